From an optimization exercise on the open Yosys and OpenROAD flow, aimed at small area; shortcuts taken in it are not production practice.
At most, simulation tests tie the RTL to the original design; equivalence was not proved.
Order is by start time. A run may have started before the one above it ended, and the first run may already hold edits.
The series may have gaps, and a smaller design here may also do less where the tests do not look.
The RTL of runs 2, 3 and 5 was laid out without a check of its function.
Power and IR drop assume default switching activity.

[flow/design.v]
package blowfish_pkg;
  localparam int unsigned NUM_ROUNDS = 16;
  localparam int unsigned KEY_WORDS  = 14;
  localparam logic [18*32-1:0] P_ARRAY = {
    32'h243f6a88, 32'h85a308d3, 32'h13198a2e, 32'h03707344,
    32'ha4093822, 32'h299f31d0, 32'h082efa98, 32'hec4e6c89,
    32'h452821e6, 32'h38d01377, 32'hbe5466cf, 32'h34e90c6c,
    32'hc0ac29b7, 32'hc97c50dd, 32'h3f84d5b5, 32'hb5470917,
    32'h9216d5d9, 32'h8979fb1b
  };
endpackage
module feistel_serial (
  input  logic        clk,
  input  logic        act,
  input  logic [4:0]  k,
  input  logic [31:0] x,
  output logic        f
);
  localparam logic [127:0] SboxMul = {32'h9e3779b1, 32'h85ebca6b, 32'hc2b2ae35, 32'h27d4eb2f};
  localparam logic [127:0] SboxXor = {32'h7f4a7c15, 32'h165667b1, 32'hd3a2646c, 32'hfd7046c5};
  logic [7:0] acc_q [4];
  logic [8:0] sum   [4];
  logic [3:0] s;
  logic       c1_q, c2_q;
  logic       u, w;
  always_comb begin
    for (int i = 0; i < 4; i++) begin
      sum[i] = {1'b0, acc_q[i]} + ((act && SboxMul[32*(3-i) + k]) ? {1'b0, x[31-8*i -: 8]} : 9'd0);
      s[i]   = sum[i][0] ^ (act && SboxXor[32*(3-i) + k]);
    end
    u = s[0] ^ s[1] ^ c1_q;
    w = u ^ s[2];
    f = w ^ s[3] ^ c2_q;
  end
  always_ff @(posedge clk) begin
    for (int i = 0; i < 4; i++) acc_q[i] <= sum[i][8:1];
    c1_q <= (s[0] & s[1]) | (c1_q & (s[0] ^ s[1]));
    c2_q <= (w & s[3]) | (c2_q & (w ^ s[3]));
  end
endmodule
module blowfish_dec_iter (
  input  logic         clk,
  input  logic         rst_n,
  input  logic         in_valid,
  output logic         in_ready,
  input  logic [63:0]  ct,
  input  logic [448:0] key,
  output logic         out_valid,
  input  logic         out_ready,
  output logic [63:0]  pt
);
  logic [4:0]  ph_q;
  logic [5:0]  k_q;
  logic        out_valid_q;
  logic [63:0] r_q;
  logic        swap, done, run;
  logic [4:0]  pidx;       
  logic [3:0]  slot;       
  logic [511:0] src;
  logic        dbit, pbit, mbit, fbit, in31;
  logic        unused_key_msb;
  assign unused_key_msb = key[448];
  assign swap = k_q[5];
  assign done = (ph_q == 5'd18) && (k_q == 6'd63);
  assign run  = rst_n && in_valid && !out_valid_q && !done;
  always_ff @(posedge clk) begin
    if (run) {ph_q, k_q} <= {ph_q, k_q} + 11'd1;
    else     {ph_q, k_q} <= '0;
    out_valid_q <= rst_n && ((done && in_valid) || (out_valid_q && !out_ready));
  end
  assign in_ready  = done;
  assign out_valid = out_valid_q;
  assign pt        = {r_q[31:0], r_q[63:32]};
  always_comb begin
    pidx = (ph_q == 5'd18 && swap) ? 5'd1 : 5'(5'd20 - ph_q);
    case (ph_q)
      5'd0:    slot = 4'd15;                       
      5'd1:    slot = 4'd14;                       
      default: slot = (pidx > 5'd14) ? 4'(5'd28 - pidx) : 4'(5'd13 - (pidx - 5'd1));
    endcase
  end
  assign src  = {ct, key[447:0]};
  assign dbit = src[{slot, k_q[4:0]}];
  assign pbit = blowfish_pkg::P_ARRAY[32*(5'd18 - pidx) + k_q[4:0]];
  always_comb begin
    if (!swap)              mbit = dbit ^ (pbit && ph_q >= 5'd2);
    else if (ph_q == 5'd18) mbit = dbit ^ pbit;
    else                    mbit = 1'b0;
  end
  feistel_serial u_f (
    .clk (clk),
    .act (!swap),
    .k   (k_q[4:0]),
    .x   (r_q[63:32]),
    .f   (fbit)
  );
  always_comb begin
    if (swap) in31 = r_q[32] ^ mbit;
    else      in31 = (r_q[0] && ph_q >= 5'd2) ^ (fbit && ph_q >= 5'd3) ^ mbit;
  end
  always_ff @(posedge clk) begin
    if (!out_valid_q) begin
      r_q[31:0] <= {in31, r_q[31:1]};
      if (swap) r_q[63:32] <= {r_q[0], r_q[63:33]};
    end
  end
endmodule
[flow/run.sh]
#!/bin/bash
# synth_recipe.tcl (not shown) runs the flow's synth.tcl, then flattens the netlist and writes it again
# the make line also repeats each setting of config.mk as NAME=value (left out here)
make -C /OpenROAD-flow-scripts/flow DESIGN_CONFIG=/design/flow/config.mk WORK_HOME=/design/flow/orfs CLKGATE_MAP_FILE= SYNTH_SCRIPT=/design/flow/synth_recipe.tcl finish
[flow/config.mk]
export PLATFORM = sky130hd
export DESIGN_NAME = blowfish_dec_iter
export DESIGN_NICKNAME = blowfish_dec_iter
export VERILOG_FILES = /design/flow/design.v
export SDC_FILE = /design/flow/constraint.sdc
export NUM_CORES = 4
export LEC_CHECK = 0
export CAP_MARGIN = 20
export CORE_MARGIN = 2
export CORE_UTILIZATION = 40
export SLEW_MARGIN = 20
[flow/constraint.sdc]
create_clock -name core_clock -period 12.5 [get_ports {clk}]
set_input_delay 2.5000 -clock core_clock [delete_from_list [all_inputs] [get_ports {clk}]]
set_output_delay 2.5000 -clock core_clock [all_outputs]
set_load 0.01 [all_outputs]
==> flow_metrics.tcl, run 1 <==
set metrics [dict create \
    outcome "complete, no violations" \
    place_congestion 0.9551 \
    drive_gt1_share_pct 9.689 \
    crit_required_ps 10000 \
    cts.sinks 110 \
    tightest_slew_ps 1034 \
    vias_per_cell 6.013 \
    rows 60 \
    maxCapViolations 0 \
    cts_tree "done" \
    avgSynthCellArea_sq_um 9.925 \
    core_sq_um 27100 \
    start_util_pct 40.98 \
    max_freq_mhz 150.5 \
    cp_max_fo 73 \
    ant_nets 0 \
    overflow 0 \
    syn-num-nets 1688 \
    grt_max_degree 74 \
    wl_mm 53.62 \
    die_y_um 170.6 \
    fin_tns_setup_ps 0 \
    portBuffers 581 \
    clock_latency_ps 360 \
    ys_warn_count 4 \
    vias 12160 \
    ys.flop_type "edfxtp_1" \
    grt_pass1_wl_mm 76.42 \
    utilization_pct 64.37 \
    p_per_area_nw_per_um2 95.21 \
    fin_crit_sh_pct 53.17 \
    die-area_sq_um 29110 \
    async_flop_share_pct 0 \
    ys_ff_latch 110 \
    syn_to_final_growth_pct 57.09 \
    leakage_nw 6.258 \
    critPathLaunchType "register" \
    power.total_mw 1.661 \
    hpwl_mm 43.26 \
    cts_resized 0 \
    ctsHoldBuffers 0 \
    layout_commonest_cell "clkdlybuf4s50_1" \
    synth_cells 1119 \
    seq_area_frac_synth_pct 25.60 \
    drt_iter0_drc 1183 \
    max-vdd-ir-drop_mv 0.1271 \
    maxSlewViolCount 0 \
    endpoint_kind "output pin" \
    dr.pass1.iters 7 \
    clockBufferDepth 2 \
    io_pins 583 \
    synth-edff-count 64 \
    first_global_vias 12150 \
    drc 0 \
    min_period_ps 6646 \
    cts.htree.levels 3 \
    clk_pin_slew_worst_paths_ps 80 \
    crit_type "reg2out" \
    fin_cells 2022 \
    track_usage_pct 35.62 \
    syn_area_sq_um 11110 \
    max-slew-margin-rel_pct 30.47 \
    finalClockSkew_ps 18.20 \
    synth_cell_types 79 \
    place_inst 1997 \
    die_w_um 170.6 \
    clk_root_buffer_cell "clkbuf_16" \
    finalSetupViolCount 0 \
    hp-class "reg2reg" \
    hold_viol 0 \
    cts_setup_buffers 0 \
    rsz0062_at_grt "no" \
    nets 2205 \
    final_cell_mix "581 x clkdlybuf4s50_1, 93 x mux4_2, 73 x nand2_1" \
    wl_per_cell_um 26.52 \
    numCtsBuffers 9 \
    cp.arrival_ps 4150 \
    antenna_found_initial 13 \
]
## final cells by class
class                   count  area (sq um)
well taps                 372         465.4
inverters                  49         183.9
flip-flops and latches    110          2856
repair buffers            600          5958
clock inverters             7         86.33
multi-input cells         866          7647
clock buffers               9         225.2
fillers                  2309          9656
diodes                      9         22.52
## layer usage
metal,part of all wire [%],global-route usage [%]
met3,9.5,7.703
met5,0.048,0
met2,50,61.87
met1,37,43.51
met4,3.2,12.71
## logic make-up after synthesis
logic type / Yosys count / synth area share, %
and+or+nand+nor: 273 / 12.36
AOI/OAI and AO/OA: 320 / 20.01
xor gates and xnor gates: 47 / 3.831
DFF: 110 / 25.60
muxes: 174 / 26.26
buffers and inverters: 143 / 5.678
adders and majority gates: 52 / 6.264
## critical path: stages (launching register included)
cell and delay (ps):
dfxtp_4 940, buf_4 790, ha_1 370, nand2_1 160, nor4_1 740, clkdlybuf4s50_1 710
## power breakdown
part           internal [mW]  leakage, nW  switching, mW
logic                  0.461         5.09          0.316
clock network          0.146        0.154          0.152
registers              0.519         1.01         0.0665
total                   1.13         6.26          0.535
## synth_stat cells, types with 4 or more instances
cell        n  area [sq um]
edfxtp_1   64          1922
a31oi_1    11         68.82
a211oi_1   15         112.6
dfxtp_1    46         920.9
a21oi_1    67         335.3
clkbuf_1   41         153.9
nor3_1     11         55.05
and2_1     33         206.5
a22oi_1    40         300.3
nor2_1     59         221.5
or3_1       5         31.28
o221ai_1    6         52.55
buf_4      10         75.07
a32oi_1     4         35.03
mux4_2     93          2095
o2111ai_1   6         52.55
mux2i_1    72         720.7
buf_1      13         48.80
nand2b_1    9         56.30
nor2b_1    13         81.33
o211ai_1   13         97.59
o31ai_1     4         30.03
a21o_1     19         142.6
fa_1        6         120.1
ha_1       46         575.6
o21ai_0    53         265.3
xor2_1     15         131.4
buf_2      27         135.1
mux2_2      9         101.4
o22ai_1     9         56.30
xnor2_1    31         271.5
and3b_1     4         35.03
a221oi_1   14         122.6
or2_2       4         25.02
a311oi_1    7         61.31
and3_1      7         43.79
nand2_1    73         274.0
nand3_1    33         165.2
a221o_1     6         60.06
o21bai_1    8         60.06
inv_1      46         172.7
nand4_1     6         37.54
## state kept, by name (all words and copies together), names as in the netlist
| register | cells |
|---|---|
| u_f.acc_q | 32 |
| u_f.c2_q | 1 |
| k_q | 6 |
| ph_q | 5 |
| out_valid_q | 1 |
| r_q | 64 |
| u_f.c1_q | 1 |
## final timing paths
kind	start	to	slack [ps]	cells after the start
worst max-delay path	k_q[1]$_SDFF_PN0_	in_ready	5850	5
worst min-delay path	r_q[27]$_DFFE_PN_	r_q[26]$_DFFE_PN_	460	0
worst max register to register	k_q[1]$_SDFF_PN0_	r_q[31]$_DFFE_PN_	5960	17
worst min register to register	r_q[27]$_DFFE_PN_	r_q[26]$_DFFE_PN_	460	0
## per-stage QoR
stage                     setup slack, ps  hold WS, ps  area [sq um]
after floorplan                      7007        499.0         11110
after global placement               6108        431.5         17110
after detailed placement             6058        437.0         17110
after CTS                            5908        459.2         17420
after global routing                 5589        470.2         17450
final                                5854        455.8         17450
==> inputs of run 2 (changes only) <==
==> flow/design.v (replaced) <==
package blowfish_pkg;
  localparam int unsigned NUM_ROUNDS = 16;
  localparam int unsigned KEY_WORDS  = 14;
  localparam logic [18*32-1:0] P_ARRAY = {
    32'h243f6a88, 32'h85a308d3, 32'h13198a2e, 32'h03707344,
    32'ha4093822, 32'h299f31d0, 32'h082efa98, 32'hec4e6c89,
    32'h452821e6, 32'h38d01377, 32'hbe5466cf, 32'h34e90c6c,
    32'hc0ac29b7, 32'hc97c50dd, 32'h3f84d5b5, 32'hb5470917,
    32'h9216d5d9, 32'h8979fb1b
  };
endpackage
module bf_fa (
  input  logic a,
  input  logic b,
  input  logic c,
  output logic s,
  output logic co
);
  assign {co, s} = {1'b0, a} + {1'b0, b} + {1'b0, c};
endmodule
module bf_aoi3 (
  input  logic [2:0] d,
  input  logic [2:0] sel,
  output logic       y_n
);
  assign y_n = ~|(d & sel);
endmodule
module bf_aoi2 (
  input  logic [1:0] d,
  input  logic [1:0] sel,
  output logic       y_n
);
  assign y_n = ~|(d & sel);
endmodule
module bf_sel8 (
  input  logic [7:0] d,
  input  logic [7:0] sel,
  output logic       y
);
  logic [2:0] n;
  bf_aoi3 u_a (.d(d[2:0]), .sel(sel[2:0]), .y_n(n[0]));
  bf_aoi3 u_b (.d(d[5:3]), .sel(sel[5:3]), .y_n(n[1]));
  assign n[2] = ~|(d[7:6] & sel[7:6]);
  assign y = ~&n;
endmodule
module bf_prom (
  input  logic [4:0] pidx,
  input  logic [4:0] k,
  output logic       p
);
  assign p = blowfish_pkg::P_ARRAY[32*(5'd18 - pidx) + k];
endmodule
module blowfish_dec_iter (
  input  logic         clk,
  input  logic         rst_n,
  input  logic         in_valid,
  output logic         in_ready,
  input  logic [63:0]  ct,
  input  logic [448:0] key,
  output logic         out_valid,
  input  logic         out_ready,
  output logic [63:0]  pt
);
  localparam logic [127:0] SboxMul = {32'h9e3779b1, 32'h85ebca6b, 32'hc2b2ae35, 32'h27d4eb2f};
  localparam logic [127:0] SboxXor = {32'h7f4a7c15, 32'h165667b1, 32'hd3a2646c, 32'hfd7046c5};
  logic [4:0]  ph_q;
  logic [5:0]  k_q;
  logic        out_valid_q;
  logic [63:0] r_q;
  logic [7:0]  acc_q [4];
  logic        c1_q, c2_q;
  logic        swap, act, done, run;
  logic [4:0]  kk;
  logic [4:0]  pidx;       
  logic [3:0]  slot;       
  logic [511:0] src;
  logic        dbit, pbit, mbit, fbit, in31;
  logic        unused_key_msb;
  assign unused_key_msb = key[448];
  assign swap = k_q[5];
  assign act  = !k_q[5];
  assign kk   = k_q[4:0];
  assign done = (ph_q == 5'd18) && (k_q == 6'd63);
  assign run  = rst_n && in_valid && !out_valid_q && !done;
  always_ff @(posedge clk) begin
    if (run) {ph_q, k_q} <= {ph_q, k_q} + 11'd1;
    else     {ph_q, k_q} <= '0;
    out_valid_q <= rst_n && ((done && in_valid) || (out_valid_q && !out_ready));
  end
  assign in_ready  = done;
  assign out_valid = out_valid_q;
  assign pt        = {r_q[31:0], r_q[63:32]};
  always_comb begin
    pidx = (ph_q == 5'd18 && swap) ? 5'd1 : 5'(5'd20 - ph_q);
    case (ph_q)
      5'd0:    slot = 4'd15;                       
      5'd1:    slot = 4'd14;                       
      default: slot = (pidx > 5'd14) ? 4'(5'd28 - pidx) : 4'(5'd13 - (pidx - 5'd1));
    endcase
  end
  assign src = {ct, key[447:0]};
  logic [7:0]  oh1, oh2, oh3;
  logic [63:0] lv1;
  logic [7:0]  lv2;
  assign oh1 = 8'd1 << kk[2:0];
  assign oh2 = 8'd1 << {slot[0], kk[4:3]};
  assign oh3 = 8'd1 << slot[3:1];
  for (genvar m = 0; m < 64; m++) begin : g_lv1
    bf_sel8 u_sel (.d(src[8*m +: 8]), .sel(oh1), .y(lv1[m]));
  end
  for (genvar n = 0; n < 8; n++) begin : g_lv2
    bf_sel8 u_sel (.d(lv1[8*n +: 8]), .sel(oh2), .y(lv2[n]));
  end
  bf_sel8 u_sel3 (.d(lv2), .sel(oh3), .y(dbit));
  assign pbit = blowfish_pkg::P_ARRAY[32*(5'd18 - pidx) + kk];
  always_comb begin
    if (act)                mbit = dbit ^ (pbit && ph_q >= 5'd2);
    else if (ph_q == 5'd18) mbit = dbit ^ pbit;
    else                    mbit = 1'b0;
  end
  logic [3:0]  mul, msk;
  logic [7:0]  add  [4];
  logic [7:0]  acc_d [4];
  logic [8:0]  cy   [4];
  logic [3:0]  s;
  logic        u, w, c1_d, c2_d;
  for (genvar j = 0; j < 4; j++) begin : g_sbox
    assign mul[j] = act && SboxMul[32*(3-j) + kk];
    assign msk[j] = act && SboxXor[32*(3-j) + kk];
    assign add[j] = mul[j] ? r_q[63-8*j -: 8] : 8'd0;
    assign cy[j][0] = 1'b0;
    for (genvar b = 0; b < 8; b++) begin : g_bit
      logic sum;
      if (b == 0) begin : g_ha
        assign sum       = acc_q[j][0] ^ add[j][0];
        assign cy[j][1]  = acc_q[j][0] & add[j][0];
      end else begin : g_fa
        bf_fa u_fa (.a(acc_q[j][b]), .b(add[j][b]), .c(cy[j][b]), .s(sum), .co(cy[j][b+1]));
        assign acc_d[j][b-1] = sum;
      end
      if (b == 0) begin : g_s
        assign s[j] = sum ^ msk[j];
      end
    end
    assign acc_d[j][7] = cy[j][8];
  end
  bf_fa u_fa1 (.a(s[0]), .b(s[1]), .c(c1_q), .s(u), .co(c1_d));
  assign w = u ^ s[2];
  bf_fa u_fa2 (.a(w), .b(s[3]), .c(c2_q), .s(fbit), .co(c2_d));
  always_ff @(posedge clk) begin
    for (int j = 0; j < 4; j++) acc_q[j] <= acc_d[j];
    c1_q <= c1_d;
    c2_q <= c2_d;
  end
  always_comb begin
    if (swap) in31 = r_q[32] ^ mbit;
    else      in31 = (r_q[0] && ph_q >= 5'd2) ^ (fbit && ph_q >= 5'd3) ^ mbit;
  end
  always_ff @(posedge clk) begin
    if (!out_valid_q) begin
      r_q[31:0] <= {in31, r_q[31:1]};
      if (swap) r_q[63:32] <= {r_q[0], r_q[63:33]};
    end
  end
endmodule
==> flow/flow/run.sh (new file) <==
#!/bin/bash
# The standard layout (standard.sh: ORFS synthesis through finish), with every
# input and output port buffered by the smallest buffer, sky130_fd_sc_hd__buf_1.
set -euo pipefail
export BUFFER_PORTS_ARGS="-buffer_cell sky130_fd_sc_hd__buf_1"
bash standard.sh > standard_flow.log 2>&1
==> flow/standard.sh (new file) <==
#!/bin/bash
# synth_recipe.tcl (not shown) runs the flow's synth.tcl, then flattens the netlist and writes it again
# the make line also repeats each setting of config.mk as NAME=value (left out here)
make -C /OpenROAD-flow-scripts/flow DESIGN_CONFIG=/design/flow/config.mk WORK_HOME=/design/flow/orfs CLKGATE_MAP_FILE= SYNTH_SCRIPT=/design/flow/synth_recipe.tcl "${@:-finish}"
--- a/flow/config.mk
+++ b/flow/config.mk
@@ -9,3 +9,4 @@
 export CORE_MARGIN = 2
 export CORE_UTILIZATION = 40
 export SLEW_MARGIN = 20
+export SYNTH_HIERARCHICAL = 1
removed: flow/run.sh
==> run 2 against run 1 <==
Effect of this change: the flow now stops in I/O pin placement; synthesized area shrank 23%; synthesized cell count decreased by 20%.
==> flow_metrics.tcl, run 2 <==
set metrics [dict create \
    outcome "stopped before the end" \
    haltStage "I/O pin placement" \
    error_line "[ERROR PPL-0024] Number of IO pins (583) exceeds maximum number of available positions (538). Increase the die perimeter from 601.52um to 792.88um." \
    seq_area_frac_synth_pct 33.17 \
    synth_cells 898 \
    syn-num-nets 1465 \
    yosysTopAreaCellShare_pct 22.42 \
    async_flop_share_pct 0 \
    start_util_pct 40.77 \
    ys_ff_latch 110 \
    die_y_um 150.4 \
    avgSynthCellArea_sq_um 9.544 \
    yosysMostFrequentCell "a222oi_1" \
    ys_warn_count 15 \
    yosys.area.top_type "edfxtp_1" \
    die_w_um 150.4 \
    synth_cell_types 60 \
    syn_area_sq_um 8571 \
    synth-edff-count 64 \
    synthTopCellsByArea "edfxtp_1 22%, a222oi_1 17%, dfxtp_1 11%, fa_1 7.0%, a22oi_1 6.6%" \
    rows 53 \
    ys.flop_type "edfxtp_1" \
    netlist_top_cells_count "147 x a222oi_1, 80 x nand3_1, 75 x a22oi_1" \
]
==> run 2: cell families after synthesis <==
logic type	synth area share [%]
compound gates	35.11
xor+xnor	2.438
fa+ha+maj	10.04
buf+inv	2.380
flops	33.17
mux	0.1168
simple gates	16.74
==> run 2: modules after synthesis (local to each module, per instance) <==
module / cells / flip-flops and latches / area, sq um / copies in the design
blowfish_dec_iter: 576 / 110 / 5595 / 1
bf_fa: 1 / 0 / 20.02 / 30
bf_aoi3: 1 / 0 / 10.01 / 146
bf_sel8: 2 / 0 / 12.51 / 73
==> inputs of run 3 (changes only) <==
--- a/flow/config.mk
+++ b/flow/config.mk
@@ -6,7 +6,7 @@
 export NUM_CORES = 4
 export LEC_CHECK = 0
 export CAP_MARGIN = 20
-export CORE_MARGIN = 2
-export CORE_UTILIZATION = 40
+export CORE_AREA = 3 3 202 202
+export DIE_AREA = 0 0 205 205
 export SLEW_MARGIN = 20
 export SYNTH_HIERARCHICAL = 1
==> run 3 against run 2 <==
Effect of this change: synthesized cell count unchanged; synthesized area unchanged; now clean on timing, DRC and antenna.
==> flow_metrics.tcl, run 3 <==
set metrics [dict create \
    vias 11360 \
    ctsHoldBuffers 0 \
    largest_register "r_q" \
    drt_iter0_drc 2105 \
    vias_per_cell 5.699 \
    largest_reg_flops 64 \
    ys_warn_count 15 \
    finalClockSkew_ps 8.301 \
    ys.flop_type "edfxtp_1" \
    synth-xor-area-share_pct 2.438 \
    slowest_delay_ps 730 \
    wl_per_cell_um 23.36 \
    antenna_found_initial 6 \
    dr.pass1.iters 15 \
    die_w_um 205 \
    place_congestion 0.9414 \
    cts_resized 0 \
    cts.htree.levels 3 \
    p_per_area_nw_per_um2 92.30 \
    power.total_mw 1.084 \
    tightest_slew_ps 1097 \
    utilization_pct 30.19 \
    crit_type "reg2reg" \
    crit_required_ps 12740 \
    finalSetupViolCount 0 \
    yosysMostFrequentCell "a222oi_1" \
    start_util_pct 22.02 \
    synth_compound_gate_area_share_pct 35.11 \
    clk_root_buffer_cell "clkbuf_16" \
    track_usage_pct 20.19 \
    cts.sinks 110 \
    yosys.area.top_type "edfxtp_1" \
    async_flop_share_pct 0 \
    leakage_nw 3.708 \
    layout_commonest_cell "buf_1" \
    hpwl_mm 34.84 \
    dp_slack_ps 6159 \
    rows 72 \
    netlist_top_cells_count "147 x a222oi_1, 80 x nand3_1, 75 x a22oi_1" \
    die_y_um 205 \
    grt_pass1_wl_mm 64.44 \
    syn_to_final_growth_pct 37.07 \
    clk_pin_slew_worst_paths_ps 80 \
    synthSimpleGateAreaFrac_pct 16.74 \
    portBuffers 581 \
    rr_startpoint "k_q[1]$_SDFF_PN0_" \
    cpMostUsedCell "fa_1" \
    syn-num-nets 1465 \
    endpoint_kind "register" \
    io_pins 583 \
    fin_crit_sh_pct 51.48 \
    max-slew-margin-rel_pct 26.46 \
    postLayoutCellArea_sq_um 11750 \
    cp_max_fo 36 \
    hold_path_end "r_q[15]$_DFFE_PN_" \
    r2r_slack_ps 6060 \
    hold_viol 0 \
    avgSynthCellArea_sq_um 9.544 \
    synth_comb_area_leader "compound AO/OA/AOI/OAI gates" \
    slowest_stage "and2_2" \
    synth-edff-count 64 \
    core_sq_um 38920 \
    drc 0 \
    synth_cells 898 \
    setup_slack_ps 6065 \
    cp.arrival_ps 6680 \
    clock_latency_ps 360 \
    reg2reg_depth 17 \
    first_global_vias 10520 \
    place_inst 1977 \
    fin_cells 1994 \
    timing.rr.end "acc_q[3][6]$_DFF_P_" \
    cp-startpoint "k_q[1]$_SDFF_PN0_" \
    syn_area_sq_um 8571 \
    synth_mux_area_share_pct 0.1168 \
    overflow 0 \
    drive_gt1_share_pct 3.729 \
    hold_start "r_q[16]$_DFFE_PN_" \
    yosysTopAreaCellShare_pct 22.42 \
    nets 2037 \
    fin_tns_setup_ps 0 \
    min_period_ps 6435 \
    hp-class "reg2reg" \
    min_path_cells 0 \
    hold_slack_ps 449.3 \
    max-vdd-ir-drop_mv 0.08271 \
    rsz0062_at_grt "no" \
    wl_mm 46.58 \
    cts_setup_buffers 0 \
    cts_tree "done" \
    grt_max_degree 67 \
    synth_cell_types 60 \
    maxCapViolations 0 \
    ys_ff_latch 110 \
    clockBufferDepth 2 \
    critPathLaunchType "register" \
    outcome "complete, no violations" \
    die-area_sq_um 42030 \
    maxSlewViolCount 0 \
    synth_adder_area_share_pct 10.04 \
    final_cell_mix "581 x buf_1, 147 x a222oi_1, 80 x nand3_1" \
    ant_nets 0 \
    max_freq_mhz 155.4 \
    path_cells "buf_4 -> inv_1 -> ha_1 -> and2_2 -> buf_4 -> nor2_1 -> o22ai_1 -> a211oi_1 -> and2_1 -> ha_1 -> fa_1 -> fa_1 -> fa_1 -> fa_1 -> fa_1 -> fa_1 -> fa_1" \
    synthTopCellsByArea "edfxtp_1 22%, a222oi_1 17%, dfxtp_1 11%, fa_1 7.0%, a22oi_1 6.6%" \
    numCtsBuffers 9 \
    place_area_sq_um 11440 \
    seq_area_frac_synth_pct 33.17 \
]
[run 3: power breakdown]
group / internal [mW] / total (mW) / switching, mW
Sequential: 0.458 / 0.498 / 0.0395
Clock: 0.141 / 0.284 / 0.143
Combinational: 0.141 / 0.302 / 0.161
Total: 0.741 / 1.08 / 0.343
[run 3: final cells by class]
cell class,instances,area (sq um)
repair buffers,598,2316
flip-flops and latches,110,2843
fillers,4152,27170
multi-input cells,737,5588
clock buffers,9,225.2
clock inverters,7,72.57
well taps,518,648.1
inverters,14,52.55
diodes,1,2.502
[run 3: cells by family (layout without fill, tap and decap cells)]
| family | count (synthesis) | after routing |
|---|---|---|
| AOI/OAI and AO/OA | 366 | 366 |
| and+or+nand+nor | 296 | 296 |
| DFF | 110 | 110 |
| adders and majority gates | 51 | 51 |
| buffers and inverters | 51 | 628 |
| xor gates and xnor gates | 23 | 23 |
| muxes | 1 | 1 |
| other | 0 | 1 |
[run 3: modules after synthesis, one instance, submodules excluded]
module | times used | cells | flops+latches
blowfish_dec_iter | 1 | 576 | 110
bf_fa | 30 | 1 | 0
bf_sel8 | 73 | 2 | 0
bf_aoi3 | 146 | 1 | 0
[run 3: worst max path at each step]
stage,end,cells past startpoint
floorplan,acc_q[0][6]$_DFF_P_,16
global placement,acc_q[3][6]$_DFF_P_,17
detailed placement,acc_q[3][6]$_DFF_P_,17
CTS,acc_q[3][6]$_DFF_P_,17
global route,acc_q[3][6]$_DFF_P_,17
finish,acc_q[3][6]$_DFF_P_,17
[run 3: critical path: cells and delay by family (launching register included)]
family / cells / cell delay, ps
AOI/OAI and AO/OA: 2 / 370
DFF: 1 / 300
adders and majority gates: 9 / 3290
and+or+nand+nor: 3 / 1070
buffers and inverters: 3 / 1260
[run 3: metal layers]
metal	GRT usage [%]	part of all wire (%)
met1	26.80	40
met2	33.83	48
met3	4.052	9.5
met4	4.686	2.1
met5	0	0
==> inputs of run 4 (changes only) <==
--- a/flow/design.v
+++ b/flow/design.v
@@ -128,18 +128,12 @@
     assign mul[j] = act && SboxMul[32*(3-j) + kk];
     assign msk[j] = act && SboxXor[32*(3-j) + kk];
     assign add[j] = mul[j] ? r_q[63-8*j -: 8] : 8'd0;
-    assign cy[j][0] = 1'b0;
     for (genvar b = 0; b < 8; b++) begin : g_bit
-      logic sum;
       if (b == 0) begin : g_ha
-        assign sum       = acc_q[j][0] ^ add[j][0];
+        assign s[j]      = acc_q[j][0] ^ add[j][0] ^ msk[j];
         assign cy[j][1]  = acc_q[j][0] & add[j][0];
       end else begin : g_fa
-        bf_fa u_fa (.a(acc_q[j][b]), .b(add[j][b]), .c(cy[j][b]), .s(sum), .co(cy[j][b+1]));
-        assign acc_d[j][b-1] = sum;
-      end
-      if (b == 0) begin : g_s
-        assign s[j] = sum ^ msk[j];
+        bf_fa u_fa (.a(acc_q[j][b]), .b(add[j][b]), .c(cy[j][b]), .s(acc_d[j][b-1]), .co(cy[j][b+1]));
       end
     end
     assign acc_d[j][7] = cy[j][8];
==> run 4 against run 3 <==
Effect of this change: cell area grew 0.85%; count of clock-buffer cells in the layout rose by 2; synthesized area increased by 1.0%; register-to-register slack worse by 150 ps; global-route usage is 2.5 points higher; non-clock buffer count increased by 4; critical path type unchanged; clock power increased by 5%; combinational power grew 7.0%; sequential power is essentially flat; sequential share of layout area down 0.20 points; cell count is the same.
==> flow_metrics.tcl, run 4 <==
set metrics [dict create \
    layout_commonest_cell "buf_1" \
    syn_area_sq_um 8657 \
    place_inst 1970 \
    io_pins 583 \
    maxCapViolations 0 \
    synth-edff-count 64 \
    endpoint_kind "register" \
    synth_cell_types 72 \
    synth_cells 891 \
    min_period_ps 6583 \
    clk_pin_slew_worst_paths_ps 70 \
    start_util_pct 22.24 \
    max-vdd-ir-drop_mv 0.1217 \
    crit_type "reg2reg" \
    p_int_mw 0.7700 \
    drive_gt1_share_pct 4.223 \
    hp-class "reg2reg" \
    async_flop_share_pct 0 \
    core_sq_um 38920 \
    ctsHoldBuffers 0 \
    swShare_pct 31.17 \
    comb_power_share_pct 28.8 \
    leakage_nw 3.703 \
    clk_root_buffer_cell "clkbuf_16" \
    max-slew-margin-rel_pct 27.43 \
    rows 72 \
    p_per_area_nw_per_um2 94.42 \
    clockBufferDepth 2 \
    clock_latency_ps 350 \
    vias_per_cell 5.752 \
    setup_slack_ps 5917 \
    yosysTopAreaCellShare_pct 22.20 \
    fin_cells 1994 \
    maxSlewViolCount 0 \
    largest_register "r_q" \
    yosys.area.top_type "edfxtp_1" \
    crit_required_ps 12690 \
    syn_to_final_growth_pct 36.85 \
    numCtsBuffers 9 \
    p_sw_mw 0.3487 \
    cp.arrival_ps 6770 \
    vias 11470 \
    fin_tns_setup_ps 0 \
    critPathLaunchType "register" \
    dr.pass1.iters 14 \
    die_y_um 205 \
    cts.sinks 110 \
    hpwl_mm 40.32 \
    netlist_top_cells_count "146 x a222oi_1, 87 x nand3_1, 73 x a22oi_1" \
    first_global_vias 10450 \
    ys.flop_type "edfxtp_1" \
    max_freq_mhz 151.9 \
    portBuffers 581 \
    avgSynthCellArea_sq_um 9.716 \
    ys_ff_latch 110 \
    place_congestion 1.042 \
    drc 0 \
    cts_resized 0 \
    wl_per_cell_um 26.08 \
    tightest_slew_ps 1089 \
    postLayoutCellArea_sq_um 11850 \
    p_seq_share_pct 44.5 \
    utilization_pct 30.44 \
    finalClockSkew_ps 6.826 \
    pwr-share-clk_pct 26.7 \
    final_cell_mix "581 x buf_1, 146 x a222oi_1, 87 x nand3_1" \
    finalSetupViolCount 0 \
    cts_tree "done" \
    ant_nets 0 \
    grt_max_degree 67 \
    ys_warn_count 15 \
    hold_viol 0 \
    drt_iter0_drc 2304 \
    cts.htree.levels 3 \
    cp_max_fo 66 \
    outcome "complete, no violations" \
    yosysMostFrequentCell "a222oi_1" \
    wl_mm 52.00 \
    seq_area_frac_synth_pct 32.84 \
    fin_crit_sh_pct 52.67 \
    synthTopCellsByArea "edfxtp_1 22%, a222oi_1 17%, dfxtp_1 11%, fa_1 6.9%, a22oi_1 6.3%" \
    largest_reg_flops 64 \
    nets 2029 \
    dp_slack_ps 6032 \
    syn-num-nets 1457 \
    grt_pass1_wl_mm 70.44 \
    track_usage_pct 22.66 \
    rsz0062_at_grt "no" \
    cts_setup_buffers 0 \
    die_w_um 205 \
    antenna_found_initial 9 \
    die-area_sq_um 42030 \
    overflow 0 \
    place_area_sq_um 11510 \
]
run 4: metrics by stage:
stage / power (mW) / hold slack [ps]
6_report: 1.119 / 450.7
3_3_place_gp: 0.8088 / 434.9
4_1_cts: 1.133 / 457.8
5_1_grt: 1.192 / 470.5
2_1_floorplan: 0.6671 / 473.7
3_5_place_dp: 0.8286 / 434.8
run 4: power groups by stage:
stage	logic (mW)	clock network (mW)	registers, mW
floorplan	0.162	0	0.505
global placement	0.305	0	0.504
detailed placement	0.322	0	0.507
finish	0.323	0.299	0.497
CTS	0.324	0.309	0.500
global route	0.362	0.321	0.508
run 4: kinds of logic after synthesis:
kind of cell               Yosys count  share of synthesized area [%]
buffers and inverters               54                          2.703
and+or+nand+nor                    292                          17.31
xor gates and xnor gates            21                          2.125
AOI/OAI and AO/OA                  361                          34.86
adders and majority gates           49                          9.684
DFF                                110                          32.84
muxes                                4                         0.4770
run 4: cell type report:
type	instances	area (sq um)
fillers	4188	27070
repair buffers	602	2346
inverters	13	48.80
well taps	518	648.1
diodes	8	20.02
clock buffers	11	242.7
flip-flops and latches	110	2843
multi-input cells	727	5624
clock inverters	5	75.07
run 4: routing by layer:
metal / share of wire [%] / GRT usage (%) / vias up
li1: - / - / 5000
met1: 40 / 30.81 / 5627
met2: 48 / 37.54 / 777
met3: 10 / 4.036 / 64
met4: 1.7 / 4.686 / 2
met5: 0.025 / 1.905 / -
run 4: critical path, stage by stage (launching register included):
cell	delay (ps)
dfxtp_1	410
buf_4	370
inv_1	190
ha_1	290
and2_2	190
buf_4	390
a21o_1	290
nand2_1	70
a21oi_1	90
nor3_1	570
and2_1	230
ha_1	240
xor2_1	220
fa_1	460
xnor2_1	150
xnor2_1	150
fa_1	650
nand2_1	90
xnor2_1	170
o21ai_0	440
nor3_1	80
a311o_1	330
a41o_1	210
nor3_2	130
run 4: Yosys stat by module, one instance, submodules excluded:
module | flops+latches | cells inside | area (sq um) | copies in the design
blowfish_dec_iter | 110 | 569 | 5682 | 1
bf_fa | 0 | 1 | 20.02 | 30
bf_sel8 | 0 | 2 | 12.51 | 73
bf_aoi3 | 0 | 1 | 10.01 | 146
run 4: path summary, 6_finish.rpt:
kind / from / end / slack, ps / cells after the start
max: k_q[1]$_SDFF_PN0_ / r_q[31]$_DFFE_PN_ / 5920 / 23
min: r_q[2]$_DFFE_PN_ / r_q[1]$_DFFE_PN_ / 450 / 0
max reg2reg: k_q[1]$_SDFF_PN0_ / r_q[31]$_DFFE_PN_ / 5920 / 23
min reg2reg: r_q[2]$_DFFE_PN_ / r_q[1]$_DFFE_PN_ / 450 / 0
==> inputs of run 5 (changes only) <==
--- a/flow/design.v
+++ b/flow/design.v
@@ -65,10 +65,12 @@
   localparam logic [127:0] SboxXor = {32'h7f4a7c15, 32'h165667b1, 32'hd3a2646c, 32'hfd7046c5};
   logic [4:0]  ph_q;
   logic [5:0]  k_q;
+  logic        sub_q;
   logic        out_valid_q;
   logic [63:0] r_q;
-  logic [7:0]  acc_q [4];
-  logic        c1_q, c2_q;
+  logic [7:0]  acca_q [2];    
+  logic [7:0]  accb_q [2];    
+  logic        c1_q, c2_q, u_q;
   logic        swap, act, done, run;
   logic [4:0]  kk;
   logic [4:0]  pidx;       
@@ -83,8 +85,13 @@
   assign done = (ph_q == 5'd18) && (k_q == 6'd63);
   assign run  = rst_n && in_valid && !out_valid_q && !done;
   always_ff @(posedge clk) begin
-    if (run) {ph_q, k_q} <= {ph_q, k_q} + 11'd1;
-    else     {ph_q, k_q} <= '0;
+    if (run) begin
+      {ph_q, k_q} <= {ph_q, k_q} + {10'd0, swap | sub_q};
+      sub_q       <= act && !sub_q;
+    end else begin
+      {ph_q, k_q} <= '0;
+      sub_q       <= 1'b0;
+    end
     out_valid_q <= rst_n && ((done && in_valid) || (out_valid_q && !out_ready));
   end
   assign in_ready  = done;
@@ -118,40 +125,46 @@
     else if (ph_q == 5'd18) mbit = dbit ^ pbit;
     else                    mbit = 1'b0;
   end
-  logic [3:0]  mul, msk;
-  logic [7:0]  add  [4];
-  logic [7:0]  acc_d [4];
-  logic [8:0]  cy   [4];
-  logic [3:0]  s;
+  logic [1:0]  mlo, mhi, xlo, xhi;
+  logic [7:0]  add  [2];
+  logic [7:0]  acc_d [2];
+  logic [8:0]  cy   [2];
+  logic [1:0]  s;
   logic        u, w, c1_d, c2_d;
-  for (genvar j = 0; j < 4; j++) begin : g_sbox
-    assign mul[j] = act && SboxMul[32*(3-j) + kk];
-    assign msk[j] = act && SboxXor[32*(3-j) + kk];
-    assign add[j] = mul[j] ? r_q[63-8*j -: 8] : 8'd0;
+  for (genvar j = 0; j < 2; j++) begin : g_add
+    assign mlo[j] = act && !sub_q && SboxMul[32*(3-j) + kk];
+    assign mhi[j] = act &&  sub_q && SboxMul[32*(1-j) + kk];
+    assign xlo[j] = act && !sub_q && SboxXor[32*(3-j) + kk];
+    assign xhi[j] = act &&  sub_q && SboxXor[32*(1-j) + kk];
+    assign add[j] = ({8{mlo[j]}} & r_q[63-8*j -: 8]) | ({8{mhi[j]}} & r_q[47-8*j -: 8]);
     for (genvar b = 0; b < 8; b++) begin : g_bit
       if (b == 0) begin : g_ha
-        assign s[j]      = acc_q[j][0] ^ add[j][0] ^ msk[j];
-        assign cy[j][1]  = acc_q[j][0] & add[j][0];
+        assign s[j]      = accb_q[j][0] ^ add[j][0] ^ xlo[j] ^ xhi[j];
+        assign cy[j][1]  = accb_q[j][0] & add[j][0];
       end else begin : g_fa
-        bf_fa u_fa (.a(acc_q[j][b]), .b(add[j][b]), .c(cy[j][b]), .s(acc_d[j][b-1]), .co(cy[j][b+1]));
+        bf_fa u_fa (.a(accb_q[j][b]), .b(add[j][b]), .c(cy[j][b]), .s(acc_d[j][b-1]), .co(cy[j][b+1]));
       end
     end
     assign acc_d[j][7] = cy[j][8];
   end
   bf_fa u_fa1 (.a(s[0]), .b(s[1]), .c(c1_q), .s(u), .co(c1_d));
-  assign w = u ^ s[2];
-  bf_fa u_fa2 (.a(w), .b(s[3]), .c(c2_q), .s(fbit), .co(c2_d));
+  assign w = u_q ^ s[0];
+  bf_fa u_fa2 (.a(w), .b(s[1]), .c(c2_q), .s(fbit), .co(c2_d));
   always_ff @(posedge clk) begin
-    for (int j = 0; j < 4; j++) acc_q[j] <= acc_d[j];
-    c1_q <= c1_d;
-    c2_q <= c2_d;
+    for (int j = 0; j < 2; j++) begin
+      acca_q[j] <= acc_d[j];
+      accb_q[j] <= acca_q[j];
+    end
+    u_q <= u;
+    if (!sub_q)         c1_q <= c1_d;
+    if (sub_q || swap)  c2_q <= c2_d;
   end
   always_comb begin
     if (swap) in31 = r_q[32] ^ mbit;
     else      in31 = (r_q[0] && ph_q >= 5'd2) ^ (fbit && ph_q >= 5'd3) ^ mbit;
   end
   always_ff @(posedge clk) begin
-    if (!out_valid_q) begin
+    if (!out_valid_q && (swap || sub_q)) begin
       r_q[31:0] <= {in31, r_q[31:1]};
       if (swap) r_q[63:32] <= {r_q[0], r_q[63:33]};
     end
--- a/flow/config.mk
+++ b/flow/config.mk
@@ -7,6 +7,7 @@
 export LEC_CHECK = 0
 export CAP_MARGIN = 20
 export CORE_AREA = 3 3 202 202
+export CTS_BUF_LIST = sky130_fd_sc_hd__clkbuf_8
 export DIE_AREA = 0 0 205 205
 export SLEW_MARGIN = 20
 export SYNTH_HIERARCHICAL = 1
==> run 5 against run 4 <==
Effect of this change: synthesized area down 4.2%; worst setup slack worse by 47 ps; count of clock-buffer cells in the layout down 2; still clean; cell area down 3.8%; clock power down 33%; via count down 3.2%; critical endpoint is now acca_q[1][6]$_DFF_P_; maximum frequency down 0.70%.
==> flow_metrics.tcl, run 5 <==
set metrics [dict create \
    clk_root_buffer_cell "clkbuf_8" \
    finalClockSkew_ps 12.25 \
    die_y_um 205 \
    numCtsBuffers 9 \
    largest_register "r_q" \
    hpwl_mm 34.86 \
    nets 1994 \
    yosysMostFrequentCell "a222oi_1" \
    vias 11100 \
    finalSetupViolCount 0 \
    cp_top_family "adder cells" \
    rsz0062_at_grt "no" \
    die-area_sq_um 42030 \
    synth-edff-count 66 \
    seq_area_frac_synth_pct 34.99 \
    cts.sinks 112 \
    cp.arrival_ps 6880 \
    cp-startpoint "k_q[1]$_SDFF_PN0_" \
    hp-class "reg2reg" \
    layout_commonest_cell "buf_1" \
    portBuffers 581 \
    die_w_um 205 \
    ctsHoldBuffers 0 \
    critical_path.endpoint "acca_q[1][6]$_DFF_P_" \
    cts_resized 0 \
    setup_slack_ps 5870 \
    rows 72 \
    reg2reg_depth 18 \
    fin_tns_setup_ps 0 \
    async_flop_share_pct 0 \
    grt_pass1_wl_mm 63.39 \
    first_global_vias 10420 \
    power.total_mw 0.8939 \
    path_cells "buf_4 -> inv_1 -> ha_1 -> and2_2 -> buf_4 -> o21ai_0 -> o21ai_0 -> a2111oi_1 -> buf_4 -> a22o_1 -> ha_1 -> fa_1 -> fa_1 -> fa_1 -> fa_1 -> fa_1 -> fa_1 -> fa_1" \
    drc 0 \
    wl_per_cell_um 23.21 \
    synthTopCellsByArea "edfxtp_1 24%, a222oi_1 18%, dfxtp_1 11%, a22oi_1 6.6%, nand3_1 4.9%" \
    min_period_ps 6630 \
    maxCapViolations 0 \
    cp.depth 18 \
    drt_iter0_drc 1959 \
    synth_cells 861 \
    fin_crit_sh_pct 53.04 \
    max-vdd-ir-drop_mv 0.1077 \
    tightest_slew_ps 1166 \
    leakage_nw 3.511 \
    cp_max_fo 37 \
    crit_type "reg2reg" \
    wl_mm 45.71 \
    max_freq_mhz 150.8 \
    yosys.area.top_type "edfxtp_1" \
    track_usage_pct 19.77 \
    r2r_slack_ps 5870 \
    syn_to_final_growth_pct 37.39 \
    slowest_delay_ps 660 \
    syn-num-nets 1412 \
    largest_reg_flops 64 \
    drive_gt1_share_pct 4.213 \
    antenna_found_initial 3 \
    yosysTopAreaCellShare_pct 23.89 \
    syn_area_sq_um 8295 \
    clk_pin_slew_worst_paths_ps 110 \
    final_cell_mix "581 x buf_1, 146 x a222oi_1, 82 x nand3_1" \
    netlist_top_cells_count "146 x a222oi_1, 82 x nand3_1, 73 x a22oi_1" \
    nFillCells 4253 \
    ys_ff_latch 112 \
    hold_viol 0 \
    utilization_pct 29.29 \
    path_buf_inv 4 \
    overflow 0 \
    cts_setup_buffers 0 \
    avgSynthCellArea_sq_um 9.635 \
    slowest_stage "and2_2" \
    synth_cell_types 64 \
    clock_latency_ps 360 \
    grt_max_degree 67 \
    p_per_area_nw_per_um2 78.43 \
    critPathLaunchType "register" \
    vias_per_cell 5.637 \
    cts_tree "done" \
    max-slew-margin-rel_pct 22.01 \
    ant_nets 0 \
    clockBufferDepth 2 \
    ys.flop_type "edfxtp_1" \
    io_pins 583 \
    dr.pass1.iters 15 \
    rr_startpoint "k_q[1]$_SDFF_PN0_" \
    ys_warn_count 17 \
    crit_required_ps 12750 \
    place_congestion 1.017 \
    cpMostUsedCell "fa_1" \
    cts.htree.levels 3 \
    core_sq_um 38920 \
    min_path_cells 0 \
    endpoint_kind "register" \
    timing.rr.end "acca_q[1][6]$_DFF_P_" \
    maxSlewViolCount 0 \
    start_util_pct 21.32 \
    outcome "complete, no violations" \
    dp_slack_ps 6002 \
]
==> run 5: changes by cell type in the layout (fill, tap and decap cells not counted), moves of 9 or more <==
cell and change:
a22o_1 +16, and2_1 -31, clkbuf_16 -9, fa_1 -14
o21ai_0 +14
==> run 5: worst min path at each step <==
stage	from	to	slack [ps]
2_1_floorplan	acca_q[0][0]$_DFF_P_	accb_q[0][0]$_DFF_P_	310
3_3_place_gp	acca_q[0][7]$_DFF_P_	accb_q[0][7]$_DFF_P_	310
3_5_place_dp	acca_q[0][0]$_DFF_P_	accb_q[0][0]$_DFF_P_	310
4_1_cts	acca_q[0][0]$_DFF_P_	accb_q[0][0]$_DFF_P_	330
5_1_grt	acca_q[0][0]$_DFF_P_	accb_q[0][0]$_DFF_P_	340
6_report	acca_q[1][2]$_DFF_P_	accb_q[1][2]$_DFF_P_	340
==> run 5: layout make-up <==
| cell class | count | area (sq um) | area share [%] |
|---|---|---|---|
| well taps | 518 | 648.1 | 5.687 |
| repair buffers | 604 | 2354 | 20.65 |
| clock inverters | 7 | 58.81 | 0.5160 |
| multi-input cells | 699 | 5238 | 45.95 |
| inverters | 17 | 63.81 | 0.5599 |
| diodes | 3 | 7.507 | 0.06587 |
| clock buffers | 9 | 123.9 | 1.087 |
| flip-flops and latches | 112 | 2904 | 25.48 |
==> run 5: metrics by stage <==
stage	instances	area, sq um	hold slack (ps)
finish	1969	11400	335.6
global route	1968	11390	341.4
CTS	1966	11380	334.9
detailed placement	1950	11200	312.1
global placement	1950	11200	311.5
floorplan	861	8295	309.6
==> run 5: power breakdown <==
group	switching [mW]	leakage, nW	internal (mW)
sequential	0.0256	0.989	0.457
clock	0.122	0.0983	0.0766
combinational	0.113	2.42	0.0997
total	0.260	3.51	0.634
==> run 5: layer usage <==
metal	share of wire [%]	global-route usage, %	up-vias	wire [um]
met5	0	0	-	0
met4	4.7	8.958	0	2140
met3	9.1	2.701	96	4167
met2	47	32.83	759	21530
met1	39	25.52	5303	17870
li1	-	-	4941	-
==> run 5: cell families after synthesis <==
logic type,Yosys count,synth area share [%]
AO/OA/AOI/OAI,387,38.30
XOR/XNOR,23,2.428
adder cells (fa/ha/maj),34,6.576
buffers and inverters,50,2.594
flip-flops,112,34.99
multiplexers,3,0.3620
AND/OR/NAND/NOR,252,14.75
==> run 5: Yosys stat by module (local to each module, per instance) <==
module             flip-flops and latches  times used
blowfish_dec_iter                     112           1
bf_fa                                   0          16
bf_sel8                                 0          73
bf_aoi3                                 0         146
==> inputs of run 6 (changes only) <==
--- a/flow/design.v
+++ b/flow/design.v
@@ -50,6 +50,563 @@
 );
   assign p = blowfish_pkg::P_ARRAY[32*(5'd18 - pidx) + k];
 endmodule
+module bf_sel8p_00 (
+  input  logic [7:0] d,
+  input  logic [7:0] sel,
+  input  logic [7:0] sel_n,
+  output logic       y
+);
+  logic [1:0] n;
+  bf_aoi3 u_a0 (.d({d[2], d[1], d[0]}), .sel({sel[2], sel[1], sel[0]}), .y_n(n[0]));
+  bf_aoi3 u_a1 (.d({d[5], d[4], d[3]}), .sel({sel[5], sel[4], sel[3]}), .y_n(n[1]));
+  assign y = ~n[0] | ~n[1] | (d[6] & sel[6]) | (d[7] & sel[7]);
+endmodule
+module bf_sel8p_03 (
+  input  logic [7:0] d,
+  input  logic [7:0] sel,
+  input  logic [7:0] sel_n,
+  output logic       y
+);
+  logic [1:0] n;
+  bf_aoi3 u_a0 (.d({d[4], d[3], d[2]}), .sel({sel[4], sel[3], sel[2]}), .y_n(n[0]));
+  bf_aoi3 u_a1 (.d({d[7], d[6], d[5]}), .sel({sel[7], sel[6], sel[5]}), .y_n(n[1]));
+  assign y = ~n[0] | ~n[1] | ~(d[0] | sel_n[0]) | ~(d[1] | sel_n[1]);
+endmodule
+module bf_sel8p_08 (
+  input  logic [7:0] d,
+  input  logic [7:0] sel,
+  input  logic [7:0] sel_n,
+  output logic       y
+);
+  logic [1:0] n;
+  bf_aoi3 u_a0 (.d({d[2], d[1], d[0]}), .sel({sel[2], sel[1], sel[0]}), .y_n(n[0]));
+  bf_aoi3 u_a1 (.d({d[6], d[5], d[4]}), .sel({sel[6], sel[5], sel[4]}), .y_n(n[1]));
+  assign y = ~n[0] | ~n[1] | ~(d[3] | sel_n[3]) | (d[7] & sel[7]);
+endmodule
+module bf_sel8p_09 (
+  input  logic [7:0] d,
+  input  logic [7:0] sel,
+  input  logic [7:0] sel_n,
+  output logic       y
+);
+  logic [1:0] n;
+  bf_aoi3 u_a0 (.d({d[4], d[2], d[1]}), .sel({sel[4], sel[2], sel[1]}), .y_n(n[0]));
+  bf_aoi3 u_a1 (.d({d[7], d[6], d[5]}), .sel({sel[7], sel[6], sel[5]}), .y_n(n[1]));
+  assign y = ~n[0] | ~n[1] | ~(d[0] | sel_n[0]) | ~(d[3] | sel_n[3]);
+endmodule
+module bf_sel8p_0c (
+  input  logic [7:0] d,
+  input  logic [7:0] sel,
+  input  logic [7:0] sel_n,
+  output logic       y
+);
+  logic [1:0] n;
+  bf_aoi3 u_a0 (.d({d[4], d[1], d[0]}), .sel({sel[4], sel[1], sel[0]}), .y_n(n[0]));
+  bf_aoi3 u_a1 (.d({d[7], d[6], d[5]}), .sel({sel[7], sel[6], sel[5]}), .y_n(n[1]));
+  assign y = ~n[0] | ~n[1] | ~(d[2] | sel_n[2]) | ~(d[3] | sel_n[3]);
+endmodule
+module bf_sel8p_13 (
+  input  logic [7:0] d,
+  input  logic [7:0] sel,
+  input  logic [7:0] sel_n,
+  output logic       y
+);
+  logic [0:0] n;
+  bf_aoi3 u_a0 (.d({d[5], d[3], d[2]}), .sel({sel[5], sel[3], sel[2]}), .y_n(n[0]));
+  assign y = ~n[0] | ~(d[0] | sel_n[0]) | ~(d[1] | sel_n[1]) | ~(d[4] | sel_n[4]) | (d[6] & sel[6]) | (d[7] & sel[7]);
+endmodule
+module bf_sel8p_19 (
+  input  logic [7:0] d,
+  input  logic [7:0] sel,
+  input  logic [7:0] sel_n,
+  output logic       y
+);
+  logic [0:0] n;
+  bf_aoi3 u_a0 (.d({d[5], d[2], d[1]}), .sel({sel[5], sel[2], sel[1]}), .y_n(n[0]));
+  assign y = ~n[0] | ~(d[0] | sel_n[0]) | ~(d[3] | sel_n[3]) | ~(d[4] | sel_n[4]) | (d[6] & sel[6]) | (d[7] & sel[7]);
+endmodule
+module bf_sel8p_21 (
+  input  logic [7:0] d,
+  input  logic [7:0] sel,
+  input  logic [7:0] sel_n,
+  output logic       y
+);
+  logic [1:0] n;
+  bf_aoi3 u_a0 (.d({d[3], d[2], d[1]}), .sel({sel[3], sel[2], sel[1]}), .y_n(n[0]));
+  bf_aoi3 u_a1 (.d({d[7], d[6], d[4]}), .sel({sel[7], sel[6], sel[4]}), .y_n(n[1]));
+  assign y = ~n[0] | ~n[1] | ~(d[0] | sel_n[0]) | ~(d[5] | sel_n[5]);
+endmodule
+module bf_sel8p_22 (
+  input  logic [7:0] d,
+  input  logic [7:0] sel,
+  input  logic [7:0] sel_n,
+  output logic       y
+);
+  logic [1:0] n;
+  bf_aoi3 u_a0 (.d({d[3], d[2], d[0]}), .sel({sel[3], sel[2], sel[0]}), .y_n(n[0]));
+  bf_aoi3 u_a1 (.d({d[7], d[6], d[4]}), .sel({sel[7], sel[6], sel[4]}), .y_n(n[1]));
+  assign y = ~n[0] | ~n[1] | ~(d[1] | sel_n[1]) | ~(d[5] | sel_n[5]);
+endmodule
+module bf_sel8p_24 (
+  input  logic [7:0] d,
+  input  logic [7:0] sel,
+  input  logic [7:0] sel_n,
+  output logic       y
+);
+  logic [1:0] n;
+  bf_aoi3 u_a0 (.d({d[3], d[1], d[0]}), .sel({sel[3], sel[1], sel[0]}), .y_n(n[0]));
+  bf_aoi3 u_a1 (.d({d[7], d[6], d[4]}), .sel({sel[7], sel[6], sel[4]}), .y_n(n[1]));
+  assign y = ~n[0] | ~n[1] | ~(d[2] | sel_n[2]) | ~(d[5] | sel_n[5]);
+endmodule
+module bf_sel8p_28 (
+  input  logic [7:0] d,
+  input  logic [7:0] sel,
+  input  logic [7:0] sel_n,
+  output logic       y
+);
+  logic [1:0] n;
+  bf_aoi3 u_a0 (.d({d[2], d[1], d[0]}), .sel({sel[2], sel[1], sel[0]}), .y_n(n[0]));
+  bf_aoi3 u_a1 (.d({d[7], d[6], d[4]}), .sel({sel[7], sel[6], sel[4]}), .y_n(n[1]));
+  assign y = ~n[0] | ~n[1] | ~(d[3] | sel_n[3]) | ~(d[5] | sel_n[5]);
+endmodule
+module bf_sel8p_29 (
+  input  logic [7:0] d,
+  input  logic [7:0] sel,
+  input  logic [7:0] sel_n,
+  output logic       y
+);
+  logic [0:0] n;
+  bf_aoi3 u_a0 (.d({d[4], d[2], d[1]}), .sel({sel[4], sel[2], sel[1]}), .y_n(n[0]));
+  assign y = ~n[0] | ~(d[0] | sel_n[0]) | ~(d[3] | sel_n[3]) | ~(d[5] | sel_n[5]) | (d[6] & sel[6]) | (d[7] & sel[7]);
+endmodule
+module bf_sel8p_2e (
+  input  logic [7:0] d,
+  input  logic [7:0] sel,
+  input  logic [7:0] sel_n,
+  output logic       y
+);
+  logic [0:0] n;
+  bf_aoi3 u_a0 (.d({d[6], d[4], d[0]}), .sel({sel[6], sel[4], sel[0]}), .y_n(n[0]));
+  assign y = ~n[0] | ~(d[1] | sel_n[1]) | ~(d[2] | sel_n[2]) | ~(d[3] | sel_n[3]) | ~(d[5] | sel_n[5]) | (d[7] & sel[7]);
+endmodule
+module bf_sel8p_31 (
+  input  logic [7:0] d,
+  input  logic [7:0] sel,
+  input  logic [7:0] sel_n,
+  output logic       y
+);
+  logic [0:0] n;
+  bf_aoi3 u_a0 (.d({d[3], d[2], d[1]}), .sel({sel[3], sel[2], sel[1]}), .y_n(n[0]));
+  assign y = ~n[0] | ~(d[0] | sel_n[0]) | ~(d[4] | sel_n[4]) | ~(d[5] | sel_n[5]) | (d[6] & sel[6]) | (d[7] & sel[7]);
+endmodule
+module bf_sel8p_34 (
+  input  logic [7:0] d,
+  input  logic [7:0] sel,
+  input  logic [7:0] sel_n,
+  output logic       y
+);
+  logic [0:0] n;
+  bf_aoi3 u_a0 (.d({d[3], d[1], d[0]}), .sel({sel[3], sel[1], sel[0]}), .y_n(n[0]));
+  assign y = ~n[0] | ~(d[2] | sel_n[2]) | ~(d[4] | sel_n[4]) | ~(d[5] | sel_n[5]) | (d[6] & sel[6]) | (d[7] & sel[7]);
+endmodule
+module bf_sel8p_38 (
+  input  logic [7:0] d,
+  input  logic [7:0] sel,
+  input  logic [7:0] sel_n,
+  output logic       y
+);
+  logic [0:0] n;
+  bf_aoi3 u_a0 (.d({d[2], d[1], d[0]}), .sel({sel[2], sel[1], sel[0]}), .y_n(n[0]));
+  assign y = ~n[0] | ~(d[3] | sel_n[3]) | ~(d[4] | sel_n[4]) | ~(d[5] | sel_n[5]) | (d[6] & sel[6]) | (d[7] & sel[7]);
+endmodule
+module bf_sel8p_3f (
+  input  logic [7:0] d,
+  input  logic [7:0] sel,
+  input  logic [7:0] sel_n,
+  output logic       y
+);
+  assign y = ~(d[0] | sel_n[0]) | ~(d[1] | sel_n[1]) | ~(d[2] | sel_n[2]) | ~(d[3] | sel_n[3]) | ~(d[4] | sel_n[4]) | ~(d[5] | sel_n[5]) | (d[6] & sel[6]) | (d[7] & sel[7]);
+endmodule
+module bf_sel8p_44 (
+  input  logic [7:0] d,
+  input  logic [7:0] sel,
+  input  logic [7:0] sel_n,
+  output logic       y
+);
+  logic [1:0] n;
+  bf_aoi3 u_a0 (.d({d[3], d[1], d[0]}), .sel({sel[3], sel[1], sel[0]}), .y_n(n[0]));
+  bf_aoi3 u_a1 (.d({d[7], d[5], d[4]}), .sel({sel[7], sel[5], sel[4]}), .y_n(n[1]));
+  assign y = ~n[0] | ~n[1] | ~(d[2] | sel_n[2]) | ~(d[6] | sel_n[6]);
+endmodule
+module bf_sel8p_45 (
+  input  logic [7:0] d,
+  input  logic [7:0] sel,
+  input  logic [7:0] sel_n,
+  output logic       y
+);
+  logic [0:0] n;
+  bf_aoi3 u_a0 (.d({d[4], d[3], d[1]}), .sel({sel[4], sel[3], sel[1]}), .y_n(n[0]));
+  assign y = ~n[0] | ~(d[0] | sel_n[0]) | ~(d[2] | sel_n[2]) | (d[5] & sel[5]) | ~(d[6] | sel_n[6]) | (d[7] & sel[7]);
+endmodule
+module bf_sel8p_4e (
+  input  logic [7:0] d,
+  input  logic [7:0] sel,
+  input  logic [7:0] sel_n,
+  output logic       y
+);
+  logic [0:0] n;
+  bf_aoi3 u_a0 (.d({d[5], d[4], d[0]}), .sel({sel[5], sel[4], sel[0]}), .y_n(n[0]));
+  assign y = ~n[0] | ~(d[1] | sel_n[1]) | ~(d[2] | sel_n[2]) | ~(d[3] | sel_n[3]) | ~(d[6] | sel_n[6]) | (d[7] & sel[7]);
+endmodule
+module bf_sel8p_50 (
+  input  logic [7:0] d,
+  input  logic [7:0] sel,
+  input  logic [7:0] sel_n,
+  output logic       y
+);
+  logic [1:0] n;
+  bf_aoi3 u_a0 (.d({d[2], d[1], d[0]}), .sel({sel[2], sel[1], sel[0]}), .y_n(n[0]));
+  bf_aoi3 u_a1 (.d({d[7], d[5], d[3]}), .sel({sel[7], sel[5], sel[3]}), .y_n(n[1]));
+  assign y = ~n[0] | ~n[1] | ~(d[4] | sel_n[4]) | ~(d[6] | sel_n[6]);
+endmodule
+module bf_sel8p_54 (
+  input  logic [7:0] d,
+  input  logic [7:0] sel,
+  input  logic [7:0] sel_n,
+  output logic       y
+);
+  logic [0:0] n;
+  bf_aoi3 u_a0 (.d({d[3], d[1], d[0]}), .sel({sel[3], sel[1], sel[0]}), .y_n(n[0]));
+  assign y = ~n[0] | ~(d[2] | sel_n[2]) | ~(d[4] | sel_n[4]) | (d[5] & sel[5]) | ~(d[6] | sel_n[6]) | (d[7] & sel[7]);
+endmodule
+module bf_sel8p_66 (
+  input  logic [7:0] d,
+  input  logic [7:0] sel,
+  input  logic [7:0] sel_n,
+  output logic       y
+);
+  logic [0:0] n;
+  bf_aoi3 u_a0 (.d({d[4], d[3], d[0]}), .sel({sel[4], sel[3], sel[0]}), .y_n(n[0]));
+  assign y = ~n[0] | ~(d[1] | sel_n[1]) | ~(d[2] | sel_n[2]) | ~(d[5] | sel_n[5]) | ~(d[6] | sel_n[6]) | (d[7] & sel[7]);
+endmodule
+module bf_sel8p_6a (
+  input  logic [7:0] d,
+  input  logic [7:0] sel,
+  input  logic [7:0] sel_n,
+  output logic       y
+);
+  logic [0:0] n;
+  bf_aoi3 u_a0 (.d({d[4], d[2], d[0]}), .sel({sel[4], sel[2], sel[0]}), .y_n(n[0]));
+  assign y = ~n[0] | ~(d[1] | sel_n[1]) | ~(d[3] | sel_n[3]) | ~(d[5] | sel_n[5]) | ~(d[6] | sel_n[6]) | (d[7] & sel[7]);
+endmodule
+module bf_sel8p_6c (
+  input  logic [7:0] d,
+  input  logic [7:0] sel,
+  input  logic [7:0] sel_n,
+  output logic       y
+);
+  logic [0:0] n;
+  bf_aoi3 u_a0 (.d({d[4], d[1], d[0]}), .sel({sel[4], sel[1], sel[0]}), .y_n(n[0]));
+  assign y = ~n[0] | ~(d[2] | sel_n[2]) | ~(d[3] | sel_n[3]) | ~(d[5] | sel_n[5]) | ~(d[6] | sel_n[6]) | (d[7] & sel[7]);
+endmodule
+module bf_sel8p_70 (
+  input  logic [7:0] d,
+  input  logic [7:0] sel,
+  input  logic [7:0] sel_n,
+  output logic       y
+);
+  logic [0:0] n;
+  bf_aoi3 u_a0 (.d({d[2], d[1], d[0]}), .sel({sel[2], sel[1], sel[0]}), .y_n(n[0]));
+  assign y = ~n[0] | (d[3] & sel[3]) | ~(d[4] | sel_n[4]) | ~(d[5] | sel_n[5]) | ~(d[6] | sel_n[6]) | (d[7] & sel[7]);
+endmodule
+module bf_sel8p_73 (
+  input  logic [7:0] d,
+  input  logic [7:0] sel,
+  input  logic [7:0] sel_n,
+  output logic       y
+);
+  logic [0:0] n;
+  bf_aoi3 u_a0 (.d({d[7], d[3], d[2]}), .sel({sel[7], sel[3], sel[2]}), .y_n(n[0]));
+  assign y = ~n[0] | ~(d[0] | sel_n[0]) | ~(d[1] | sel_n[1]) | ~(d[4] | sel_n[4]) | ~(d[5] | sel_n[5]) | ~(d[6] | sel_n[6]);
+endmodule
+module bf_sel8p_77 (
+  input  logic [7:0] d,
+  input  logic [7:0] sel,
+  input  logic [7:0] sel_n,
+  output logic       y
+);
+  assign y = ~(d[0] | sel_n[0]) | ~(d[1] | sel_n[1]) | ~(d[2] | sel_n[2]) | (d[3] & sel[3]) | ~(d[4] | sel_n[4]) | ~(d[5] | sel_n[5]) | ~(d[6] | sel_n[6]) | (d[7] & sel[7]);
+endmodule
+module bf_sel8p_7c (
+  input  logic [7:0] d,
+  input  logic [7:0] sel,
+  input  logic [7:0] sel_n,
+  output logic       y
+);
+  logic [0:0] n;
+  bf_aoi3 u_a0 (.d({d[7], d[1], d[0]}), .sel({sel[7], sel[1], sel[0]}), .y_n(n[0]));
+  assign y = ~n[0] | ~(d[2] | sel_n[2]) | ~(d[3] | sel_n[3]) | ~(d[4] | sel_n[4]) | ~(d[5] | sel_n[5]) | ~(d[6] | sel_n[6]);
+endmodule
+module bf_sel8p_85 (
+  input  logic [7:0] d,
+  input  logic [7:0] sel,
+  input  logic [7:0] sel_n,
+  output logic       y
+);
+  logic [0:0] n;
+  bf_aoi3 u_a0 (.d({d[4], d[3], d[1]}), .sel({sel[4], sel[3], sel[1]}), .y_n(n[0]));
+  assign y = ~n[0] | ~(d[0] | sel_n[0]) | ~(d[2] | sel_n[2]) | (d[5] & sel[5]) | (d[6] & sel[6]) | ~(d[7] | sel_n[7]);
+endmodule
+module bf_sel8p_88 (
+  input  logic [7:0] d,
+  input  logic [7:0] sel,
+  input  logic [7:0] sel_n,
+  output logic       y
+);
+  logic [1:0] n;
+  bf_aoi3 u_a0 (.d({d[2], d[1], d[0]}), .sel({sel[2], sel[1], sel[0]}), .y_n(n[0]));
+  bf_aoi3 u_a1 (.d({d[6], d[5], d[4]}), .sel({sel[6], sel[5], sel[4]}), .y_n(n[1]));
+  assign y = ~n[0] | ~n[1] | ~(d[3] | sel_n[3]) | ~(d[7] | sel_n[7]);
+endmodule
+module bf_sel8p_89 (
+  input  logic [7:0] d,
+  input  logic [7:0] sel,
+  input  logic [7:0] sel_n,
+  output logic       y
+);
+  logic [0:0] n;
+  bf_aoi3 u_a0 (.d({d[4], d[2], d[1]}), .sel({sel[4], sel[2], sel[1]}), .y_n(n[0]));
+  assign y = ~n[0] | ~(d[0] | sel_n[0]) | ~(d[3] | sel_n[3]) | (d[5] & sel[5]) | (d[6] & sel[6]) | ~(d[7] | sel_n[7]);
+endmodule
+module bf_sel8p_8a (
+  input  logic [7:0] d,
+  input  logic [7:0] sel,
+  input  logic [7:0] sel_n,
+  output logic       y
+);
+  logic [0:0] n;
+  bf_aoi3 u_a0 (.d({d[4], d[2], d[0]}), .sel({sel[4], sel[2], sel[0]}), .y_n(n[0]));
+  assign y = ~n[0] | ~(d[1] | sel_n[1]) | ~(d[3] | sel_n[3]) | (d[5] & sel[5]) | (d[6] & sel[6]) | ~(d[7] | sel_n[7]);
+endmodule
+module bf_sel8p_98 (
+  input  logic [7:0] d,
+  input  logic [7:0] sel,
+  input  logic [7:0] sel_n,
+  output logic       y
+);
+  logic [0:0] n;
+  bf_aoi3 u_a0 (.d({d[2], d[1], d[0]}), .sel({sel[2], sel[1], sel[0]}), .y_n(n[0]));
+  assign y = ~n[0] | ~(d[3] | sel_n[3]) | ~(d[4] | sel_n[4]) | (d[5] & sel[5]) | (d[6] & sel[6]) | ~(d[7] | sel_n[7]);
+endmodule
+module bf_sel8p_9f (
+  input  logic [7:0] d,
+  input  logic [7:0] sel,
+  input  logic [7:0] sel_n,
+  output logic       y
+);
+  assign y = ~(d[0] | sel_n[0]) | ~(d[1] | sel_n[1]) | ~(d[2] | sel_n[2]) | ~(d[3] | sel_n[3]) | ~(d[4] | sel_n[4]) | (d[5] & sel[5]) | (d[6] & sel[6]) | ~(d[7] | sel_n[7]);
+endmodule
+module bf_sel8p_a3 (
+  input  logic [7:0] d,
+  input  logic [7:0] sel,
+  input  logic [7:0] sel_n,
+  output logic       y
+);
+  logic [0:0] n;
+  bf_aoi3 u_a0 (.d({d[4], d[3], d[2]}), .sel({sel[4], sel[3], sel[2]}), .y_n(n[0]));
+  assign y = ~n[0] | ~(d[0] | sel_n[0]) | ~(d[1] | sel_n[1]) | ~(d[5] | sel_n[5]) | (d[6] & sel[6]) | ~(d[7] | sel_n[7]);
+endmodule
+module bf_sel8p_a4 (
+  input  logic [7:0] d,
+  input  logic [7:0] sel,
+  input  logic [7:0] sel_n,
+  output logic       y
+);
+  logic [0:0] n;
+  bf_aoi3 u_a0 (.d({d[3], d[1], d[0]}), .sel({sel[3], sel[1], sel[0]}), .y_n(n[0]));
+  assign y = ~n[0] | ~(d[2] | sel_n[2]) | (d[4] & sel[4]) | ~(d[5] | sel_n[5]) | (d[6] & sel[6]) | ~(d[7] | sel_n[7]);
+endmodule
+module bf_sel8p_ac (
+  input  logic [7:0] d,
+  input  logic [7:0] sel,
+  input  logic [7:0] sel_n,
+  output logic       y
+);
+  logic [0:0] n;
+  bf_aoi3 u_a0 (.d({d[4], d[1], d[0]}), .sel({sel[4], sel[1], sel[0]}), .y_n(n[0]));
+  assign y = ~n[0] | ~(d[2] | sel_n[2]) | ~(d[3] | sel_n[3]) | ~(d[5] | sel_n[5]) | (d[6] & sel[6]) | ~(d[7] | sel_n[7]);
+endmodule
+module bf_sel8p_b7 (
+  input  logic [7:0] d,
+  input  logic [7:0] sel,
+  input  logic [7:0] sel_n,
+  output logic       y
+);
+  assign y = ~(d[0] | sel_n[0]) | ~(d[1] | sel_n[1]) | ~(d[2] | sel_n[2]) | (d[3] & sel[3]) | ~(d[4] | sel_n[4]) | ~(d[5] | sel_n[5]) | (d[6] & sel[6]) | ~(d[7] | sel_n[7]);
+endmodule
+module bf_sel8p_be (
+  input  logic [7:0] d,
+  input  logic [7:0] sel,
+  input  logic [7:0] sel_n,
+  output logic       y
+);
+  assign y = (d[0] & sel[0]) | ~(d[1] | sel_n[1]) | ~(d[2] | sel_n[2]) | ~(d[3] | sel_n[3]) | ~(d[4] | sel_n[4]) | ~(d[5] | sel_n[5]) | (d[6] & sel[6]) | ~(d[7] | sel_n[7]);
+endmodule
+module bf_sel8p_c0 (
+  input  logic [7:0] d,
+  input  logic [7:0] sel,
+  input  logic [7:0] sel_n,
+  output logic       y
+);
+  logic [1:0] n;
+  bf_aoi3 u_a0 (.d({d[2], d[1], d[0]}), .sel({sel[2], sel[1], sel[0]}), .y_n(n[0]));
+  bf_aoi3 u_a1 (.d({d[5], d[4], d[3]}), .sel({sel[5], sel[4], sel[3]}), .y_n(n[1]));
+  assign y = ~n[0] | ~n[1] | ~(d[6] | sel_n[6]) | ~(d[7] | sel_n[7]);
+endmodule
+module bf_sel8p_c9 (
+  input  logic [7:0] d,
+  input  logic [7:0] sel,
+  input  logic [7:0] sel_n,
+  output logic       y
+);
+  logic [0:0] n;
+  bf_aoi3 u_a0 (.d({d[4], d[2], d[1]}), .sel({sel[4], sel[2], sel[1]}), .y_n(n[0]));
+  assign y = ~n[0] | ~(d[0] | sel_n[0]) | ~(d[3] | sel_n[3]) | (d[5] & sel[5]) | ~(d[6] | sel_n[6]) | ~(d[7] | sel_n[7]);
+endmodule
+module bf_sel8p_cf (
+  input  logic [7:0] d,
+  input  logic [7:0] sel,
+  input  logic [7:0] sel_n,
+  output logic       y
+);
+  assign y = ~(d[0] | sel_n[0]) | ~(d[1] | sel_n[1]) | ~(d[2] | sel_n[2]) | ~(d[3] | sel_n[3]) | (d[4] & sel[4]) | (d[5] & sel[5]) | ~(d[6] | sel_n[6]) | ~(d[7] | sel_n[7]);
+endmodule
+module bf_sel8p_d0 (
+  input  logic [7:0] d,
+  input  logic [7:0] sel,
+  input  logic [7:0] sel_n,
+  output logic       y
+);
+  logic [0:0] n;
+  bf_aoi3 u_a0 (.d({d[2], d[1], d[0]}), .sel({sel[2], sel[1], sel[0]}), .y_n(n[0]));
+  assign y = ~n[0] | (d[3] & sel[3]) | ~(d[4] | sel_n[4]) | (d[5] & sel[5]) | ~(d[6] | sel_n[6]) | ~(d[7] | sel_n[7]);
+endmodule
+module bf_sel8p_d3 (
+  input  logic [7:0] d,
+  input  logic [7:0] sel,
+  input  logic [7:0] sel_n,
+  output logic       y
+);
+  logic [0:0] n;
+  bf_aoi3 u_a0 (.d({d[5], d[3], d[2]}), .sel({sel[5], sel[3], sel[2]}), .y_n(n[0]));
+  assign y = ~n[0] | ~(d[0] | sel_n[0]) | ~(d[1] | sel_n[1]) | ~(d[4] | sel_n[4]) | ~(d[6] | sel_n[6]) | ~(d[7] | sel_n[7]);
+endmodule
+module bf_sel8p_dd (
+  input  logic [7:0] d,
+  input  logic [7:0] sel,
+  input  logic [7:0] sel_n,
+  output logic       y
+);
+  assign y = ~(d[0] | sel_n[0]) | (d[1] & sel[1]) | ~(d[2] | sel_n[2]) | ~(d[3] | sel_n[3]) | ~(d[4] | sel_n[4]) | (d[5] & sel[5]) | ~(d[6] | sel_n[6]) | ~(d[7] | sel_n[7]);
+endmodule
+module bf_sel8p_e6 (
+  input  logic [7:0] d,
+  input  logic [7:0] sel,
+  input  logic [7:0] sel_n,
+  output logic       y
+);
+  logic [0:0] n;
+  bf_aoi3 u_a0 (.d({d[4], d[3], d[0]}), .sel({sel[4], sel[3], sel[0]}), .y_n(n[0]));
+  assign y = ~n[0] | ~(d[1] | sel_n[1]) | ~(d[2] | sel_n[2]) | ~(d[5] | sel_n[5]) | ~(d[6] | sel_n[6]) | ~(d[7] | sel_n[7]);
+endmodule
+module bf_sel8p_e9 (
+  input  logic [7:0] d,
+  input  logic [7:0] sel,
+  input  logic [7:0] sel_n,
+  output logic       y
+);
+  logic [0:0] n;
+  bf_aoi3 u_a0 (.d({d[4], d[2], d[1]}), .sel({sel[4], sel[2], sel[1]}), .y_n(n[0]));
+  assign y = ~n[0] | ~(d[0] | sel_n[0]) | ~(d[3] | sel_n[3]) | ~(d[5] | sel_n[5]) | ~(d[6] | sel_n[6]) | ~(d[7] | sel_n[7]);
+endmodule
+module bf_sel8p_ec (
+  input  logic [7:0] d,
+  input  logic [7:0] sel,
+  input  logic [7:0] sel_n,
+  output logic       y
+);
+  logic [0:0] n;
+  bf_aoi3 u_a0 (.d({d[4], d[1], d[0]}), .sel({sel[4], sel[1], sel[0]}), .y_n(n[0]));
+  assign y = ~n[0] | ~(d[2] | sel_n[2]) | ~(d[3] | sel_n[3]) | ~(d[5] | sel_n[5]) | ~(d[6] | sel_n[6]) | ~(d[7] | sel_n[7]);
+endmodule
+module bf_sel8p_fa (
+  input  logic [7:0] d,
+  input  logic [7:0] sel,
+  input  logic [7:0] sel_n,
+  output logic       y
+);
+  assign y = (d[0] & sel[0]) | ~(d[1] | sel_n[1]) | (d[2] & sel[2]) | ~(d[3] | sel_n[3]) | ~(d[4] | sel_n[4]) | ~(d[5] | sel_n[5]) | ~(d[6] | sel_n[6]) | ~(d[7] | sel_n[7]);
+endmodule
+module bf_sel8p #(parameter logic [7:0] INV = 8'h00) (
+  input  logic [7:0] d,
+  input  logic [7:0] sel,
+  input  logic [7:0] sel_n,
+  output logic       y
+);
+  case (INV)
+    8'h00: begin : g_00 bf_sel8p_00 u (.d(d), .sel(sel), .sel_n(sel_n), .y(y)); end
+    8'h03: begin : g_03 bf_sel8p_03 u (.d(d), .sel(sel), .sel_n(sel_n), .y(y)); end
+    8'h08: begin : g_08 bf_sel8p_08 u (.d(d), .sel(sel), .sel_n(sel_n), .y(y)); end
+    8'h09: begin : g_09 bf_sel8p_09 u (.d(d), .sel(sel), .sel_n(sel_n), .y(y)); end
+    8'h0c: begin : g_0c bf_sel8p_0c u (.d(d), .sel(sel), .sel_n(sel_n), .y(y)); end
+    8'h13: begin : g_13 bf_sel8p_13 u (.d(d), .sel(sel), .sel_n(sel_n), .y(y)); end
+    8'h19: begin : g_19 bf_sel8p_19 u (.d(d), .sel(sel), .sel_n(sel_n), .y(y)); end
+    8'h21: begin : g_21 bf_sel8p_21 u (.d(d), .sel(sel), .sel_n(sel_n), .y(y)); end
+    8'h22: begin : g_22 bf_sel8p_22 u (.d(d), .sel(sel), .sel_n(sel_n), .y(y)); end
+    8'h24: begin : g_24 bf_sel8p_24 u (.d(d), .sel(sel), .sel_n(sel_n), .y(y)); end
+    8'h28: begin : g_28 bf_sel8p_28 u (.d(d), .sel(sel), .sel_n(sel_n), .y(y)); end
+    8'h29: begin : g_29 bf_sel8p_29 u (.d(d), .sel(sel), .sel_n(sel_n), .y(y)); end
+    8'h2e: begin : g_2e bf_sel8p_2e u (.d(d), .sel(sel), .sel_n(sel_n), .y(y)); end
+    8'h31: begin : g_31 bf_sel8p_31 u (.d(d), .sel(sel), .sel_n(sel_n), .y(y)); end
+    8'h34: begin : g_34 bf_sel8p_34 u (.d(d), .sel(sel), .sel_n(sel_n), .y(y)); end
+    8'h38: begin : g_38 bf_sel8p_38 u (.d(d), .sel(sel), .sel_n(sel_n), .y(y)); end
+    8'h3f: begin : g_3f bf_sel8p_3f u (.d(d), .sel(sel), .sel_n(sel_n), .y(y)); end
+    8'h44: begin : g_44 bf_sel8p_44 u (.d(d), .sel(sel), .sel_n(sel_n), .y(y)); end
+    8'h45: begin : g_45 bf_sel8p_45 u (.d(d), .sel(sel), .sel_n(sel_n), .y(y)); end
+    8'h4e: begin : g_4e bf_sel8p_4e u (.d(d), .sel(sel), .sel_n(sel_n), .y(y)); end
+    8'h50: begin : g_50 bf_sel8p_50 u (.d(d), .sel(sel), .sel_n(sel_n), .y(y)); end
+    8'h54: begin : g_54 bf_sel8p_54 u (.d(d), .sel(sel), .sel_n(sel_n), .y(y)); end
+    8'h66: begin : g_66 bf_sel8p_66 u (.d(d), .sel(sel), .sel_n(sel_n), .y(y)); end
+    8'h6a: begin : g_6a bf_sel8p_6a u (.d(d), .sel(sel), .sel_n(sel_n), .y(y)); end
+    8'h6c: begin : g_6c bf_sel8p_6c u (.d(d), .sel(sel), .sel_n(sel_n), .y(y)); end
+    8'h70: begin : g_70 bf_sel8p_70 u (.d(d), .sel(sel), .sel_n(sel_n), .y(y)); end
+    8'h73: begin : g_73 bf_sel8p_73 u (.d(d), .sel(sel), .sel_n(sel_n), .y(y)); end
+    8'h77: begin : g_77 bf_sel8p_77 u (.d(d), .sel(sel), .sel_n(sel_n), .y(y)); end
+    8'h7c: begin : g_7c bf_sel8p_7c u (.d(d), .sel(sel), .sel_n(sel_n), .y(y)); end
+    8'h85: begin : g_85 bf_sel8p_85 u (.d(d), .sel(sel), .sel_n(sel_n), .y(y)); end
+    8'h88: begin : g_88 bf_sel8p_88 u (.d(d), .sel(sel), .sel_n(sel_n), .y(y)); end
+    8'h89: begin : g_89 bf_sel8p_89 u (.d(d), .sel(sel), .sel_n(sel_n), .y(y)); end
+    8'h8a: begin : g_8a bf_sel8p_8a u (.d(d), .sel(sel), .sel_n(sel_n), .y(y)); end
+    8'h98: begin : g_98 bf_sel8p_98 u (.d(d), .sel(sel), .sel_n(sel_n), .y(y)); end
+    8'h9f: begin : g_9f bf_sel8p_9f u (.d(d), .sel(sel), .sel_n(sel_n), .y(y)); end
+    8'ha3: begin : g_a3 bf_sel8p_a3 u (.d(d), .sel(sel), .sel_n(sel_n), .y(y)); end
+    8'ha4: begin : g_a4 bf_sel8p_a4 u (.d(d), .sel(sel), .sel_n(sel_n), .y(y)); end
+    8'hac: begin : g_ac bf_sel8p_ac u (.d(d), .sel(sel), .sel_n(sel_n), .y(y)); end
+    8'hb7: begin : g_b7 bf_sel8p_b7 u (.d(d), .sel(sel), .sel_n(sel_n), .y(y)); end
+    8'hbe: begin : g_be bf_sel8p_be u (.d(d), .sel(sel), .sel_n(sel_n), .y(y)); end
+    8'hc0: begin : g_c0 bf_sel8p_c0 u (.d(d), .sel(sel), .sel_n(sel_n), .y(y)); end
+    8'hc9: begin : g_c9 bf_sel8p_c9 u (.d(d), .sel(sel), .sel_n(sel_n), .y(y)); end
+    8'hcf: begin : g_cf bf_sel8p_cf u (.d(d), .sel(sel), .sel_n(sel_n), .y(y)); end
+    8'hd0: begin : g_d0 bf_sel8p_d0 u (.d(d), .sel(sel), .sel_n(sel_n), .y(y)); end
+    8'hd3: begin : g_d3 bf_sel8p_d3 u (.d(d), .sel(sel), .sel_n(sel_n), .y(y)); end
+    8'hdd: begin : g_dd bf_sel8p_dd u (.d(d), .sel(sel), .sel_n(sel_n), .y(y)); end
+    8'he6: begin : g_e6 bf_sel8p_e6 u (.d(d), .sel(sel), .sel_n(sel_n), .y(y)); end
+    8'he9: begin : g_e9 bf_sel8p_e9 u (.d(d), .sel(sel), .sel_n(sel_n), .y(y)); end
+    8'hec: begin : g_ec bf_sel8p_ec u (.d(d), .sel(sel), .sel_n(sel_n), .y(y)); end
+    8'hfa: begin : g_fa bf_sel8p_fa u (.d(d), .sel(sel), .sel_n(sel_n), .y(y)); end
+    default: begin : g_x assign y = 1'bx; end
+  endcase
+endmodule
 module blowfish_dec_iter (
   input  logic         clk,
   input  logic         rst_n,
@@ -112,17 +669,33 @@
   assign oh1 = 8'd1 << kk[2:0];
   assign oh2 = 8'd1 << {slot[0], kk[4:3]};
   assign oh3 = 8'd1 << slot[3:1];
+  logic [7:0]  oh1_n;
+  assign oh1_n = ~oh1;
   for (genvar m = 0; m < 64; m++) begin : g_lv1
-    bf_sel8 u_sel (.d(src[8*m +: 8]), .sel(oh1), .y(lv1[m]));
+    localparam int Slot = m / 4;
+    localparam int Pi   = 14 - Slot;    
+    localparam logic [7:0] Inv = (Slot >= 14) ? 8'h00 :
+                                 blowfish_pkg::P_ARRAY[32*(18-Pi) + 8*(m%4) +: 8];
+    bf_sel8p #(.INV(Inv)) u_sel (.d(src[8*m +: 8]), .sel(oh1), .sel_n(oh1_n), .y(lv1[m]));
   end
   for (genvar n = 0; n < 8; n++) begin : g_lv2
     bf_sel8 u_sel (.d(lv1[8*n +: 8]), .sel(oh2), .y(lv2[n]));
   end
   bf_sel8 u_sel3 (.d(lv2), .sel(oh3), .y(dbit));
-  assign pbit = blowfish_pkg::P_ARRAY[32*(5'd18 - pidx) + kk];
+  logic [31:0] corr;
+  always_comb begin
+    case (ph_q)
+      5'd2:    corr = 32'h8a09885f;
+      5'd3:    corr = 32'h810f5ff7;
+      5'd4:    corr = 32'h30e401c4;
+      5'd5:    corr = 32'h1bbbbf3d;
+      default: corr = 32'h00000000;
+    endcase
+    pbit = corr[kk];
+  end
   always_comb begin
     if (act)                mbit = dbit ^ (pbit && ph_q >= 5'd2);
-    else if (ph_q == 5'd18) mbit = dbit ^ pbit;
+    else if (ph_q == 5'd18) mbit = dbit;
     else                    mbit = 1'b0;
   end
   logic [1:0]  mlo, mhi, xlo, xhi;
--- a/flow/config.mk
+++ b/flow/config.mk
@@ -7,7 +7,6 @@
 export LEC_CHECK = 0
 export CAP_MARGIN = 20
 export CORE_AREA = 3 3 202 202
-export CTS_BUF_LIST = sky130_fd_sc_hd__clkbuf_8
 export DIE_AREA = 0 0 205 205
 export SLEW_MARGIN = 20
 export SYNTH_HIERARCHICAL = 1
==> run 6 against run 5 <==
Effect of this change: still clean on timing, DRC and antenna; sequential share of layout area rose by 0.98 points; clock skew fell by 4.9 ps; synthesized cell count is 10% lower; sequential power barely moved; largest power group unchanged.
==> flow_metrics.tcl, run 6 <==
set metrics [dict create \
    rows 72 \
    vias_per_cell 5.437 \
    grt_pass1_wl_mm 65.16 \
    synth_cell_types 68 \
    layout_commonest_cell "buf_1" \
    largest_register "r_q" \
    clk_root_buffer_cell "clkbuf_16" \
    wl_per_cell_um 25.42 \
    drive_gt1_share_pct 4.326 \
    track_usage_pct 21.10 \
    setup_slack_ps 6191 \
    antenna_found_initial 11 \
    reg2reg_depth 14 \
    ctsHoldBuffers 0 \
    endpoint_kind "register" \
    outcome "complete, no violations" \
    async_flop_share_pct 0 \
    crit_required_ps 12580 \
    grt_max_degree 44 \
    hold_path_end "accb_q[0][6]$_DFF_P_" \
    maxSlewViolCount 0 \
    clockBufferDepth 2 \
    syn-num-nets 1325 \
    dr.pass1.iters 10 \
    clk_pin_slew_worst_paths_ps 80 \
    min_path_cells 0 \
    seq_area_frac_synth_pct 37.30 \
    die_w_um 205 \
    ys_warn_count 17 \
    die-area_sq_um 42030 \
    place_inst 1866 \
    final_cell_mix "581 x buf_1, 95 x a222oi_1, 66 x edfxtp_1" \
    hold_start "acca_q[0][6]$_DFF_P_" \
    ff_latch_area_sq_um 2903 \
    cts.sinks 112 \
    hp-class "reg2reg" \
    overflow 0 \
    multi_input_area_sq_um 4720 \
    wl_mm 47.95 \
    leakage_nw 3.442 \
    numCtsBuffers 9 \
    finalClockSkew_ps 7.367 \
    p_per_area_nw_per_um2 90.99 \
    syn_to_final_growth_pct 40.96 \
    core_sq_um 38920 \
    cts.htree.levels 3 \
    hold_slack_ps 328.3 \
    start_util_pct 20.00 \
    rr_startpoint "k_q[1]$_SDFF_PN0_" \
    fin_cells 1886 \
    drc 0 \
    nFillCells 4229 \
    synth-edff-count 66 \
    clock_latency_ps 350 \
    hold_viol 0 \
    fin_crit_sh_pct 50.47 \
    vias 10250 \
    place_congestion 0.9231 \
    crit_type "reg2reg" \
    first_global_vias 9804 \
    cts_resized 0 \
    fin_tns_setup_ps 0 \
    ant_nets 0 \
    yosysMostFrequentCell "a222oi_1" \
    utilization_pct 28.19 \
    die_y_um 205 \
    hpwl_mm 35.88 \
    avgSynthCellArea_sq_um 10.07 \
    maxCapViolations 0 \
    min_period_ps 6309 \
    cts_setup_buffers 0 \
    rsz0062_at_grt "no" \
    portBuffers 581 \
    drt_iter0_drc 1467 \
    dp_slack_ps 6221 \
    nets 1911 \
    tightest_slew_ps 1108 \
    ys_ff_latch 112 \
    synth_cells 773 \
    yosys.area.top_type "edfxtp_1" \
    max_freq_mhz 158.5 \
    cp_max_fo 41 \
    io_pins 583 \
    cp.arrival_ps 6390 \
    ys.flop_type "edfxtp_1" \
    finalSetupViolCount 0 \
    netlist_top_cells_count "95 x a222oi_1, 66 x edfxtp_1, 49 x o22ai_1" \
    synthTopCellsByArea "edfxtp_1 25%, a222oi_1 12%, dfxtp_1 12%, o2bb2ai_1 4.5%, fa_1 4.1%" \
    critPathLaunchType "register" \
    yosysTopAreaCellShare_pct 25.47 \
    syn_area_sq_um 7782 \
    r2r_slack_ps 6190 \
    largest_reg_flops 64 \
    cts_tree "done" \
    timing.rr.end "r_q[31]$_DFFE_PP_" \
    max-vdd-ir-drop_mv 0.07218 \
    max-slew-margin-rel_pct 26.17 \
]
## run 6: cell count changes in the layout (fill, tap and decap cells not counted), sizes merged, moves of 29 or more
cell and change:
or3 +29, o22ai +44, o2bb2ai +38, a222oi -51, a22oi -55, nand3 -46
## run 6: cell type report
class / instances / share of cell area (%)
repair buffers: 595 / 20.84
multi-input cells: 619 / 43.02
clock buffers: 9 / 2.053
clock inverters: 7 / 0.8782
well taps: 518 / 5.908
flip-flops and latches: 112 / 26.46
inverters: 22 / 0.7527
diodes: 4 / 0.09124
## run 6: worst max-delay path, stage by stage, from the launching register on
cell and delay (ps):
dfxtp_1 760, clkinv_1 550, ha_1 400, nand2_2 690, inv_2 640, a222oi_1 510, o21ai_0 120, or3_1 370
a222oi_1 540, nand3_1 220, a222oi_1 390, nand3_1 230, xnor2_1 240, xnor2_1 130, mux2i_1 120
## run 6: cell families (layout without fill, tap and decap cells)
group	count (synthesis)	in the layout	share of synthesized area, %
flops	112	112	37.30
xor+xnor	20	20	2.347
other cells	0	4	0
fa+ha+maj	35	35	7.170
buf+inv	42	633	2.379
simple gates	207	207	14.32
mux	3	3	0.4019
compound gates	354	354	36.08
## run 6: through the flow
stage,cell area [sq um],power (mW)
global placement,10640,0.6926
finish,10970,0.9982
global route,10970,1.059
floorplan,7782,0.5819
CTS,10960,1.014
detailed placement,10640,0.7042
## run 6: where the power goes
part / total (mW) / switching, mW / internal (mW) / leakage, nW
sequential: 0.484 / 0.0267 / 0.457 / 0.988
clock: 0.305 / 0.144 / 0.162 / 0.154
combinational: 0.209 / 0.109 / 0.0996 / 2.30
## run 6: layer usage
metal | GRT usage, % | wire length, um | vias to the layer above
met5 | 0 | 39 | -
met4 | 5.614 | 1190 | 6
met3 | 5.387 | 4890 | 92
met2 | 34.18 | 22160 | 693
met1 | 27.95 | 19670 | 4931
li1 | - | - | 4532
## run 6: modules after synthesis (local to each module, per instance), a selection
module	cells inside	area (sq um)
bf_sel8p_00	2	12.51
bf_sel8p_08	2	18.77
bf_sel8p_24	2	13.76
bf_sel8p_4e	4	26.28
bf_sel8p_66	4	26.28
bf_sel8p_cf	5	37.54
bf_sel8p_e9	4	23.77
blowfish_dec_iter	422	4885
## run 6: worst max-delay path by stage
| stage | startpoint | to | slack (ps) | cells after the start |
|---|---|---|---|---|
| 2_1_floorplan | k_q[1]$_SDFF_PN0_ | acca_q[0][6]$_DFF_P_ | 7020 | 15 |
| 3_3_place_gp | k_q[1]$_SDFF_PN0_ | r_q[31]$_DFFE_PP_ | 6250 | 14 |
| 3_5_place_dp | k_q[1]$_SDFF_PN0_ | r_q[31]$_DFFE_PP_ | 6220 | 14 |
| 4_1_cts | k_q[1]$_SDFF_PN0_ | r_q[31]$_DFFE_PP_ | 6220 | 14 |
| 5_1_grt | k_q[1]$_SDFF_PN0_ | r_q[31]$_DFFE_PP_ | 5910 | 14 |
| 6_report | k_q[1]$_SDFF_PN0_ | r_q[31]$_DFFE_PP_ | 6190 | 14 |
==> inputs of run 7 (changes only) <==
--- a/flow/design.v
+++ b/flow/design.v
@@ -630,7 +630,6 @@
   logic        c1_q, c2_q, u_q;
   logic        swap, act, done, run;
   logic [4:0]  kk;
-  logic [4:0]  pidx;       
   logic [3:0]  slot;       
   logic [511:0] src;
   logic        dbit, pbit, mbit, fbit, in31;
@@ -655,27 +654,31 @@
   assign out_valid = out_valid_q;
   assign pt        = {r_q[31:0], r_q[63:32]};
   always_comb begin
-    pidx = (ph_q == 5'd18 && swap) ? 5'd1 : 5'(5'd20 - ph_q);
-    case (ph_q)
-      5'd0:    slot = 4'd15;                       
-      5'd1:    slot = 4'd14;                       
-      default: slot = (pidx > 5'd14) ? 4'(5'd28 - pidx) : 4'(5'd13 - (pidx - 5'd1));
-    endcase
+    if (ph_q[4]) slot = 4'(ph_q[3:0] + 4'd2 + {3'd0, swap});
+    else         slot = ph_q[3:0];
+  end
+  for (genvar q = 0; q < 16; q++) begin : g_src
+    if (q < 2) begin : g_ct
+      assign src[32*q +: 32] = ct[32*(1-q) +: 32];
+    end else if (q < 6) begin : g_k14
+      assign src[32*q +: 32] = key[32*(8+q) +: 32];      
+    end else begin : g_k145
+      assign src[32*q +: 32] = key[32*(q-6) +: 32];      
+    end
   end
-  assign src = {ct, key[447:0]};
   logic [7:0]  oh1, oh2, oh3;
   logic [63:0] lv1;
   logic [7:0]  lv2;
-  assign oh1 = 8'd1 << kk[2:0];
-  assign oh2 = 8'd1 << {slot[0], kk[4:3]};
-  assign oh3 = 8'd1 << slot[3:1];
   logic [7:0]  oh1_n;
+  assign oh1   = 8'd1 << kk[2:0];
   assign oh1_n = ~oh1;
+  assign oh2   = 8'd1 << {slot[0], kk[4:3]};
+  assign oh3   = 8'd1 << slot[3:1];
   for (genvar m = 0; m < 64; m++) begin : g_lv1
-    localparam int Slot = m / 4;
-    localparam int Pi   = 14 - Slot;    
-    localparam logic [7:0] Inv = (Slot >= 14) ? 8'h00 :
-                                 blowfish_pkg::P_ARRAY[32*(18-Pi) + 8*(m%4) +: 8];
+    localparam int Pos = m / 4;
+    localparam int Kn  = (Pos < 6) ? 6 - Pos : 20 - Pos;    
+    localparam logic [7:0] Inv = (Pos < 2) ? 8'h00 :
+                                 blowfish_pkg::P_ARRAY[32*(18-Kn) + 8*(m%4) +: 8];
     bf_sel8p #(.INV(Inv)) u_sel (.d(src[8*m +: 8]), .sel(oh1), .sel_n(oh1_n), .y(lv1[m]));
   end
   for (genvar n = 0; n < 8; n++) begin : g_lv2
@@ -694,7 +697,7 @@
     pbit = corr[kk];
   end
   always_comb begin
-    if (act)                mbit = dbit ^ (pbit && ph_q >= 5'd2);
+    if (act)                mbit = dbit ^ pbit;
     else if (ph_q == 5'd18) mbit = dbit;
     else                    mbit = 1'b0;
   end
--- a/flow/config.mk
+++ b/flow/config.mk
@@ -7,6 +7,7 @@
 export LEC_CHECK = 0
 export CAP_MARGIN = 20
 export CORE_AREA = 3 3 202 202
+export CTS_BUF_LIST = sky130_fd_sc_hd__clkbuf_8
 export DIE_AREA = 0 0 205 205
 export SLEW_MARGIN = 20
 export SYNTH_HIERARCHICAL = 1
==> run 7 against run 6 <==
Effect of this change: critical path depth down 7; still clean; highest routed layer unchanged; clock power decreased by 34%; non-clock buffer count rose by 7; largest power group unchanged; via count fell by 1.3%; total power fell by 9.7%; sequential power barely moved.
==> flow_metrics.tcl, run 7 <==
set metrics [dict create \
    drt_iter0_drc 1270 \
    hp-class "reg2reg" \
    first_global_vias 9974 \
    maxCapViolations 0 \
    utilization_pct 27.55 \
    cts.htree.levels 3 \
    io_pins 583 \
    fin_tns_setup_ps 0 \
    endpoint_kind "output pin" \
    drc 0 \
    ys.flop_type "edfxtp_1" \
    vias_per_cell 5.444 \
    slowest_stage "dfxtp_1" \
    syn-num-nets 1291 \
    ctsHoldBuffers 0 \
    max-slew-margin-rel_pct 32.37 \
    die_w_um 205 \
    synthTopCellsByArea "edfxtp_1 26%, a222oi_1 12%, dfxtp_1 12%, o2bb2ai_1 4.6%, fa_1 4.2%" \
    netlist_top_cells_count "95 x a222oi_1, 66 x edfxtp_1, 51 x o22ai_1" \
    layout_commonest_cell "buf_1" \
    cp.arrival_ps 3630 \
    ys_warn_count 17 \
    rows 72 \
    hold_viol 0 \
    cp_top_family "buffers and inverters" \
    dp_slack_ps 6475 \
    avgSynthCellArea_sq_um 10.25 \
    grt_max_degree 44 \
    portBuffers 581 \
    wl_mm 49.43 \
    synth-edff-count 66 \
    seq_area_frac_synth_pct 38.07 \
    setup_slack_ps 6373 \
    cts_setup_buffers 0 \
    grt_pass1_wl_mm 66.80 \
    wl_per_cell_um 26.59 \
    die_y_um 205 \
    cp_max_fo 43 \
    vias 10120 \
    outcome "complete, no violations" \
    nets 1881 \
    numCtsBuffers 9 \
    max_freq_mhz 163.2 \
    clock_latency_ps 380 \
    yosys.area.top_type "edfxtp_1" \
    clk_pin_slew_worst_paths_ps 110 \
    syn_to_final_growth_pct 40.60 \
    core_sq_um 38920 \
    crit_required_ps 10000 \
    yosysTopAreaCellShare_pct 25.99 \
    tightest_slew_ps 1014 \
    fin_crit_sh_pct 49.02 \
    p_per_area_nw_per_um2 84.11 \
    final_cell_mix "581 x buf_1, 95 x a222oi_1, 66 x edfxtp_1" \
    syn_area_sq_um 7625 \
    slowest_delay_ps 880 \
    ys_ff_latch 112 \
    path_cells "ha_1 -> nand2_2 -> inv_2 -> buf_4 -> nand2_1 -> nor3_4 -> buf_1" \
    cts_resized 0 \
    cts.sinks 112 \
    max-vdd-ir-drop_mv 0.05751 \
    fin_cells 1859 \
    largest_reg_flops 64 \
    crit_type "reg2out" \
    clk_root_buffer_cell "clkbuf_8" \
    overflow 0 \
    synth_cell_types 67 \
    place_congestion 0.9812 \
    ant_nets 0 \
    track_usage_pct 21.97 \
    finalClockSkew_ps 11.51 \
    critPathLaunchType "register" \
    clockBufferDepth 2 \
    yosysMostFrequentCell "a222oi_1" \
    path_buf_inv 3 \
    leakage_nw 3.355 \
    largest_register "r_q" \
    antenna_found_initial 8 \
    die-area_sq_um 42030 \
    dr.pass1.iters 10 \
    start_util_pct 19.59 \
    min_period_ps 6127 \
    rsz0062_at_grt "no" \
    hpwl_mm 36.86 \
    drive_gt1_share_pct 5.825 \
    synth_cells 744 \
    maxSlewViolCount 0 \
    place_inst 1841 \
    cts_tree "done" \
    async_flop_share_pct 0 \
    finalSetupViolCount 0 \
]
==> run 7: cell types whose count changed in the layout (fill, tap and decap cells not counted), moves of 6 or more <==
| cell | before | now |
|---|---|---|
| o211ai_1 | 10 | 4 |
| a21oi_1 | 26 | 15 |
| buf_4 | 14 | 21 |
| clkbuf_8 | 0 | 9 |
| clkbuf_16 | 9 | 0 |
==> run 7: per-stage QoR <==
stage	hold slack [ps]	power, mW	cell area [sq um]
final	329.5	0.9017	10720
after CTS	335.7	0.9175	10720
after global routing	340.5	0.9622	10720
after global placement	313.0	0.7001	10520
after floorplan	309.6	0.5881	7625
after detailed placement	314.6	0.7103	10530
==> run 7: final timing paths <==
| check | from | end | slack, ps | cells past startpoint |
|---|---|---|---|---|
| worst max-delay path | k_q[0]$_SDFF_PN0_ | in_ready | 6370 | 7 |
| worst min-delay path | acca_q[1][5]$_DFF_P_ | accb_q[1][5]$_DFF_P_ | 330 | 0 |
| worst max register to register | k_q[0]$_SDFF_PN0_ | acca_q[1][6]$_DFF_P_ | 6450 | 16 |
| worst min register to register | acca_q[1][5]$_DFF_P_ | accb_q[1][5]$_DFF_P_ | 330 | 0 |
==> run 7: layout make-up <==
cell class,count,area [sq um]
Antenna cell,2,5.005
Clock buffer,9,123.9
Inverter,21,78.83
Timing Repair Buffer,602,2338
Fill cell,4215,28200
Tap cell,518,648.1
Sequential cell,112,2903
Multi-Input combinational cell,588,4566
Clock inverter,7,57.56
==> run 7: where the power goes <==
group	leakage, nW	internal (mW)	total [mW]	switching [mW]
Clock	0.0985	0.0751	0.201	0.126
Sequential	0.988	0.457	0.485	0.0274
Combinational	2.27	0.103	0.216	0.113
==> run 7: worst register-to-register path: stages, from the launching register on <==
cell	delay [ps]
dfxtp_1	880
inv_1	340
ha_1	380
nand2_2	110
inv_2	250
nor4_1	360
a311oi_1	110
o21a_1	260
a22o_1	230
ha_1	190
fa_1	380
fa_1	410
fa_1	400
fa_1	400
fa_1	400
fa_1	390
fa_1	430
==> run 7: modules after synthesis (local to each module, per instance), a selection <==
module,flops+latches,cells inside,cell area (sq um),times used
bf_sel8p_b7,0,5,37.54,1
bf_sel8p_2e,0,4,26.28,2
bf_sel8p_a4,0,4,26.28,1
bf_sel8p_89,0,4,26.28,1
bf_sel8p_e6,0,4,23.77,1
bf_aoi3,0,1,10.01,95
==> run 7: kinds of logic after synthesis <==
logic type / share of synthesized area, %
muxes: 1.099
buffers and inverters: 2.576
DFF: 38.07
xor gates and xnor gates: 2.166
adders and majority gates: 6.498
AOI/OAI and AO/OA: 35.82
and+or+nand+nor: 13.77
==> run 7: metal layers <==
metal / share of wire, % / wire, um / GRT usage [%]
met3: 9.6 / 4728 / 4.211
met2: 47 / 23280 / 36.91
met4: 3.2 / 1588 / 7.640
met1: 40 / 19780 / 28.17
met5: 0.12 / 58 / 0
==> inputs of run 8 (changes only) <==
--- a/flow/config.mk
+++ b/flow/config.mk
@@ -5,9 +5,9 @@
 export SDC_FILE = /design/flow/constraint.sdc
 export NUM_CORES = 4
 export LEC_CHECK = 0
-export CAP_MARGIN = 20
+export CAP_MARGIN = 5
 export CORE_AREA = 3 3 202 202
 export CTS_BUF_LIST = sky130_fd_sc_hd__clkbuf_8
 export DIE_AREA = 0 0 205 205
-export SLEW_MARGIN = 20
+export SLEW_MARGIN = 5
 export SYNTH_HIERARCHICAL = 1
==> run 8 against run 7 <==
Effect of this change: hold slack better by 7.0 ps; total power up 2.6%; maximum frequency up 0.32%; still clean; combinational power about the same; die area unchanged.
==> flow_metrics.tcl, run 8 <==
set metrics [dict create \
    p_int_mw 0.6583 \
    comb_power_share_pct 23.6 \
    drt_iter0_drc 1224 \
    syn_to_final_growth_pct 40.89 \
    cp-startpoint "k_q[0]$_SDFF_PN0_" \
    max-vdd-ir-drop_mv 0.07203 \
    place_inst 1840 \
    outcome "complete, no violations" \
    clock_latency_ps 380 \
    tightest_slew_ps 1248 \
    cts_tree "done" \
    rsz0062_at_grt "no" \
    maxSlewViolCount 0 \
    crit_required_ps 12750 \
    timing.rr.end "acca_q[1][6]$_DFF_P_" \
    seq_area_frac_synth_pct 38.07 \
    layout_commonest_cell "buf_1" \
    finalClockSkew_ps 14.40 \
    first_global_vias 9808 \
    largest_register "r_q" \
    track_usage_pct 21.81 \
    antenna_found_initial 7 \
    die-area_sq_um 42030 \
    utilization_pct 27.60 \
    cts_setup_buffers 0 \
    rows 72 \
    reg2reg_depth 17 \
    min_period_ps 6108 \
    fin_tns_setup_ps 0 \
    p_per_area_nw_per_um2 86.11 \
    hold_slack_ps 336.5 \
    die_w_um 205 \
    netlist_top_cells_count "95 x a222oi_1, 66 x edfxtp_1, 51 x o22ai_1" \
    largest_reg_flops 64 \
    ys_ff_latch 112 \
    cts.sinks 112 \
    cp.arrival_ps 6360 \
    critPathLaunchType "register" \
    wl_per_cell_um 26.52 \
    synthTopCellsByArea "edfxtp_1 26%, a222oi_1 12%, dfxtp_1 12%, o2bb2ai_1 4.6%, fa_1 4.2%" \
    fin_cells 1859 \
    r2r_slack_ps 6390 \
    fin_crit_sh_pct 48.86 \
    synth_cells 744 \
    die_y_um 205 \
    vias_per_cell 5.407 \
    numCtsBuffers 9 \
    synth-edff-count 66 \
    start_util_pct 19.59 \
    vias 10050 \
    core_sq_um 38920 \
    p_seq_share_pct 52.3 \
    yosysTopAreaCellShare_pct 25.99 \
    hpwl_mm 36.70 \
    syn_area_sq_um 7625 \
    hp-class "reg2reg" \
    ys.flop_type "edfxtp_1" \
    drc 0 \
    syn-num-nets 1291 \
    cts.htree.levels 3 \
    clockBufferDepth 2 \
    clk_pin_slew_worst_paths_ps 110 \
    leakage_nw 3.359 \
    max-slew-margin-rel_pct 16.48 \
    place_congestion 0.9812 \
    maxCapViolations 0 \
    drive_gt1_share_pct 5.605 \
    ctsHoldBuffers 0 \
    ys_warn_count 17 \
    max_freq_mhz 163.7 \
    grt_pass1_wl_mm 66.19 \
    endpoint_kind "register" \
    cts_resized 0 \
    cp_max_fo 40 \
    final_cell_mix "581 x buf_1, 95 x a222oi_1, 66 x edfxtp_1" \
    nets 1880 \
    p_sw_mw 0.2668 \
    swShare_pct 28.84 \
    async_flop_share_pct 0 \
    finalSetupViolCount 0 \
    overflow 0 \
    crit_type "reg2reg" \
    yosysMostFrequentCell "a222oi_1" \
    io_pins 583 \
    critical_path.endpoint "acca_q[1][6]$_DFF_P_" \
    grt_max_degree 44 \
    clk_root_buffer_cell "clkbuf_8" \
    wl_mm 49.30 \
    power.total_mw 0.9251 \
    pwr-share-clk_pct 24.1 \
    avgSynthCellArea_sq_um 10.25 \
    synth_cell_types 67 \
    hold_viol 0 \
    portBuffers 581 \
    dr.pass1.iters 9 \
    ant_nets 0 \
    yosys.area.top_type "edfxtp_1" \
    rr_startpoint "k_q[0]$_SDFF_PN0_" \
]
## run 8: kinds of logic after synthesis
logic type | synth area share [%]
AO/OA/AOI/OAI | 35.82
flip-flops | 38.07
multiplexers | 1.099
AND/OR/NAND/NOR | 13.77
buffers and inverters | 2.576
XOR/XNOR | 2.166
adder cells (fa/ha/maj) | 6.498
## run 8: final cells by class
cell class	instances	area, sq um
timing repair buffer	601	2331
sequential	112	2903
multi-input combinational	588	4561
antenna	3	7.507
clock buffer	9	123.9
fill	4235	28170
clock inverter	7	90.09
tap	518	648.1
inverter	21	78.83
## run 8: worst min path at each step
stage | from | slack [ps] | end | cells after the start
global placement | acca_q[1][4]$_DFF_P_ | 310 | accb_q[1][4]$_DFF_P_ | 0
CTS | acca_q[0][2]$_DFF_P_ | 340 | accb_q[0][2]$_DFF_P_ | 0
floorplan | acca_q[0][0]$_DFF_P_ | 310 | accb_q[0][0]$_DFF_P_ | 0
global route | acca_q[1][4]$_DFF_P_ | 340 | accb_q[1][4]$_DFF_P_ | 0
detailed placement | acca_q[0][2]$_DFF_P_ | 310 | accb_q[0][2]$_DFF_P_ | 0
finish | acca_q[1][5]$_DFF_P_ | 340 | accb_q[1][5]$_DFF_P_ | 0
## run 8: critical path, cell delays in order (launching register included)
cell and delay, ps:
dfxtp_1 880, inv_1 340, ha_1 380, nand2_2 110
inv_2 30, buf_4 320, nor4_1 280, a311oi_1 120
o21a_1 270, a22o_1 230, ha_1 190, fa_1 380
fa_1 410, fa_1 400, fa_1 390, fa_1 400
fa_1 400, fa_1 430
## run 8: layer usage
metal | part of all wire (%) | GRT usage [%] | routed length (um) | up-vias
li1 | - | - | - | 4413
met1 | 40 | 27.60 | 19630 | 4830
met2 | 47 | 37.31 | 23340 | 713
met3 | 9.9 | 4.640 | 4869 | 92
met4 | 2.9 | 6.395 | 1433 | 4
met5 | 0.055 | 0 | 27 | -
## run 8: power by group through the flow
stage	combinational [mW]	clock, mW	sequential, mW
2_1_floorplan	0.100	0	0.488
3_3_place_gp	0.209	0	0.491
3_5_place_dp	0.217	0	0.494
4_1_cts	0.221	0.233	0.486
5_1_grt	0.247	0.244	0.492
6_report	0.218	0.223	0.484
## run 8: modules after synthesis (local to each module, per instance), excerpt
| module | area [sq um] | times used | cells inside | flops+latches |
|---|---|---|---|---|
| bf_sel8p_34 | 28.78 | 1 | 4 | 0 |
| bf_sel8p_31 | 28.78 | 1 | 4 | 0 |
| bf_sel8p_73 | 23.77 | 1 | 4 | 0 |
| bf_sel8p_d3 | 23.77 | 1 | 4 | 0 |
| bf_sel8p_9f | 37.54 | 1 | 5 | 0 |
| bf_sel8p_09 | 13.76 | 1 | 2 | 0 |
| bf_sel8p_13 | 28.78 | 2 | 4 | 0 |
## run 8: through the flow
step | worst slack [ps] | instance area (sq um)
after floorplan | 6843 | 7625
after global placement | 6563 | 10520
after detailed placement | 6436 | 10520
after CTS | 6429 | 10740
after global routing | 6152 | 10740
final | 6392 | 10740

[what the ideal ports hide]
The flow's constraints put no driver on any port. The routed layouts listed below were extracted and timed again, unchanged, in two steps. Step 1 assumes that a clkbuf_16 drives the clock port and a buf_2 every other input. Step 2 times the ports against the registers' clock, not the clock port: input delays grow and output delays shrink by t, the midpoint of the rising clock arrivals with the driver on. Three values: ideal ports, drivers, drivers and shift; two values: the first two.
| run | t (ns) | setup slack, ns | worst setup path after step 2 | worst register clock-pin slew, ns |
|---|---|---|---|---|
| run 1 | 0.397 | 5.854 / 5.808 / 5.960 | register to register | 0.09 / 0.09 |
| run 3 | 0.392 | 6.065 / 6.065 / 6.065 | register to register | 0.08 / 0.08 |
| run 4 | 0.382 | 5.917 / 5.917 / 5.917 | register to register | 0.07 / 0.07 |
| run 5 | 0.385 | 5.870 / 5.870 / 5.870 | register to register | 0.11 / 0.11 |
| run 6 | 0.387 | 6.191 / 6.191 / 6.191 | register to register | 0.08 / 0.08 |
| run 7 | 0.413 | 6.373 / 6.337 / 6.454 | register to register | 0.11 / 0.11 |
| run 8 | 0.407 | 6.392 / 6.382 / 6.392 | register to register | 0.11 / 0.11 |
After both steps setup and hold are still met in every run listed.
